This is an optimization exercise on Yosys and OpenROAD, whose aim is a short achievable clock period and few clock cycles per item, not a production implementation.
At most, simulation tests tie the RTL to the original design; equivalence was not proved.
Order is by start time. A run may have started before the one above it ended, and the first run may already hold edits.
The series may have gaps, and a smaller design here may also do less where the tests do not look.
No functional check of the RTL was part of runs 1 and 2.

==> design.v <==
module qoi_pixel_decoder #(
    parameter int CNT_W  = 32,
    parameter int FIFO_D = 32
) (
    input  logic                 clk,
    input  logic                 rst,
    input  logic                 start,
    input  logic [CNT_W-1:0]     frame_pixels,
    input  logic [7:0]           in_data,
    input  logic                 in_valid,
    output logic                 in_ready,
    output logic [31:0]          pix_data,
    output logic                 pix_valid,
    input  logic                 pix_ready,
    output logic                 busy,
    output logic                 done,
    output logic                 err
);
    localparam int FA_W = $clog2(FIFO_D);
    logic             r_busy, r_done, r_inRdy, r_err, r_init;
    logic [CNT_W-1:0] r_frame;
    logic             w_start, w_acc;
    assign w_start   = start && !r_busy;
    assign w_acc     = in_valid && r_inRdy;
    assign in_ready  = r_inRdy;
    assign busy      = r_busy;
    assign done      = r_done;
    assign err       = r_err;
    logic       b_valid;
    logic [7:0] b_data;
    always_ff @(posedge clk) begin
        b_data  <= in_data;
        b_valid <= !rst && w_acc;
    end
    typedef enum logic [1:0] { K_RGB, K_RGBA, K_LUMA } kind_t;
    logic [31:0]      r_prev;
    logic [5:0]       r_hprev;
    logic [2:0]       r_ph;         
    kind_t            r_kind;
    logic [7:0]       r_a0, r_a1, r_a2;    
    logic [5:0]       r_hacc;
    logic [CNT_W-1:0] r_rem;        
    logic             r_mph;        
    logic [3:0]       r_mkAcc;      
    logic [31:0]      r_index [0:63];
    logic [63:0]      r_ivalid;
    logic             wp_valid;
    logic [5:0]       wp_h;
    logic [31:0]      wp_pix;
    logic             w_cmp;        
    logic [31:0]      w_pix;
    logic [5:0]       w_h;
    logic [5:0]       w_n1;         
    logic             w_isRun;
    logic             w_end, w_trunc;
    logic [5:0]       w_n1Eff;
    logic             w_dec;
    logic [7:0]       w_dg;
    logic [5:0]       w_idx;
    logic [31:0]      w_idxPix;
    logic             w_idxVal;
    logic [5:0]       w_diffH, w_lumaH;
    assign w_dec = b_valid && !r_mph;
    assign w_idx = b_data[5:0];
    assign w_dg  = {2'b00, b_data[5:0]} - 8'd32;
    always_comb begin
        if (wp_valid && wp_h == w_idx) begin
            w_idxPix = wp_pix;
            w_idxVal = 1'b1;
        end else begin
            w_idxPix = r_index[w_idx];
            w_idxVal = r_ivalid[w_idx];
        end
    end
    assign w_diffH = 6'd3 * (6'(b_data[5:4]) - 6'd2) + 6'd5 * (6'(b_data[3:2]) - 6'd2) +
                     6'd7 * (6'(b_data[1:0]) - 6'd2);
    assign w_lumaH = 6'd3 * (6'(b_data[7:4]) - 6'd8) + 6'd7 * (6'(b_data[3:0]) - 6'd8);
    always_comb begin
        w_cmp   = 1'b0;
        w_pix   = r_prev;
        w_h     = r_hprev;
        w_n1    = 6'd0;
        w_isRun = 1'b0;
        if (r_ph == 3'd0) begin
            if (b_data[7:6] == 2'b00) begin
                w_cmp = 1'b1;
                w_pix = w_idxVal ? w_idxPix : 32'h0;
                w_h   = w_idxVal ? w_idx : 6'd0;
            end else if (b_data[7:6] == 2'b01) begin
                w_cmp = 1'b1;
                w_pix = {r_prev[31:24] + {6'b0, b_data[5:4]} - 8'd2,
                         r_prev[23:16] + {6'b0, b_data[3:2]} - 8'd2,
                         r_prev[15:8]  + {6'b0, b_data[1:0]} - 8'd2,
                         r_prev[7:0]};
                w_h   = r_hprev + w_diffH;
            end else if (b_data[7:6] == 2'b11 && b_data[5:1] != 5'b11111) begin
                w_cmp   = 1'b1;
                w_n1    = b_data[5:0];
                w_isRun = 1'b1;
            end
        end else begin
            case (r_kind)
                K_LUMA: begin
                    w_cmp = 1'b1;
                    w_pix = {r_a0 + {4'b0, b_data[7:4]} - 8'd8, r_a1,
                             r_a2 + {4'b0, b_data[3:0]} - 8'd8, r_prev[7:0]};
                    w_h   = r_hacc + w_lumaH;
                end
                K_RGB: if (r_ph == 3'd3) begin
                    w_cmp = 1'b1;
                    w_pix = {r_a0, r_a1, b_data, r_prev[7:0]};
                    w_h   = r_hacc + 6'(b_data) * 6'd7;
                end
                default: if (r_ph == 3'd4) begin
                    w_cmp = 1'b1;
                    w_pix = {r_a0, r_a1, r_a2, b_data};
                    w_h   = r_hacc + 6'(b_data) * 6'd11;
                end
            endcase
        end
    end
    assign w_end   = w_isRun ? (r_rem <= CNT_W'(w_n1) + CNT_W'(1)) : (r_rem == CNT_W'(1));
    assign w_trunc = w_isRun && (r_rem < CNT_W'(w_n1) + CNT_W'(1));
    assign w_n1Eff = w_trunc ? 6'(r_rem - CNT_W'(1)) : w_n1;
    always_ff @(posedge clk) begin
        if (r_init) begin
            r_prev   <= 32'h0000_00FF;
            r_hprev  <= 6'd53;
            r_ph     <= 3'd0;
            r_rem    <= r_frame;
            r_mph    <= 1'b0;
            r_ivalid <= '0;
            wp_valid <= 1'b0;
        end else begin
            wp_valid <= 1'b0;
            if (w_dec) begin
                if (w_cmp) begin
                    r_prev   <= w_pix;
                    r_hprev  <= w_h;
                    r_ph     <= 3'd0;
                    r_rem    <= r_rem - (CNT_W'(w_n1) + CNT_W'(1));
                    wp_valid <= 1'b1;
                    wp_h     <= w_h;
                    wp_pix   <= w_pix;
                    if (w_end) r_mph <= 1'b1;
                end else if (r_ph == 3'd0) begin
                    r_ph <= 3'd1;
                    if (b_data == 8'hFE) begin
                        r_kind <= K_RGB;
                        r_hacc <= 6'(r_prev[7:0]) * 6'd11;
                    end else if (b_data == 8'hFF) begin
                        r_kind <= K_RGBA;
                        r_hacc <= 6'd0;
                    end else begin
                        r_kind <= K_LUMA;
                        r_a0   <= r_prev[31:24] + w_dg;
                        r_a1   <= r_prev[23:16] + w_dg;
                        r_a2   <= r_prev[15:8]  + w_dg;
                        r_hacc <= r_hprev + 6'(w_dg) * 6'd15;
                    end
                end else begin
                    r_ph <= r_ph + 3'd1;
                    case (r_ph)
                        3'd1: begin r_a0 <= b_data; r_hacc <= r_hacc + 6'(b_data) * 6'd3; end
                        3'd2: begin r_a1 <= b_data; r_hacc <= r_hacc + 6'(b_data) * 6'd5; end
                        default: begin r_a2 <= b_data; r_hacc <= r_hacc + 6'(b_data) * 6'd7; end
                    endcase
                end
            end
            if (wp_valid) r_ivalid[wp_h] <= 1'b1;
        end
        if (wp_valid) r_index[wp_h] <= wp_pix;
    end
    logic [31:0]     f_pix [0:FIFO_D-1];
    logic [5:0]      f_n1  [0:FIFO_D-1];
    logic [FA_W-1:0] f_wr, f_rd;
    logic [FA_W:0]   f_cnt, w_fCntNext;
    logic            w_push, w_pop;
    logic [31:0]     o_pix;
    logic [5:0]      o_n1;
    logic            o_valid, w_oValidNext, w_oFree;
    assign w_push  = w_dec && w_cmp;
    assign w_oFree = !o_valid || (pix_ready && o_n1 == 6'd0);
    assign w_pop   = w_oFree && (f_cnt != '0);
    assign w_fCntNext = f_cnt + (FA_W+1)'(w_push) - (FA_W+1)'(w_pop);
    assign w_oValidNext = w_oFree ? (f_cnt != '0) : 1'b1;
    always_ff @(posedge clk) begin
        if (w_push) begin
            f_pix[f_wr] <= w_pix;
            f_n1[f_wr]  <= w_n1Eff;
        end
        if (rst || r_init) begin
            f_wr  <= '0;
            f_rd  <= '0;
            f_cnt <= '0;
        end else begin
            if (w_push) f_wr <= f_wr + FA_W'(1);
            if (w_pop)  f_rd <= f_rd + FA_W'(1);
            f_cnt <= w_fCntNext;
        end
        if (rst) o_valid <= 1'b0;
        else     o_valid <= w_oValidNext;
        if (w_pop) begin
            o_pix <= f_pix[f_rd];
            o_n1  <= f_n1[f_rd];
        end else if (o_valid && pix_ready) begin
            o_n1  <= o_n1 - 6'd1;
        end
    end
    assign pix_data  = o_pix;
    assign pix_valid = o_valid;
    logic       w_mkByte, w_mkDoneNext;
    logic [3:0] w_mkAccNext;
    assign w_mkByte     = w_acc && !r_init && (r_mph || (w_dec && w_cmp && w_end));
    assign w_mkAccNext  = r_mkAcc + 4'(w_mkByte);
    assign w_mkDoneNext = (w_mkAccNext == 4'd8);
    always_ff @(posedge clk) begin
        if (rst) begin
            r_busy  <= 1'b0;
            r_done  <= 1'b0;
            r_inRdy <= 1'b0;
            r_err   <= 1'b0;
            r_init  <= 1'b0;
        end else begin
            r_init <= w_start;
            if (w_start) begin
                r_busy  <= 1'b1;
                r_done  <= 1'b0;
                r_inRdy <= 1'b1;
                r_err   <= 1'b0;
                r_frame <= frame_pixels;
                r_mkAcc <= 4'd0;
            end else if (r_busy) begin
                r_mkAcc <= w_mkAccNext;
                r_inRdy <= !w_mkDoneNext && (w_fCntNext <= (FA_W+1)'(FIFO_D - 2));
                r_done  <= !r_done && w_mkDoneNext && (w_fCntNext == '0) && !w_oValidNext;
                if (r_done) r_busy <= 1'b0;
                if (w_dec && w_cmp && w_trunc) r_err <= 1'b1;
                if (w_mkByte && in_data != ((r_mkAcc == 4'd7) ? 8'h01 : 8'h00)) r_err <= 1'b1;
            end
        end
    end
endmodule
==> run.sh <==
#!/bin/bash
# synth_recipe.tcl (not shown) runs the flow's synth.tcl, then flattens the netlist and writes it again
# the make line also repeats each setting of config.mk as NAME=value (left out here)
make -C /OpenROAD-flow-scripts/flow DESIGN_CONFIG=/design/flow/config.mk WORK_HOME=/design/flow/orfs CLKGATE_MAP_FILE= SYNTH_SCRIPT=/design/flow/synth_recipe.tcl finish
==> config.mk <==
export PLATFORM = sky130hd
export DESIGN_NAME = qoi_pixel_decoder
export DESIGN_NICKNAME = qoi_pixel_decoder
export VERILOG_FILES = /design/flow/design.v
export SDC_FILE = /design/flow/constraint.sdc
export NUM_CORES = 4
export LEC_CHECK = 0
export CAP_MARGIN = 20
export CORE_MARGIN = 2
export CORE_UTILIZATION = 30
export SLEW_MARGIN = 20
==> constraint.sdc <==
create_clock -name core_clock -period 13.0 [get_ports {clk}]
set_input_delay 2.6000 -clock core_clock [delete_from_list [all_inputs] [get_ports {clk}]]
set_output_delay 2.6000 -clock core_clock [all_outputs]
set_load 0.01 [all_outputs]
==> impl_metrics.json, run 1 <==
{
  "run_status": "complete, no violations",
  "dpl.cell_count": 13550,
  "chipWidth_um": 698.9,
  "routedLengthMet1_um": 159900,
  "min-delay-path-class": "flip-flop to flip-flop",
  "layout.cells.most_common_list": "sky130_fd_sc_hd__edfxtp_1 (3,440), sky130_fd_sc_hd__mux4_2 (972), sky130_fd_sc_hd__clkbuf_16 (365)",
  "floorplan.initialDensity_pct": 30.09,
  "critical_path_data_required_time_ns": 13.80,
  "critical-path-slowest-cell": "sky130_fd_sc_hd__nor2b_1",
  "area_growth_pct": 15.10,
  "layout.cells.most_common": "sky130_fd_sc_hd__edfxtp_1",
  "drt-wirelength-per-cell_um": 28.24,
  "cp-start-kind": "flip-flop",
  "report.final.hold_viol_count": 0,
  "syn-mean-instance-area_um2": 20.19,
  "vias_per_cell": 5.203,
  "insertion_delay_ns": 0.98,
  "cts_resized": 0,
  "hpwlAfterDp_um": 222900,
  "seq_area_frac_synth_pct": 73.28,
  "post-cts-setup-buffer-count": 0,
  "clk_transition_reported_paths_ns": 0.07,
  "layout-drive-gt1-share_pct": 25.22,
  "synth.net_count": 7453,
  "relative_slew_slack_pct": 18.08,
  "finalWirelength_um": 401700,
  "post-synth-top-area-cell": "sky130_fd_sc_hd__edfxtp_1",
  "synth_ff_type": "sky130_fd_sc_hd__edfxtp_1",
  "globalRouteTotalUtil_pct": 15.96,
  "yosysTopAreaCellShare_pct": 71.31,
  "nFillCells": 44350,
  "die-area_mm2": 0.4884,
  "place_congestion": 0.8557,
  "holdBufCountCts": 0,
  "fin_util_pct": 34.63,
  "async_reset_ff_share_pct": 0,
  "final.setup_skew_ns": 0.1139,
  "top_signal_layer_used": "met4",
  "post-route-drc-count": 0,
  "tns_setup_ns": 0,
  "overflow": 0,
  "grt_pass1_wl_um": 566400,
  "grt_pass1_vias": 75410,
  "timing_worst_setup_path_type": "flip-flop to flip-flop",
  "yosys-top-cells-area": "sky130_fd_sc_hd__edfxtp_1 (71%), sky130_fd_sc_hd__mux4_2 (15%), sky130_fd_sc_hd__dfxtp_1 (2.0%), sky130_fd_sc_hd__ha_1 (1.5%), sky130_fd_sc_hd__fa_1 (0.87%)",
  "final_min_period_ns": 6.487,
  "cts_tree": "built",
  "cts-buffers-inserted": 359,
  "ios": 82,
  "h-tree-depth": 5,
  "detailroute.wirelength.met3_um": 31750,
  "rsz0062_at_grt": "false",
  "synth.lib_cells_used.distinct": 80,
  "grt_antenna_before_repair": 15,
  "synth-seq-cells": 3583,
  "grt_start_max_net_pins": 113,
  "worstMarginPinSlew_ns": 1.229,
  "core_region_area_mm2": 0.4815,
  "die_height_um": 698.9,
  "setup_viol": 0,
  "tritoncts_num_sinks": 3583,
  "worst_ep_arrival_time_ns": 7.28,
  "cts-root-buf": "sky130_fd_sc_hd__clkbuf_16",
  "design.final.nets": 7772,
  "cap_viol_max_count": 0,
  "std_cell_rows": 255,
  "first_iter_violations": 9442,
  "post_synth_instance_area_mm2": 0.1449,
  "synth_cells": 7174,
  "crit_path_max_fanout": 17,
  "finalMaxSlewViolations": 0,
  "drt_first_pass_iters": 6,
  "cts-root-to-sink-buffers": 4,
  "worstSetupEndpointType": "flip-flop",
  "crit_path_max_incr_delay_ns": 0.58,
  "yosys_warnings": 1,
  "max_clock_freq_mhz": 154.2,
  "dr_wl_met2_um": 196100,
  "port_buffers": 81,
  "timing.final.crit_share_pct": 49.90,
  "finalNonFillerCells": 14220,
  "count_of_nets_left_with_antenna_violations_after_detail_routing": 0,
  "detailroute.via_count": 74000,
  "edff_count_synth": 3440
}
## synthesized netlist by cell type, types with 26 or more instances
| cell | n |
|---|---|
| sky130_fd_sc_hd__a211oi_1 | 26 |
| sky130_fd_sc_hd__a21o_1 | 35 |
| sky130_fd_sc_hd__a21oi_1 | 199 |
| sky130_fd_sc_hd__a221oi_1 | 42 |
| sky130_fd_sc_hd__a22oi_1 | 30 |
| sky130_fd_sc_hd__a31oi_1 | 45 |
| sky130_fd_sc_hd__buf_1 | 72 |
| sky130_fd_sc_hd__buf_2 | 69 |
| sky130_fd_sc_hd__buf_4 | 34 |
| sky130_fd_sc_hd__clkbuf_1 | 184 |
| sky130_fd_sc_hd__dfxtp_1 | 143 |
| sky130_fd_sc_hd__edfxtp_1 | 3440 |
| sky130_fd_sc_hd__fa_1 | 63 |
| sky130_fd_sc_hd__ha_1 | 171 |
| sky130_fd_sc_hd__inv_1 | 194 |
| sky130_fd_sc_hd__mux2_2 | 50 |
| sky130_fd_sc_hd__mux2i_1 | 90 |
| sky130_fd_sc_hd__mux4_2 | 972 |
| sky130_fd_sc_hd__nand2_1 | 247 |
| sky130_fd_sc_hd__nand3_1 | 55 |
| sky130_fd_sc_hd__nor2_1 | 334 |
| sky130_fd_sc_hd__nor2b_1 | 35 |
| sky130_fd_sc_hd__nor3_1 | 47 |
| sky130_fd_sc_hd__o21ai_0 | 132 |
| sky130_fd_sc_hd__xnor2_1 | 103 |
| sky130_fd_sc_hd__xor2_1 | 53 |
## state kept, by name (all words and copies together), names as in the netlist, 32 cells and up, named ones only
register  cells
f_pix      1024
r_frame      32
o_pix        32
r_index    2048
r_ivalid     64
f_n1        192
wp_pix       32
r_prev       32
r_rem        32
## final timing paths
check | from | end | slack [ns] | cells past startpoint
worst max-delay path | r_ph[1] | r_done | 6.51 | 28
worst min register to register | r_frame[10] | r_rem[10] | 0.46 | 2
worst min-delay path | r_frame[10] | r_rem[10] | 0.46 | 2
worst max register to register | r_ph[1] | r_done | 6.51 | 28
## per-stage QoR
stage / setup WS, ns / area (um2) / hold WS [ns]
finish: 6.513 / 166700 / 0.4639
global route: 5.936 / 166700 / 0.4978
CTS: 6.495 / 166500 / 0.4711
detailed placement: 6.555 / 154900 / 0.4547
global placement: 6.442 / 154900 / 0.4427
floorplan: 6.497 / 144900 / 0.4315
## cell families after synthesis
family | after synthesis | share of synthesized area (%)
xor+xnor | 156 | 0.9432
compound gates | 674 | 3.014
simple gates | 847 | 2.612
flops | 3583 | 73.28
buf+inv | 568 | 1.676
fa+ha+maj | 234 | 2.348
mux | 1112 | 16.12
## per-layer routing
metal,global-route usage [%],up-vias
li1,-,30100
met1,21.16,39770
met2,26.66,3469
met3,2.795,655
met4,5.132,0
met5,0,-
## final cells by class
| class | instances | area, um2 | area share [%] |
|---|---|---|---|
| repair buffers | 328 | 2810 | 1.685 |
| inverters | 198 | 753.2 | 0.4517 |
| flip-flops and latches | 3583 | 106200 | 63.70 |
| clock inverters | 210 | 2133 | 1.279 |
| diodes | 7 | 17.52 | 0.01051 |
| clock buffers | 449 | 9509 | 5.703 |
| multi-input cells | 3023 | 37270 | 22.35 |
| well taps | 6425 | 8039 | 4.821 |
## worst max-delay path, delay by kind of cell (launching register included)
kind                     cells  cell delay [ns]
AO/OA/AOI/OAI                7             1.26
XOR/XNOR                     2             0.30
adder cells (fa/ha/maj)      4             1.12
buffers and inverters        3             0.48
flip-flops                   1             0.37
AND/OR/NAND/NOR             12             2.86
Power of run 1 is not shown: the default activity estimate is doubtful for this run.
==> inputs of run 2 (changes only) <==
==> design.v (replaced) <==
module qoi_pixel_decoder #(
    parameter int CNT_W  = 32,
    parameter int FIFO_D = 32
) (
    input  logic                 clk,
    input  logic                 rst,
    input  logic                 start,
    input  logic [CNT_W-1:0]     frame_pixels,
    input  logic [7:0]           in_data,
    input  logic                 in_valid,
    output logic                 in_ready,
    output logic [31:0]          pix_data,
    output logic                 pix_valid,
    input  logic                 pix_ready,
    output logic                 busy,
    output logic                 done,
    output logic                 err
);
    logic             r_busy, r_done, r_inRdy, r_err, r_init;
    logic [CNT_W-1:0] r_frame;
    logic             w_start, w_acc;
    assign w_start   = start && !r_busy;
    assign w_acc     = in_valid && r_inRdy;
    assign in_ready  = r_inRdy;
    assign busy      = r_busy;
    assign done      = r_done;
    assign err       = r_err;
    logic        b_valid;
    logic [7:0]  b_data;
    logic [63:0] b_oh;          
    always_ff @(posedge clk) begin
        b_data  <= in_data;
        b_valid <= !rst && w_acc;
        for (int k = 0; k < 64; k++) b_oh[k] <= (in_data[5:0] == 6'(k));
    end
    logic [31:0]      r_prev;
    logic [5:0]       r_hprev;
    logic             r_opPh;       
    logic             r_lastArg;    
    logic             r_luma, r_rgba;
    logic [1:0]       r_argN;       
    logic [7:0]       r_a0, r_a1, r_a2;    
    logic [5:0]       r_hacc;
    logic [CNT_W-1:0] r_rem;        
    logic             r_mph;        
    logic [2:0]       r_mk1;        
    logic [31:0]      r_index [0:63];
    logic [63:0]      r_ivalid;
    logic             wp_valid;
    logic [5:0]       wp_h;
    logic [31:0]      wp_pix;
    logic [5:0]       wp_n1;
    logic             w_cmp;        
    logic [31:0]      w_pix;
    logic [5:0]       w_h;
    logic             w_isRun, w_remHiZ;
    logic             w_end, w_trunc;
    logic [5:0]       w_n1, w_n1Eff, w_remLo1;
    logic             w_dec;
    logic [7:0]       w_dg;
    logic [5:0]       w_idx;
    logic [31:0]      w_idxRd, w_idxPix;
    logic             w_idxVal;
    logic [5:0]       w_diffH, w_lumaH;
    assign w_dec = b_valid && !r_mph;
    assign w_idx = b_data[5:0];
    assign w_dg  = {2'b00, b_data[5:0]} - 8'd32;
    always_comb begin
        w_idxRd = 32'h0;
        for (int k = 0; k < 64; k++) w_idxRd = w_idxRd | (r_index[k] & {32{b_oh[k] & r_ivalid[k]}});
        if (wp_valid && wp_h == w_idx) begin
            w_idxPix = wp_pix;
            w_idxVal = 1'b1;
        end else begin
            w_idxPix = w_idxRd;
            w_idxVal = |(b_oh & r_ivalid);
        end
    end
    assign w_diffH = 6'd3 * (6'(b_data[5:4]) - 6'd2) + 6'd5 * (6'(b_data[3:2]) - 6'd2) +
                     6'd7 * (6'(b_data[1:0]) - 6'd2);
    assign w_lumaH = 6'd3 * (6'(b_data[7:4]) - 6'd8) + 6'd7 * (6'(b_data[3:0]) - 6'd8);
    assign w_isRun = r_opPh && b_data[7:6] == 2'b11 && b_data[5:1] != 5'b11111;
    assign w_cmp   = r_opPh ? (b_data[7:6] != 2'b10 && b_data[7:1] != 7'b1111111) : r_lastArg;
    assign w_n1    = w_isRun ? b_data[5:0] : 6'd0;
    always_comb begin
        w_pix = r_prev;
        w_h   = r_hprev;
        if (r_opPh) begin
            if (b_data[7:6] == 2'b00) begin
                w_pix = w_idxPix;
                w_h   = w_idxVal ? w_idx : 6'd0;
            end else if (b_data[7:6] == 2'b01) begin
                w_pix = {r_prev[31:24] + {6'b0, b_data[5:4]} - 8'd2,
                         r_prev[23:16] + {6'b0, b_data[3:2]} - 8'd2,
                         r_prev[15:8]  + {6'b0, b_data[1:0]} - 8'd2,
                         r_prev[7:0]};
                w_h   = r_hprev + w_diffH;
            end
        end else if (r_luma) begin
            w_pix = {r_a0 + {4'b0, b_data[7:4]} - 8'd8, r_a1,
                     r_a2 + {4'b0, b_data[3:0]} - 8'd8, r_prev[7:0]};
            w_h   = r_hacc + w_lumaH;
        end else if (!r_rgba) begin
            w_pix = {r_a0, r_a1, b_data, r_prev[7:0]};
            w_h   = r_hacc + 6'(b_data) * 6'd7;
        end else begin
            w_pix = {r_a0, r_a1, r_a2, b_data};
            w_h   = r_hacc + 6'(b_data) * 6'd11;
        end
    end
    assign w_remHiZ = (r_rem[CNT_W-1:6] == '0);
    assign w_remLo1 = r_rem[5:0] - 6'd1;
    assign w_end    = w_remHiZ && (w_remLo1 <= w_n1);
    assign w_trunc  = w_remHiZ && (w_remLo1 < w_n1);
    assign w_n1Eff  = w_trunc ? w_remLo1 : w_n1;
    always_ff @(posedge clk) begin
        if (r_init) begin
            r_prev   <= 32'h0000_00FF;
            r_hprev  <= 6'd53;
            r_opPh   <= 1'b1;
            r_rem    <= r_frame;
            r_mph    <= 1'b0;
            r_mk1    <= 3'd0;
            r_ivalid <= '0;
            wp_valid <= 1'b0;
        end else begin
            wp_valid <= 1'b0;
            if (b_valid && r_mph) r_mk1 <= r_mk1 + 3'd1;
            if (w_dec) begin
                if (w_cmp) begin
                    r_prev   <= w_pix;
                    r_hprev  <= w_h;
                    r_opPh   <= 1'b1;
                    r_rem    <= r_rem - (CNT_W'(w_n1) + CNT_W'(1));
                    wp_valid <= 1'b1;
                    if (w_end) r_mph <= 1'b1;
                end else if (r_opPh) begin
                    r_opPh    <= 1'b0;
                    r_argN    <= 2'd0;
                    r_luma    <= (b_data[7:6] == 2'b10);
                    r_rgba    <= b_data[0];
                    r_lastArg <= (b_data[7:6] == 2'b10);
                    if (b_data[7:6] == 2'b10) begin
                        r_a0   <= r_prev[31:24] + w_dg;
                        r_a1   <= r_prev[23:16] + w_dg;
                        r_a2   <= r_prev[15:8]  + w_dg;
                        r_hacc <= r_hprev + 6'(w_dg) * 6'd15;
                    end else begin
                        r_hacc <= b_data[0] ? 6'd0 : 6'(r_prev[7:0]) * 6'd11;
                    end
                end else begin
                    r_argN    <= r_argN + 2'd1;
                    r_lastArg <= (r_argN == (r_rgba ? 2'd2 : 2'd1));
                    case (r_argN)
                        2'd0: begin r_a0 <= b_data; r_hacc <= r_hacc + 6'(b_data) * 6'd3; end
                        2'd1: begin r_a1 <= b_data; r_hacc <= r_hacc + 6'(b_data) * 6'd5; end
                        default: begin r_a2 <= b_data; r_hacc <= r_hacc + 6'(b_data) * 6'd7; end
                    endcase
                end
            end
            if (wp_valid) r_ivalid[wp_h] <= 1'b1;
        end
        if (rst) wp_valid <= 1'b0;
        if (w_dec && w_cmp) begin
            wp_h   <= w_h;
            wp_pix <= w_pix;
            wp_n1  <= w_n1Eff;
        end
        if (wp_valid) r_index[wp_h] <= wp_pix;
    end
    logic [31:0]       f_pix [0:FIFO_D-1];
    logic [5:0]        f_n1  [0:FIFO_D-1];
    logic [FIFO_D-1:0] f_wr, f_rd;
    logic [5:0]        f_cnt;
    logic              w_push, w_pop, w_fEmpty;
    logic [31:0]       w_fPix;
    logic [5:0]        w_fN1;
    logic [31:0]       o_pix;
    logic [5:0]        o_n1;
    logic              o_valid, w_oFree, w_oLast;
    assign w_push   = wp_valid;
    assign w_fEmpty = (f_cnt == 6'd0);
    assign w_oLast  = pix_ready && o_n1 == 6'd0;
    assign w_oFree  = !o_valid || w_oLast;
    assign w_pop    = w_oFree && !w_fEmpty;
    always_comb begin
        w_fPix = 32'h0;
        w_fN1  = 6'd0;
        for (int k = 0; k < FIFO_D; k++) begin
            w_fPix = w_fPix | (f_pix[k] & {32{f_rd[k]}});
            w_fN1  = w_fN1  | (f_n1[k]  & {6{f_rd[k]}});
        end
    end
    always_ff @(posedge clk) begin
        for (int k = 0; k < FIFO_D; k++) begin
            if (w_push && f_wr[k]) begin
                f_pix[k] <= wp_pix;
                f_n1[k]  <= wp_n1;
            end
        end
        if (rst || r_init) begin
            f_wr  <= FIFO_D'(1);
            f_rd  <= FIFO_D'(1);
            f_cnt <= 6'd0;
        end else begin
            if (w_push) f_wr <= {f_wr[FIFO_D-2:0], f_wr[FIFO_D-1]};
            if (w_pop)  f_rd <= {f_rd[FIFO_D-2:0], f_rd[FIFO_D-1]};
            f_cnt <= f_cnt + 6'(w_push) - 6'(w_pop);
        end
        if (rst)          o_valid <= 1'b0;
        else if (w_oFree) o_valid <= !w_fEmpty;
        if (w_pop) begin
            o_pix <= w_fPix;
            o_n1  <= w_fN1;
        end else if (o_valid && pix_ready) begin
            o_n1  <= o_n1 - 6'd1;
        end
    end
    assign pix_data  = o_pix;
    assign pix_valid = o_valid;
    logic [3:0] w_mkTot;
    logic       w_mkAll, w_lastMk, r_mkAll, w_drained;
    assign w_mkTot   = {1'b0, r_mk1} + 4'(b_valid) + 4'(w_acc);
    assign w_mkAll   = r_mph && !r_init && (w_mkTot == 4'd8);
    assign w_lastMk  = w_mkAll && w_acc;
    assign w_drained = w_fEmpty && !wp_valid && (!o_valid || w_oLast);
    always_ff @(posedge clk) begin
        if (rst) begin
            r_busy  <= 1'b0;
            r_done  <= 1'b0;
            r_inRdy <= 1'b0;
            r_err   <= 1'b0;
            r_init  <= 1'b0;
            r_mkAll <= 1'b0;
        end else begin
            r_init <= w_start;
            if (w_start) begin
                r_busy  <= 1'b1;
                r_done  <= 1'b0;
                r_inRdy <= 1'b1;
                r_err   <= 1'b0;
                r_frame <= frame_pixels;
                r_mkAll <= 1'b0;
            end else if (r_busy) begin
                if (w_mkAll) r_mkAll <= 1'b1;
                r_inRdy <= !w_mkAll && !r_mkAll && (f_cnt <= 6'(FIFO_D - 4));
                r_done  <= !r_done && (w_mkAll || r_mkAll) && w_drained;
                if (r_done) r_busy <= 1'b0;
                if (w_dec && w_cmp && w_trunc) r_err <= 1'b1;
                if (b_valid && r_mph && r_mk1 != 3'd7 && b_data != 8'h00) r_err <= 1'b1;
                if (w_lastMk && in_data != 8'h01) r_err <= 1'b1;
            end
        end
    end
endmodule
==> flow/run.sh (new file) <==
#!/bin/bash
set -euo pipefail
bash standard.sh finish SETUP_SLACK_MARGIN=9 > make_finish.log 2>&1
==> standard.sh (new file) <==
#!/bin/bash
# synth_recipe.tcl (not shown) runs the flow's synth.tcl, then flattens the netlist and writes it again
# the make line also repeats each setting of config.mk as NAME=value (left out here)
make -C /OpenROAD-flow-scripts/flow DESIGN_CONFIG=/design/flow/config.mk WORK_HOME=/design/flow/orfs CLKGATE_MAP_FILE= SYNTH_SCRIPT=/design/flow/synth_recipe.tcl "${@:-finish}"
--- a/config.mk
+++ b/config.mk
@@ -5,6 +5,7 @@
 export SDC_FILE = /design/flow/constraint.sdc
 export NUM_CORES = 4
 export LEC_CHECK = 0
+export ABC_CLOCK_PERIOD_IN_PS = 3500
 export CAP_MARGIN = 20
 export CORE_MARGIN = 2
 export CORE_UTILIZATION = 30
removed: run.sh
==> impl_metrics.json, run 2 <==
{
  "worst_ep_arrival_time_ns": 5.36,
  "max_clock_freq_mhz": 212.5,
  "edff_count_synth": 3445,
  "ff_latch_area_mm2": 0.1087,
  "timing.final.crit_share_pct": 36.19,
  "grt_pass1_wl_um": 751600,
  "ios": 82,
  "h-tree-depth": 5,
  "core_region_area_mm2": 0.4664,
  "seq_area_frac_synth_pct": 77.50,
  "grt_antenna_before_repair": 35,
  "rsz0062_at_grt": "true",
  "nFillCells": 43640,
  "min-delay-path-class": "flip-flop to flip-flop",
  "std_cell_rows": 251,
  "timing_worst_setup_path_type": "flip-flop to flip-flop",
  "finalWirelength_um": 568100,
  "async_reset_ff_share_pct": 0,
  "die_height_um": 687.5,
  "min_from": "r_ivalid[40]",
  "holdPathStages": 2,
  "floorplan.initialDensity_pct": 30.05,
  "area_growth_pct": 15.60,
  "count_of_nets_left_with_antenna_violations_after_detail_routing": 0,
  "port_buffers": 81,
  "post_synth_instance_area_mm2": 0.1401,
  "synth_cells": 8378,
  "tritoncts_num_sinks": 3703,
  "synth.net_count": 8656,
  "largest_reg_flops": 2048,
  "timing.hold.worst_endpoint": "r_ivalid[40]",
  "worst-r2r-cell-count": 19,
  "final.setup_skew_ns": 0.08004,
  "layout.cells.most_common": "sky130_fd_sc_hd__edfxtp_1",
  "tns_setup_ns": 0,
  "grt_pass1_vias": 86270,
  "post-route-drc-count": 0,
  "globalRouteTotalUtil_pct": 23.07,
  "worstSetupEndpointType": "flip-flop",
  "chipWidth_um": 687.5,
  "detailroute.via_count": 92410,
  "cap_viol_max_count": 0,
  "cts_tree": "built",
  "yosys-top-cells-area": "sky130_fd_sc_hd__edfxtp_1 (74%), sky130_fd_sc_hd__a22oi_1 (5.4%), sky130_fd_sc_hd__dfxtp_1 (3.7%), sky130_fd_sc_hd__a22o_1 (1.6%), sky130_fd_sc_hd__a221oi_1 (1.5%)",
  "place_congestion": 0.9184,
  "vias_per_cell": 6.077,
  "syn-mean-instance-area_um2": 16.73,
  "cts-root-buf": "sky130_fd_sc_hd__clkbuf_16",
  "rr_endpoint": "wp_h[5]",
  "multi_input_comb_area_mm2": 0.03024,
  "synth.lib_cells_used.distinct": 78,
  "hpwlAfterDp_um": 305800,
  "final_min_period_ns": 4.705,
  "post_synth_most_frequent_cells": "sky130_fd_sc_hd__edfxtp_1 (3,445), sky130_fd_sc_hd__a22oi_1 (1,012), sky130_fd_sc_hd__nor2_1 (335)",
  "cts-buffers-inserted": 351,
  "layout.cells.most_common_list": "sky130_fd_sc_hd__edfxtp_1 (3,445), sky130_fd_sc_hd__a22oi_1 (1,012), sky130_fd_sc_hd__clkbuf_16 (363)",
  "setup_viol": 0,
  "r2r_slack_ns": 8.30,
  "drt-wirelength-per-cell_um": 37.36,
  "yosysTopAreaCellShare_pct": 73.82,
  "post-synth-top-area-cell": "sky130_fd_sc_hd__edfxtp_1",
  "insertion_delay_ns": 0.96,
  "design.final.nets": 8981,
  "cp-start-kind": "flip-flop",
  "run_status": "complete, no violations",
  "crit_path_max_fanout": 2,
  "largestRegisters": "r_index: 2048 flops, f_pix: 1024 flops, f_n1: 192 flops",
  "critical_path_data_required_time_ns": 13.65,
  "overflow": 0,
  "synth-seq-cells": 3703,
  "relative_slew_slack_pct": 9.134,
  "post-synth-top-count-cell": "sky130_fd_sc_hd__edfxtp_1",
  "timing.rr.start": "b_data[5]",
  "drt_first_pass_iters": 6,
  "worstMarginPinSlew_ns": 1.360,
  "yosys_warnings": 3,
  "grt_start_max_net_pins": 98,
  "first_iter_violations": 19290,
  "synth_ff_type": "sky130_fd_sc_hd__edfxtp_1",
  "die-area_mm2": 0.4726,
  "max_flop_register": "r_index",
  "layout-drive-gt1-share_pct": 13.18,
  "finalMaxSlewViolations": 0,
  "report.final.hold_viol_count": 0,
  "clk_transition_reported_paths_ns": 0.07,
  "cts-root-to-sink-buffers": 4
}
## run 2: changes by cell type after synthesis, sizes merged, moves of 95 or more
cell    change
nand3     +146
dfxtp     +115
a22oi     +982
mux4      -972
a221oi    +200
and2       +95
and3      +204
nand4     +204
a22o      +246
## run 2: cell type report
cell class | instances | share of cell area (%)
repair buffers | 414 | 2.122
multi-input cells | 4066 | 18.66
inverters | 165 | 0.3993
clock inverters | 194 | 1.036
flip-flops and latches | 3703 | 67.09
well taps | 6198 | 4.787
clock buffers | 446 | 5.867
repair inverters | 2 | 0.01081
diodes | 17 | 0.02626
## run 2: cells by family (layout without fill, tap and decap cells)
group | Yosys count | after routing | share of synthesized area (%)
flip-flops | 3703 | 3703 | 77.50
adder cells (fa/ha/maj) | 233 | 233 | 2.423
multiplexers | 41 | 41 | 0.2982
other | 0 | 17 | 0
AO/OA/AOI/OAI | 2073 | 2073 | 11.18
XOR/XNOR | 142 | 142 | 0.9268
AND/OR/NAND/NOR | 1577 | 1577 | 5.919
buffers and inverters | 609 | 1221 | 1.750
## run 2: worst max path at each step
stage | start | slack [ns] | depth (start not counted) | end
4_1_cts | b_data[5] | 8.32 | 19 | wp_h[5]
5_1_grt | b_data[5] | 8.11 | 19 | wp_h[5]
3_3_place_gp | pix_ready | 6.70 | 16 | f_cnt[4]
2_1_floorplan | b_data[5] | 8.11 | 21 | wp_h[5]
3_5_place_dp | pix_ready | 6.86 | 14 | f_cnt[5]
6_report | b_data[5] | 8.30 | 19 | wp_h[5]
## run 2: through the flow
step | utilization, % | area, um2 | hold WS [ns] | instances | setup WS [ns]
after floorplan | - | 140300 | 0.4285 | 8378 | 8.110
after global placement | 32.16 | 150000 | 0.4447 | 14500 | 6.702
after detailed placement | 32.17 | 150000 | 0.4562 | 14510 | 6.858
after CTS | 34.63 | 161500 | 0.4713 | 15160 | 8.315
after global routing | 34.73 | 162000 | 0.4959 | 15190 | 8.111
final | 34.74 | 162000 | 0.4726 | 15210 | 8.295
## run 2: repair_timing
action / CTS / global route
resized for setup: 229 / 29
cloned: 2 / 0
hold buffers: 0 / 0
setup buffers: 17 / 11
pin swaps: 16 / 13
setup endpoints to repair: 178 / 95
## run 2: worst max-delay path, cell delays in order (launching register included)
cell and delay [ns]:
sky130_fd_sc_hd__dfxtp_4 0.38, sky130_fd_sc_hd__clkinvlp_4 0.20, sky130_fd_sc_hd__ha_4 0.32, sky130_fd_sc_hd__inv_2 0.03
sky130_fd_sc_hd__fa_1 0.47, sky130_fd_sc_hd__inv_1 0.05, sky130_fd_sc_hd__fa_1 0.49, sky130_fd_sc_hd__inv_2 0.05
sky130_fd_sc_hd__fa_1 0.51, sky130_fd_sc_hd__inv_1 0.06, sky130_fd_sc_hd__fa_1 0.52, sky130_fd_sc_hd__inv_2 0.05
sky130_fd_sc_hd__fa_2 0.34, sky130_fd_sc_hd__nand2b_4 0.16, sky130_fd_sc_hd__a21oi_4 0.12, sky130_fd_sc_hd__xnor2_1 0.13
sky130_fd_sc_hd__nor2_1 0.08, sky130_fd_sc_hd__xnor2_1 0.16, sky130_fd_sc_hd__o22ai_1 0.10, sky130_fd_sc_hd__a21bo_2 0.22
## run 2: per-layer routing
layer,track usage [%],vias to the layer above,share of wire [%]
met1,28.98,47020,34
met4,13.35,22,7.2
li1,-,34730,-
met2,35.24,8588,44
met5,0,-,0.045
met3,7.062,2046,15
Power of run 2 is not shown: the default activity estimate is doubtful for this run.
==> inputs of run 3 (changes only) <==
--- a/design.v
+++ b/design.v
@@ -1,6 +1,6 @@
 module qoi_pixel_decoder #(
     parameter int CNT_W  = 32,
-    parameter int FIFO_D = 32
+    parameter int FA_W   = 5            
 ) (
     input  logic                 clk,
     input  logic                 rst,
@@ -16,6 +16,7 @@
     output logic                 done,
     output logic                 err
 );
+    localparam int FIFO_D = 1 << FA_W;
     logic             r_busy, r_done, r_inRdy, r_err, r_init;
     logic [CNT_W-1:0] r_frame;
     logic             w_start, w_acc;
@@ -25,13 +26,11 @@
     assign busy      = r_busy;
     assign done      = r_done;
     assign err       = r_err;
-    logic        b_valid;
-    logic [7:0]  b_data;
-    logic [63:0] b_oh;          
+    logic       b_valid;
+    logic [7:0] b_data;
     always_ff @(posedge clk) begin
         b_data  <= in_data;
         b_valid <= !rst && w_acc;
-        for (int k = 0; k < 64; k++) b_oh[k] <= (in_data[5:0] == 6'(k));
     end
     logic [31:0]      r_prev;
     logic [5:0]       r_hprev;
@@ -49,7 +48,6 @@
     logic             wp_valid;
     logic [5:0]       wp_h;
     logic [31:0]      wp_pix;
-    logic [5:0]       wp_n1;
     logic             w_cmp;        
     logic [31:0]      w_pix;
     logic [5:0]       w_h;
@@ -59,21 +57,19 @@
     logic             w_dec;
     logic [7:0]       w_dg;
     logic [5:0]       w_idx;
-    logic [31:0]      w_idxRd, w_idxPix;
+    logic [31:0]      w_idxPix;
     logic             w_idxVal;
     logic [5:0]       w_diffH, w_lumaH;
     assign w_dec = b_valid && !r_mph;
     assign w_idx = b_data[5:0];
     assign w_dg  = {2'b00, b_data[5:0]} - 8'd32;
     always_comb begin
-        w_idxRd = 32'h0;
-        for (int k = 0; k < 64; k++) w_idxRd = w_idxRd | (r_index[k] & {32{b_oh[k] & r_ivalid[k]}});
         if (wp_valid && wp_h == w_idx) begin
             w_idxPix = wp_pix;
             w_idxVal = 1'b1;
         end else begin
-            w_idxPix = w_idxRd;
-            w_idxVal = |(b_oh & r_ivalid);
+            w_idxPix = r_index[w_idx];
+            w_idxVal = r_ivalid[w_idx];
         end
     end
     assign w_diffH = 6'd3 * (6'(b_data[5:4]) - 6'd2) + 6'd5 * (6'(b_data[3:2]) - 6'd2) +
@@ -87,7 +83,7 @@
         w_h   = r_hprev;
         if (r_opPh) begin
             if (b_data[7:6] == 2'b00) begin
-                w_pix = w_idxPix;
+                w_pix = w_idxVal ? w_idxPix : 32'h0;
                 w_h   = w_idxVal ? w_idx : 6'd0;
             end else if (b_data[7:6] == 2'b01) begin
                 w_pix = {r_prev[31:24] + {6'b0, b_data[5:4]} - 8'd2,
@@ -133,6 +129,8 @@
                     r_opPh   <= 1'b1;
                     r_rem    <= r_rem - (CNT_W'(w_n1) + CNT_W'(1));
                     wp_valid <= 1'b1;
+                    wp_h     <= w_h;
+                    wp_pix   <= w_pix;
                     if (w_end) r_mph <= 1'b1;
                 end else if (r_opPh) begin
                     r_opPh    <= 1'b0;
@@ -160,58 +158,40 @@
             end
             if (wp_valid) r_ivalid[wp_h] <= 1'b1;
         end
-        if (rst) wp_valid <= 1'b0;
-        if (w_dec && w_cmp) begin
-            wp_h   <= w_h;
-            wp_pix <= w_pix;
-            wp_n1  <= w_n1Eff;
-        end
         if (wp_valid) r_index[wp_h] <= wp_pix;
     end
-    logic [31:0]       f_pix [0:FIFO_D-1];
-    logic [5:0]        f_n1  [0:FIFO_D-1];
-    logic [FIFO_D-1:0] f_wr, f_rd;
-    logic [5:0]        f_cnt;
-    logic              w_push, w_pop, w_fEmpty;
-    logic [31:0]       w_fPix;
-    logic [5:0]        w_fN1;
-    logic [31:0]       o_pix;
-    logic [5:0]        o_n1;
-    logic              o_valid, w_oFree, w_oLast;
-    assign w_push   = wp_valid;
-    assign w_fEmpty = (f_cnt == 6'd0);
+    logic [31:0]     f_pix [0:FIFO_D-1];
+    logic [5:0]      f_n1  [0:FIFO_D-1];
+    logic [FA_W-1:0] f_wr, f_rd;
+    logic [FA_W:0]   f_cnt;
+    logic            w_push, w_pop, w_fEmpty;
+    logic [31:0]     o_pix;
+    logic [5:0]      o_n1;
+    logic            o_valid, w_oFree, w_oLast;
+    assign w_push   = w_dec && w_cmp;
+    assign w_fEmpty = (f_cnt == '0);
     assign w_oLast  = pix_ready && o_n1 == 6'd0;
     assign w_oFree  = !o_valid || w_oLast;
     assign w_pop    = w_oFree && !w_fEmpty;
-    always_comb begin
-        w_fPix = 32'h0;
-        w_fN1  = 6'd0;
-        for (int k = 0; k < FIFO_D; k++) begin
-            w_fPix = w_fPix | (f_pix[k] & {32{f_rd[k]}});
-            w_fN1  = w_fN1  | (f_n1[k]  & {6{f_rd[k]}});
-        end
-    end
-    always_ff @(posedge clk) begin
-        for (int k = 0; k < FIFO_D; k++) begin
-            if (w_push && f_wr[k]) begin
-                f_pix[k] <= wp_pix;
-                f_n1[k]  <= wp_n1;
-            end
+    always_ff @(posedge clk) begin
+        if (w_push) begin
+            f_pix[f_wr] <= w_pix;
+            f_n1[f_wr]  <= w_n1Eff;
         end
         if (rst || r_init) begin
-            f_wr  <= FIFO_D'(1);
-            f_rd  <= FIFO_D'(1);
-            f_cnt <= 6'd0;
-        end else begin
-            if (w_push) f_wr <= {f_wr[FIFO_D-2:0], f_wr[FIFO_D-1]};
-            if (w_pop)  f_rd <= {f_rd[FIFO_D-2:0], f_rd[FIFO_D-1]};
-            f_cnt <= f_cnt + 6'(w_push) - 6'(w_pop);
+            f_wr  <= '0;
+            f_rd  <= '0;
+            f_cnt <= '0;
+        end else begin
+            if (w_push) f_wr <= f_wr + FA_W'(1);
+            if (w_pop)  f_rd <= f_rd + FA_W'(1);
+            f_cnt <= f_cnt + (FA_W+1)'(w_push) - (FA_W+1)'(w_pop);
         end
         if (rst)          o_valid <= 1'b0;
         else if (w_oFree) o_valid <= !w_fEmpty;
         if (w_pop) begin
-            o_pix <= w_fPix;
-            o_n1  <= w_fN1;
+            o_pix <= f_pix[f_rd];
+            o_n1  <= f_n1[f_rd];
         end else if (o_valid && pix_ready) begin
             o_n1  <= o_n1 - 6'd1;
         end
@@ -223,7 +203,7 @@
     assign w_mkTot   = {1'b0, r_mk1} + 4'(b_valid) + 4'(w_acc);
     assign w_mkAll   = r_mph && !r_init && (w_mkTot == 4'd8);
     assign w_lastMk  = w_mkAll && w_acc;
-    assign w_drained = w_fEmpty && !wp_valid && (!o_valid || w_oLast);
+    assign w_drained = w_fEmpty && (!o_valid || w_oLast);
     always_ff @(posedge clk) begin
         if (rst) begin
             r_busy  <= 1'b0;
@@ -243,7 +223,7 @@
                 r_mkAll <= 1'b0;
             end else if (r_busy) begin
                 if (w_mkAll) r_mkAll <= 1'b1;
-                r_inRdy <= !w_mkAll && !r_mkAll && (f_cnt <= 6'(FIFO_D - 4));
+                r_inRdy <= !w_mkAll && !r_mkAll && (f_cnt <= (FA_W+1)'(FIFO_D - 3));
                 r_done  <= !r_done && (w_mkAll || r_mkAll) && w_drained;
                 if (r_done) r_busy <= 1'b0;
                 if (w_dec && w_cmp && w_trunc) r_err <= 1'b1;
==> run.sh (new file) <==
#!/bin/bash
# synth_recipe.tcl (not shown) runs the flow's synth.tcl, then flattens the netlist and writes it again
# the make line also repeats each setting of config.mk as NAME=value (left out here)
make -C /OpenROAD-flow-scripts/flow DESIGN_CONFIG=/design/flow/config.mk WORK_HOME=/design/flow/orfs CLKGATE_MAP_FILE= SYNTH_SCRIPT=/design/flow/synth_recipe.tcl finish
--- a/config.mk
+++ b/config.mk
@@ -5,7 +5,6 @@
 export SDC_FILE = /design/flow/constraint.sdc
 export NUM_CORES = 4
 export LEC_CHECK = 0
-export ABC_CLOCK_PERIOD_IN_PS = 3500
 export CAP_MARGIN = 20
 export CORE_MARGIN = 2
 export CORE_UTILIZATION = 30
removed: flow/run.sh
removed: standard.sh
==> impl_metrics.json, run 3 <==
{
  "run_status": "complete, no violations",
  "cp-start-kind": "flip-flop",
  "grt_pass1_wl_um": 579400,
  "globalRouteTotalUtil_pct": 16.49,
  "setup_viol": 0,
  "synth.lib_cells_used.distinct": 82,
  "async_reset_ff_share_pct": 0,
  "timing.rr.start": "b_data[1]",
  "edff_count_synth": 3439,
  "seq_area_frac_synth_pct": 73.45,
  "crit_path_max_fanout": 59,
  "post-cts-setup-buffer-count": 0,
  "grt_pass1_vias": 74790,
  "clk_transition_reported_paths_ns": 0.07,
  "std_cell_rows": 254,
  "cap_viol_max_count": 0,
  "first_element_of_the_critical_path": "b_data[1]",
  "drt-wirelength-per-cell_um": 29.16,
  "timing_worst_setup_path_type": "flip-flop to flip-flop",
  "layout.cells.most_common": "sky130_fd_sc_hd__edfxtp_1",
  "overflow": 0,
  "tritoncts_num_sinks": 3584,
  "post-synth-top-area-cell": "sky130_fd_sc_hd__edfxtp_1",
  "final_min_period_ns": 6.824,
  "fin_util_pct": 34.65,
  "synth-seq-cells": 3584,
  "ios": 82,
  "worstSetupEndpointType": "flip-flop",
  "chipWidth_um": 698.2,
  "largestRegisters": "r_index: 2048 flops, f_pix: 1024 flops, f_n1: 192 flops",
  "grt_start_max_net_pins": 145,
  "yosysTopAreaCellShare_pct": 71.44,
  "worst-r2r-cell-count": 10,
  "worstMarginPinSlew_ns": 1.192,
  "post_synth_instance_area_mm2": 0.1446,
  "final.setup_skew_ns": 0.08928,
  "insertion_delay_ns": 0.92,
  "min_from": "r_ivalid[21]",
  "nFillCells": 44480,
  "worst_ep_arrival_time_ns": 7.13,
  "vias_per_cell": 5.275,
  "r2r_slack_ns": 6.18,
  "syn-mean-instance-area_um2": 20.12,
  "holdBufCountCts": 0,
  "yosys_warnings": 1,
  "synth_cells": 7183,
  "max_clock_freq_mhz": 146.5,
  "count_of_nets_left_with_antenna_violations_after_detail_routing": 0,
  "layout-drive-gt1-share_pct": 24.73,
  "crit_path_cell_trace": "buf_4 > buf_4 > buf_4 > mux4_2 > nand2_1 > nand2_1 > a222oi_1 > o211ai_1 > o2111ai_1 > nand2_1",
  "rsz0062_at_grt": "false",
  "cts-root-to-sink-buffers": 4,
  "design.final.nets": 7790,
  "cts_tree": "built",
  "finalMaxSlewViolations": 0,
  "cts-buffers-inserted": 359,
  "post_synth_most_frequent_cells": "sky130_fd_sc_hd__edfxtp_1 (3,439), sky130_fd_sc_hd__mux4_2 (944), sky130_fd_sc_hd__nand2_1 (363)",
  "final_critical_path_setup_slack_ns": 6.176,
  "multi_input_comb_area_mm2": 0.03683,
  "max_flop_register": "r_index",
  "post-synth-top-count-cell": "sky130_fd_sc_hd__edfxtp_1",
  "h-tree-depth": 5,
  "die-area_mm2": 0.4874,
  "post-route-drc-count": 0,
  "synth_ff_type": "sky130_fd_sc_hd__edfxtp_1",
  "cts-root-buf": "sky130_fd_sc_hd__clkbuf_16",
  "port_buffers": 81,
  "layout.cells.most_common_list": "sky130_fd_sc_hd__edfxtp_1 (3,439), sky130_fd_sc_hd__mux4_2 (944), sky130_fd_sc_hd__clkbuf_16 (368)",
  "core_region_area_mm2": 0.4793,
  "die_height_um": 698.2,
  "first_iter_violations": 9979,
  "timing.final.crit_share_pct": 52.49,
  "place_congestion": 0.8316,
  "report.final.hold_viol_count": 0,
  "min-delay-path-class": "flip-flop to flip-flop",
  "relative_slew_slack_pct": 20.47,
  "detailroute.via_count": 74890,
  "area_growth_pct": 14.88,
  "grt_antenna_before_repair": 17,
  "tns_setup_ns": 0,
  "largest_reg_flops": 2048,
  "finalWirelength_um": 414000,
  "yosys-top-cells-area": "sky130_fd_sc_hd__edfxtp_1 (71%), sky130_fd_sc_hd__mux4_2 (15%), sky130_fd_sc_hd__dfxtp_1 (2.0%), sky130_fd_sc_hd__ha_1 (1.5%), sky130_fd_sc_hd__nand2_1 (0.94%)",
  "critical_path_data_required_time_ns": 13.31,
  "crit_path_max_incr_delay_ns": 0.90,
  "critical-path-slowest-cell": "sky130_fd_sc_hd__nand2_1",
  "hpwlAfterDp_um": 222600,
  "rr_endpoint": "f_pix[29][9]",
  "drt_first_pass_iters": 7,
  "cts_resized": 0,
  "floorplan.initialDensity_pct": 30.16,
  "place_worst_setup_slack_ns": 6.084,
  "worstSetupEndpoint": "f_pix[29][9]",
  "ff_latch_area_mm2": 0.1062,
  "synth.net_count": 7466
}
-- run 3: cell count changes in the layout (fill, tap and decap cells not counted), sizes merged, moves of 149 or more --
cell / before / now
and3: 219 / 25
nand3: 201 / 52
mux4: 0 / 944
a221oi: 243 / 15
nand4: 221 / 20
a22o: 262 / 6
a22oi: 1012 / 26
-- run 3: kinds of logic after synthesis --
logic type,synth area share (%)
and+or+nand+nor,2.892
muxes,15.86
xor gates and xnor gates,0.9703
buffers and inverters,1.696
DFF,73.45
adders and majority gates,2.392
AOI/OAI and AO/OA,2.741
-- run 3: layout make-up --
| type | instances | share of cell area (%) |
|---|---|---|
| clock buffers | 433 | 5.700 |
| flip-flops and latches | 3584 | 63.96 |
| diodes | 5 | 0.007534 |
| clock inverters | 213 | 1.202 |
| repair buffers | 324 | 1.722 |
| inverters | 178 | 0.4076 |
| multi-input cells | 3060 | 22.18 |
| well taps | 6400 | 4.822 |
-- run 3: metrics by stage --
stage,instance area (um2),hold WS (ns),instances
2_1_floorplan,144600,0.4315,7183
3_5_place_dp,154500,0.4536,13540
3_3_place_gp,154400,0.4442,13540
6_report,166100,0.4640,14200
5_1_grt,166100,0.4936,14190
4_1_cts,166000,0.4684,14190
-- run 3: worst min-delay path by stage --
| stage | end | slack [ns] | cells after the start |
|---|---|---|---|
| after floorplan | r_ivalid[20] | 0.43 | 2 |
| after global placement | r_ivalid[43] | 0.44 | 2 |
| after detailed placement | r_ivalid[42] | 0.45 | 2 |
| after CTS | r_ivalid[42] | 0.47 | 2 |
| after global routing | r_ivalid[24] | 0.49 | 2 |
| final | r_ivalid[21] | 0.46 | 2 |
-- run 3: worst max-delay path, delay by kind of cell (launching register included) --
kind,cells,cell delay (ns)
AND/OR/NAND/NOR,3,1.05
flip-flops,1,0.69
AO/OA/AOI/OAI,3,1.33
multiplexers,1,0.42
buffers and inverters,3,2.45
-- run 3: layer usage --
metal / track usage, % / part of all wire (%) / vias to the layer above
met5: 0 / 0 / -
met4: 5.004 / 3.2 / 0
met3: 3.187 / 9.1 / 651
met2: 27.41 / 49 / 3838
met1: 21.89 / 39 / 40410
li1: - / - / 30000
Testbench counts for the RTL of run 3, summed over its fixed seeds: cycles 33,414, pixels 29,966.
Power of run 3 is not shown: the default activity estimate is doubtful for this run.
==> inputs of run 4 (changes only) <==
==> design.v (replaced) <==
module qoi_pixel_decoder #(
    parameter int CNT_W  = 32,
    parameter int FIFO_D = 32
) (
    input  logic                 clk,
    input  logic                 rst,
    input  logic                 start,
    input  logic [CNT_W-1:0]     frame_pixels,
    input  logic [7:0]           in_data,
    input  logic                 in_valid,
    output logic                 in_ready,
    output logic [31:0]          pix_data,
    output logic                 pix_valid,
    input  logic                 pix_ready,
    output logic                 busy,
    output logic                 done,
    output logic                 err
);
    logic             r_busy, r_done, r_inRdy, r_err, r_init;
    logic [CNT_W-1:0] r_frame;
    logic             w_start, w_acc;
    assign w_start   = start && !r_busy;
    assign w_acc     = in_valid && r_inRdy;
    assign in_ready  = r_inRdy;
    assign busy      = r_busy;
    assign done      = r_done;
    assign err       = r_err;
    logic        b_valid;
    logic [7:0]  b_data;
    logic [63:0] b_sel;         
    logic [5:0]  b_t3, b_t5, b_t7, b_t11, b_tDg, b_tDiff, b_tLuma;
    logic [7:0]  b_dR, b_dG, b_dB, b_dg, b_lR, b_lB;
    logic [5:0]  w_t3, w_t5, w_t7, w_t11, w_tDg, w_tDiff, w_tLuma;
    always_comb begin
        case (in_data[5:0])
            6'd0: w_t3 = 6'd0;
            6'd1: w_t3 = 6'd3;
            6'd2: w_t3 = 6'd6;
            6'd3: w_t3 = 6'd9;
            6'd4: w_t3 = 6'd12;
            6'd5: w_t3 = 6'd15;
            6'd6: w_t3 = 6'd18;
            6'd7: w_t3 = 6'd21;
            6'd8: w_t3 = 6'd24;
            6'd9: w_t3 = 6'd27;
            6'd10: w_t3 = 6'd30;
            6'd11: w_t3 = 6'd33;
            6'd12: w_t3 = 6'd36;
            6'd13: w_t3 = 6'd39;
            6'd14: w_t3 = 6'd42;
            6'd15: w_t3 = 6'd45;
            6'd16: w_t3 = 6'd48;
            6'd17: w_t3 = 6'd51;
            6'd18: w_t3 = 6'd54;
            6'd19: w_t3 = 6'd57;
            6'd20: w_t3 = 6'd60;
            6'd21: w_t3 = 6'd63;
            6'd22: w_t3 = 6'd2;
            6'd23: w_t3 = 6'd5;
            6'd24: w_t3 = 6'd8;
            6'd25: w_t3 = 6'd11;
            6'd26: w_t3 = 6'd14;
            6'd27: w_t3 = 6'd17;
            6'd28: w_t3 = 6'd20;
            6'd29: w_t3 = 6'd23;
            6'd30: w_t3 = 6'd26;
            6'd31: w_t3 = 6'd29;
            6'd32: w_t3 = 6'd32;
            6'd33: w_t3 = 6'd35;
            6'd34: w_t3 = 6'd38;
            6'd35: w_t3 = 6'd41;
            6'd36: w_t3 = 6'd44;
            6'd37: w_t3 = 6'd47;
            6'd38: w_t3 = 6'd50;
            6'd39: w_t3 = 6'd53;
            6'd40: w_t3 = 6'd56;
            6'd41: w_t3 = 6'd59;
            6'd42: w_t3 = 6'd62;
            6'd43: w_t3 = 6'd1;
            6'd44: w_t3 = 6'd4;
            6'd45: w_t3 = 6'd7;
            6'd46: w_t3 = 6'd10;
            6'd47: w_t3 = 6'd13;
            6'd48: w_t3 = 6'd16;
            6'd49: w_t3 = 6'd19;
            6'd50: w_t3 = 6'd22;
            6'd51: w_t3 = 6'd25;
            6'd52: w_t3 = 6'd28;
            6'd53: w_t3 = 6'd31;
            6'd54: w_t3 = 6'd34;
            6'd55: w_t3 = 6'd37;
            6'd56: w_t3 = 6'd40;
            6'd57: w_t3 = 6'd43;
            6'd58: w_t3 = 6'd46;
            6'd59: w_t3 = 6'd49;
            6'd60: w_t3 = 6'd52;
            6'd61: w_t3 = 6'd55;
            6'd62: w_t3 = 6'd58;
            6'd63: w_t3 = 6'd61;
            default: w_t3 = 6'd0;
        endcase
    end
    always_comb begin
        case (in_data[5:0])
            6'd0: w_t5 = 6'd0;
            6'd1: w_t5 = 6'd5;
            6'd2: w_t5 = 6'd10;
            6'd3: w_t5 = 6'd15;
            6'd4: w_t5 = 6'd20;
            6'd5: w_t5 = 6'd25;
            6'd6: w_t5 = 6'd30;
            6'd7: w_t5 = 6'd35;
            6'd8: w_t5 = 6'd40;
            6'd9: w_t5 = 6'd45;
            6'd10: w_t5 = 6'd50;
            6'd11: w_t5 = 6'd55;
            6'd12: w_t5 = 6'd60;
            6'd13: w_t5 = 6'd1;
            6'd14: w_t5 = 6'd6;
            6'd15: w_t5 = 6'd11;
            6'd16: w_t5 = 6'd16;
            6'd17: w_t5 = 6'd21;
            6'd18: w_t5 = 6'd26;
            6'd19: w_t5 = 6'd31;
            6'd20: w_t5 = 6'd36;
            6'd21: w_t5 = 6'd41;
            6'd22: w_t5 = 6'd46;
            6'd23: w_t5 = 6'd51;
            6'd24: w_t5 = 6'd56;
            6'd25: w_t5 = 6'd61;
            6'd26: w_t5 = 6'd2;
            6'd27: w_t5 = 6'd7;
            6'd28: w_t5 = 6'd12;
            6'd29: w_t5 = 6'd17;
            6'd30: w_t5 = 6'd22;
            6'd31: w_t5 = 6'd27;
            6'd32: w_t5 = 6'd32;
            6'd33: w_t5 = 6'd37;
            6'd34: w_t5 = 6'd42;
            6'd35: w_t5 = 6'd47;
            6'd36: w_t5 = 6'd52;
            6'd37: w_t5 = 6'd57;
            6'd38: w_t5 = 6'd62;
            6'd39: w_t5 = 6'd3;
            6'd40: w_t5 = 6'd8;
            6'd41: w_t5 = 6'd13;
            6'd42: w_t5 = 6'd18;
            6'd43: w_t5 = 6'd23;
            6'd44: w_t5 = 6'd28;
            6'd45: w_t5 = 6'd33;
            6'd46: w_t5 = 6'd38;
            6'd47: w_t5 = 6'd43;
            6'd48: w_t5 = 6'd48;
            6'd49: w_t5 = 6'd53;
            6'd50: w_t5 = 6'd58;
            6'd51: w_t5 = 6'd63;
            6'd52: w_t5 = 6'd4;
            6'd53: w_t5 = 6'd9;
            6'd54: w_t5 = 6'd14;
            6'd55: w_t5 = 6'd19;
            6'd56: w_t5 = 6'd24;
            6'd57: w_t5 = 6'd29;
            6'd58: w_t5 = 6'd34;
            6'd59: w_t5 = 6'd39;
            6'd60: w_t5 = 6'd44;
            6'd61: w_t5 = 6'd49;
            6'd62: w_t5 = 6'd54;
            6'd63: w_t5 = 6'd59;
            default: w_t5 = 6'd0;
        endcase
    end
    always_comb begin
        case (in_data[5:0])
            6'd0: w_t7 = 6'd0;
            6'd1: w_t7 = 6'd7;
            6'd2: w_t7 = 6'd14;
            6'd3: w_t7 = 6'd21;
            6'd4: w_t7 = 6'd28;
            6'd5: w_t7 = 6'd35;
            6'd6: w_t7 = 6'd42;
            6'd7: w_t7 = 6'd49;
            6'd8: w_t7 = 6'd56;
            6'd9: w_t7 = 6'd63;
            6'd10: w_t7 = 6'd6;
            6'd11: w_t7 = 6'd13;
            6'd12: w_t7 = 6'd20;
            6'd13: w_t7 = 6'd27;
            6'd14: w_t7 = 6'd34;
            6'd15: w_t7 = 6'd41;
            6'd16: w_t7 = 6'd48;
            6'd17: w_t7 = 6'd55;
            6'd18: w_t7 = 6'd62;
            6'd19: w_t7 = 6'd5;
            6'd20: w_t7 = 6'd12;
            6'd21: w_t7 = 6'd19;
            6'd22: w_t7 = 6'd26;
            6'd23: w_t7 = 6'd33;
            6'd24: w_t7 = 6'd40;
            6'd25: w_t7 = 6'd47;
            6'd26: w_t7 = 6'd54;
            6'd27: w_t7 = 6'd61;
            6'd28: w_t7 = 6'd4;
            6'd29: w_t7 = 6'd11;
            6'd30: w_t7 = 6'd18;
            6'd31: w_t7 = 6'd25;
            6'd32: w_t7 = 6'd32;
            6'd33: w_t7 = 6'd39;
            6'd34: w_t7 = 6'd46;
            6'd35: w_t7 = 6'd53;
            6'd36: w_t7 = 6'd60;
            6'd37: w_t7 = 6'd3;
            6'd38: w_t7 = 6'd10;
            6'd39: w_t7 = 6'd17;
            6'd40: w_t7 = 6'd24;
            6'd41: w_t7 = 6'd31;
            6'd42: w_t7 = 6'd38;
            6'd43: w_t7 = 6'd45;
            6'd44: w_t7 = 6'd52;
            6'd45: w_t7 = 6'd59;
            6'd46: w_t7 = 6'd2;
            6'd47: w_t7 = 6'd9;
            6'd48: w_t7 = 6'd16;
            6'd49: w_t7 = 6'd23;
            6'd50: w_t7 = 6'd30;
            6'd51: w_t7 = 6'd37;
            6'd52: w_t7 = 6'd44;
            6'd53: w_t7 = 6'd51;
            6'd54: w_t7 = 6'd58;
            6'd55: w_t7 = 6'd1;
            6'd56: w_t7 = 6'd8;
            6'd57: w_t7 = 6'd15;
            6'd58: w_t7 = 6'd22;
            6'd59: w_t7 = 6'd29;
            6'd60: w_t7 = 6'd36;
            6'd61: w_t7 = 6'd43;
            6'd62: w_t7 = 6'd50;
            6'd63: w_t7 = 6'd57;
            default: w_t7 = 6'd0;
        endcase
    end
    always_comb begin
        case (in_data[5:0])
            6'd0: w_t11 = 6'd0;
            6'd1: w_t11 = 6'd11;
            6'd2: w_t11 = 6'd22;
            6'd3: w_t11 = 6'd33;
            6'd4: w_t11 = 6'd44;
            6'd5: w_t11 = 6'd55;
            6'd6: w_t11 = 6'd2;
            6'd7: w_t11 = 6'd13;
            6'd8: w_t11 = 6'd24;
            6'd9: w_t11 = 6'd35;
            6'd10: w_t11 = 6'd46;
            6'd11: w_t11 = 6'd57;
            6'd12: w_t11 = 6'd4;
            6'd13: w_t11 = 6'd15;
            6'd14: w_t11 = 6'd26;
            6'd15: w_t11 = 6'd37;
            6'd16: w_t11 = 6'd48;
            6'd17: w_t11 = 6'd59;
            6'd18: w_t11 = 6'd6;
            6'd19: w_t11 = 6'd17;
            6'd20: w_t11 = 6'd28;
            6'd21: w_t11 = 6'd39;
            6'd22: w_t11 = 6'd50;
            6'd23: w_t11 = 6'd61;
            6'd24: w_t11 = 6'd8;
            6'd25: w_t11 = 6'd19;
            6'd26: w_t11 = 6'd30;
            6'd27: w_t11 = 6'd41;
            6'd28: w_t11 = 6'd52;
            6'd29: w_t11 = 6'd63;
            6'd30: w_t11 = 6'd10;
            6'd31: w_t11 = 6'd21;
            6'd32: w_t11 = 6'd32;
            6'd33: w_t11 = 6'd43;
            6'd34: w_t11 = 6'd54;
            6'd35: w_t11 = 6'd1;
            6'd36: w_t11 = 6'd12;
            6'd37: w_t11 = 6'd23;
            6'd38: w_t11 = 6'd34;
            6'd39: w_t11 = 6'd45;
            6'd40: w_t11 = 6'd56;
            6'd41: w_t11 = 6'd3;
            6'd42: w_t11 = 6'd14;
            6'd43: w_t11 = 6'd25;
            6'd44: w_t11 = 6'd36;
            6'd45: w_t11 = 6'd47;
            6'd46: w_t11 = 6'd58;
            6'd47: w_t11 = 6'd5;
            6'd48: w_t11 = 6'd16;
            6'd49: w_t11 = 6'd27;
            6'd50: w_t11 = 6'd38;
            6'd51: w_t11 = 6'd49;
            6'd52: w_t11 = 6'd60;
            6'd53: w_t11 = 6'd7;
            6'd54: w_t11 = 6'd18;
            6'd55: w_t11 = 6'd29;
            6'd56: w_t11 = 6'd40;
            6'd57: w_t11 = 6'd51;
            6'd58: w_t11 = 6'd62;
            6'd59: w_t11 = 6'd9;
            6'd60: w_t11 = 6'd20;
            6'd61: w_t11 = 6'd31;
            6'd62: w_t11 = 6'd42;
            6'd63: w_t11 = 6'd53;
            default: w_t11 = 6'd0;
        endcase
    end
    always_comb begin
        case (in_data[5:0])
            6'd0: w_tDg = 6'd32;
            6'd1: w_tDg = 6'd47;
            6'd2: w_tDg = 6'd62;
            6'd3: w_tDg = 6'd13;
            6'd4: w_tDg = 6'd28;
            6'd5: w_tDg = 6'd43;
            6'd6: w_tDg = 6'd58;
            6'd7: w_tDg = 6'd9;
            6'd8: w_tDg = 6'd24;
            6'd9: w_tDg = 6'd39;
            6'd10: w_tDg = 6'd54;
            6'd11: w_tDg = 6'd5;
            6'd12: w_tDg = 6'd20;
            6'd13: w_tDg = 6'd35;
            6'd14: w_tDg = 6'd50;
            6'd15: w_tDg = 6'd1;
            6'd16: w_tDg = 6'd16;
            6'd17: w_tDg = 6'd31;
            6'd18: w_tDg = 6'd46;
            6'd19: w_tDg = 6'd61;
            6'd20: w_tDg = 6'd12;
            6'd21: w_tDg = 6'd27;
            6'd22: w_tDg = 6'd42;
            6'd23: w_tDg = 6'd57;
            6'd24: w_tDg = 6'd8;
            6'd25: w_tDg = 6'd23;
            6'd26: w_tDg = 6'd38;
            6'd27: w_tDg = 6'd53;
            6'd28: w_tDg = 6'd4;
            6'd29: w_tDg = 6'd19;
            6'd30: w_tDg = 6'd34;
            6'd31: w_tDg = 6'd49;
            6'd32: w_tDg = 6'd0;
            6'd33: w_tDg = 6'd15;
            6'd34: w_tDg = 6'd30;
            6'd35: w_tDg = 6'd45;
            6'd36: w_tDg = 6'd60;
            6'd37: w_tDg = 6'd11;
            6'd38: w_tDg = 6'd26;
            6'd39: w_tDg = 6'd41;
            6'd40: w_tDg = 6'd56;
            6'd41: w_tDg = 6'd7;
            6'd42: w_tDg = 6'd22;
            6'd43: w_tDg = 6'd37;
            6'd44: w_tDg = 6'd52;
            6'd45: w_tDg = 6'd3;
            6'd46: w_tDg = 6'd18;
            6'd47: w_tDg = 6'd33;
            6'd48: w_tDg = 6'd48;
            6'd49: w_tDg = 6'd63;
            6'd50: w_tDg = 6'd14;
            6'd51: w_tDg = 6'd29;
            6'd52: w_tDg = 6'd44;
            6'd53: w_tDg = 6'd59;
            6'd54: w_tDg = 6'd10;
            6'd55: w_tDg = 6'd25;
            6'd56: w_tDg = 6'd40;
            6'd57: w_tDg = 6'd55;
            6'd58: w_tDg = 6'd6;
            6'd59: w_tDg = 6'd21;
            6'd60: w_tDg = 6'd36;
            6'd61: w_tDg = 6'd51;
            6'd62: w_tDg = 6'd2;
            6'd63: w_tDg = 6'd17;
            default: w_tDg = 6'd0;
        endcase
    end
    always_comb begin
        case (in_data[5:0])
            6'd0: w_tDiff = 6'd34;
            6'd1: w_tDiff = 6'd41;
            6'd2: w_tDiff = 6'd48;
            6'd3: w_tDiff = 6'd55;
            6'd4: w_tDiff = 6'd39;
            6'd5: w_tDiff = 6'd46;
            6'd6: w_tDiff = 6'd53;
            6'd7: w_tDiff = 6'd60;
            6'd8: w_tDiff = 6'd44;
            6'd9: w_tDiff = 6'd51;
            6'd10: w_tDiff = 6'd58;
            6'd11: w_tDiff = 6'd1;
            6'd12: w_tDiff = 6'd49;
            6'd13: w_tDiff = 6'd56;
            6'd14: w_tDiff = 6'd63;
            6'd15: w_tDiff = 6'd6;
            6'd16: w_tDiff = 6'd37;
            6'd17: w_tDiff = 6'd44;
            6'd18: w_tDiff = 6'd51;
            6'd19: w_tDiff = 6'd58;
            6'd20: w_tDiff = 6'd42;
            6'd21: w_tDiff = 6'd49;
            6'd22: w_tDiff = 6'd56;
            6'd23: w_tDiff = 6'd63;
            6'd24: w_tDiff = 6'd47;
            6'd25: w_tDiff = 6'd54;
            6'd26: w_tDiff = 6'd61;
            6'd27: w_tDiff = 6'd4;
            6'd28: w_tDiff = 6'd52;
            6'd29: w_tDiff = 6'd59;
            6'd30: w_tDiff = 6'd2;
            6'd31: w_tDiff = 6'd9;
            6'd32: w_tDiff = 6'd40;
            6'd33: w_tDiff = 6'd47;
            6'd34: w_tDiff = 6'd54;
            6'd35: w_tDiff = 6'd61;
            6'd36: w_tDiff = 6'd45;
            6'd37: w_tDiff = 6'd52;
            6'd38: w_tDiff = 6'd59;
            6'd39: w_tDiff = 6'd2;
            6'd40: w_tDiff = 6'd50;
            6'd41: w_tDiff = 6'd57;
            6'd42: w_tDiff = 6'd0;
            6'd43: w_tDiff = 6'd7;
            6'd44: w_tDiff = 6'd55;
            6'd45: w_tDiff = 6'd62;
            6'd46: w_tDiff = 6'd5;
            6'd47: w_tDiff = 6'd12;
            6'd48: w_tDiff = 6'd43;
            6'd49: w_tDiff = 6'd50;
            6'd50: w_tDiff = 6'd57;
            6'd51: w_tDiff = 6'd0;
            6'd52: w_tDiff = 6'd48;
            6'd53: w_tDiff = 6'd55;
            6'd54: w_tDiff = 6'd62;
            6'd55: w_tDiff = 6'd5;
            6'd56: w_tDiff = 6'd53;
            6'd57: w_tDiff = 6'd60;
            6'd58: w_tDiff = 6'd3;
            6'd59: w_tDiff = 6'd10;
            6'd60: w_tDiff = 6'd58;
            6'd61: w_tDiff = 6'd1;
            6'd62: w_tDiff = 6'd8;
            6'd63: w_tDiff = 6'd15;
            default: w_tDiff = 6'd0;
        endcase
    end
    always_comb begin
        case (in_data[7:0])
            8'd0: w_tLuma = 6'd48;
            8'd1: w_tLuma = 6'd55;
            8'd2: w_tLuma = 6'd62;
            8'd3: w_tLuma = 6'd5;
            8'd4: w_tLuma = 6'd12;
            8'd5: w_tLuma = 6'd19;
            8'd6: w_tLuma = 6'd26;
            8'd7: w_tLuma = 6'd33;
            8'd8: w_tLuma = 6'd40;
            8'd9: w_tLuma = 6'd47;
            8'd10: w_tLuma = 6'd54;
            8'd11: w_tLuma = 6'd61;
            8'd12: w_tLuma = 6'd4;
            8'd13: w_tLuma = 6'd11;
            8'd14: w_tLuma = 6'd18;
            8'd15: w_tLuma = 6'd25;
            8'd16: w_tLuma = 6'd51;
            8'd17: w_tLuma = 6'd58;
            8'd18: w_tLuma = 6'd1;
            8'd19: w_tLuma = 6'd8;
            8'd20: w_tLuma = 6'd15;
            8'd21: w_tLuma = 6'd22;
            8'd22: w_tLuma = 6'd29;
            8'd23: w_tLuma = 6'd36;
            8'd24: w_tLuma = 6'd43;
            8'd25: w_tLuma = 6'd50;
            8'd26: w_tLuma = 6'd57;
            8'd27: w_tLuma = 6'd0;
            8'd28: w_tLuma = 6'd7;
            8'd29: w_tLuma = 6'd14;
            8'd30: w_tLuma = 6'd21;
            8'd31: w_tLuma = 6'd28;
            8'd32: w_tLuma = 6'd54;
            8'd33: w_tLuma = 6'd61;
            8'd34: w_tLuma = 6'd4;
            8'd35: w_tLuma = 6'd11;
            8'd36: w_tLuma = 6'd18;
            8'd37: w_tLuma = 6'd25;
            8'd38: w_tLuma = 6'd32;
            8'd39: w_tLuma = 6'd39;
            8'd40: w_tLuma = 6'd46;
            8'd41: w_tLuma = 6'd53;
            8'd42: w_tLuma = 6'd60;
            8'd43: w_tLuma = 6'd3;
            8'd44: w_tLuma = 6'd10;
            8'd45: w_tLuma = 6'd17;
            8'd46: w_tLuma = 6'd24;
            8'd47: w_tLuma = 6'd31;
            8'd48: w_tLuma = 6'd57;
            8'd49: w_tLuma = 6'd0;
            8'd50: w_tLuma = 6'd7;
            8'd51: w_tLuma = 6'd14;
            8'd52: w_tLuma = 6'd21;
            8'd53: w_tLuma = 6'd28;
            8'd54: w_tLuma = 6'd35;
            8'd55: w_tLuma = 6'd42;
            8'd56: w_tLuma = 6'd49;
            8'd57: w_tLuma = 6'd56;
            8'd58: w_tLuma = 6'd63;
            8'd59: w_tLuma = 6'd6;
            8'd60: w_tLuma = 6'd13;
            8'd61: w_tLuma = 6'd20;
            8'd62: w_tLuma = 6'd27;
            8'd63: w_tLuma = 6'd34;
            8'd64: w_tLuma = 6'd60;
            8'd65: w_tLuma = 6'd3;
            8'd66: w_tLuma = 6'd10;
            8'd67: w_tLuma = 6'd17;
            8'd68: w_tLuma = 6'd24;
            8'd69: w_tLuma = 6'd31;
            8'd70: w_tLuma = 6'd38;
            8'd71: w_tLuma = 6'd45;
            8'd72: w_tLuma = 6'd52;
            8'd73: w_tLuma = 6'd59;
            8'd74: w_tLuma = 6'd2;
            8'd75: w_tLuma = 6'd9;
            8'd76: w_tLuma = 6'd16;
            8'd77: w_tLuma = 6'd23;
            8'd78: w_tLuma = 6'd30;
            8'd79: w_tLuma = 6'd37;
            8'd80: w_tLuma = 6'd63;
            8'd81: w_tLuma = 6'd6;
            8'd82: w_tLuma = 6'd13;
            8'd83: w_tLuma = 6'd20;
            8'd84: w_tLuma = 6'd27;
            8'd85: w_tLuma = 6'd34;
            8'd86: w_tLuma = 6'd41;
            8'd87: w_tLuma = 6'd48;
            8'd88: w_tLuma = 6'd55;
            8'd89: w_tLuma = 6'd62;
            8'd90: w_tLuma = 6'd5;
            8'd91: w_tLuma = 6'd12;
            8'd92: w_tLuma = 6'd19;
            8'd93: w_tLuma = 6'd26;
            8'd94: w_tLuma = 6'd33;
            8'd95: w_tLuma = 6'd40;
            8'd96: w_tLuma = 6'd2;
            8'd97: w_tLuma = 6'd9;
            8'd98: w_tLuma = 6'd16;
            8'd99: w_tLuma = 6'd23;
            8'd100: w_tLuma = 6'd30;
            8'd101: w_tLuma = 6'd37;
            8'd102: w_tLuma = 6'd44;
            8'd103: w_tLuma = 6'd51;
            8'd104: w_tLuma = 6'd58;
            8'd105: w_tLuma = 6'd1;
            8'd106: w_tLuma = 6'd8;
            8'd107: w_tLuma = 6'd15;
            8'd108: w_tLuma = 6'd22;
            8'd109: w_tLuma = 6'd29;
            8'd110: w_tLuma = 6'd36;
            8'd111: w_tLuma = 6'd43;
            8'd112: w_tLuma = 6'd5;
            8'd113: w_tLuma = 6'd12;
            8'd114: w_tLuma = 6'd19;
            8'd115: w_tLuma = 6'd26;
            8'd116: w_tLuma = 6'd33;
            8'd117: w_tLuma = 6'd40;
            8'd118: w_tLuma = 6'd47;
            8'd119: w_tLuma = 6'd54;
            8'd120: w_tLuma = 6'd61;
            8'd121: w_tLuma = 6'd4;
            8'd122: w_tLuma = 6'd11;
            8'd123: w_tLuma = 6'd18;
            8'd124: w_tLuma = 6'd25;
            8'd125: w_tLuma = 6'd32;
            8'd126: w_tLuma = 6'd39;
            8'd127: w_tLuma = 6'd46;
            8'd128: w_tLuma = 6'd8;
            8'd129: w_tLuma = 6'd15;
            8'd130: w_tLuma = 6'd22;
            8'd131: w_tLuma = 6'd29;
            8'd132: w_tLuma = 6'd36;
            8'd133: w_tLuma = 6'd43;
            8'd134: w_tLuma = 6'd50;
            8'd135: w_tLuma = 6'd57;
            8'd136: w_tLuma = 6'd0;
            8'd137: w_tLuma = 6'd7;
            8'd138: w_tLuma = 6'd14;
            8'd139: w_tLuma = 6'd21;
            8'd140: w_tLuma = 6'd28;
            8'd141: w_tLuma = 6'd35;
            8'd142: w_tLuma = 6'd42;
            8'd143: w_tLuma = 6'd49;
            8'd144: w_tLuma = 6'd11;
            8'd145: w_tLuma = 6'd18;
            8'd146: w_tLuma = 6'd25;
            8'd147: w_tLuma = 6'd32;
            8'd148: w_tLuma = 6'd39;
            8'd149: w_tLuma = 6'd46;
            8'd150: w_tLuma = 6'd53;
            8'd151: w_tLuma = 6'd60;
            8'd152: w_tLuma = 6'd3;
            8'd153: w_tLuma = 6'd10;
            8'd154: w_tLuma = 6'd17;
            8'd155: w_tLuma = 6'd24;
            8'd156: w_tLuma = 6'd31;
            8'd157: w_tLuma = 6'd38;
            8'd158: w_tLuma = 6'd45;
            8'd159: w_tLuma = 6'd52;
            8'd160: w_tLuma = 6'd14;
            8'd161: w_tLuma = 6'd21;
            8'd162: w_tLuma = 6'd28;
            8'd163: w_tLuma = 6'd35;
            8'd164: w_tLuma = 6'd42;
            8'd165: w_tLuma = 6'd49;
            8'd166: w_tLuma = 6'd56;
            8'd167: w_tLuma = 6'd63;
            8'd168: w_tLuma = 6'd6;
            8'd169: w_tLuma = 6'd13;
            8'd170: w_tLuma = 6'd20;
            8'd171: w_tLuma = 6'd27;
            8'd172: w_tLuma = 6'd34;
            8'd173: w_tLuma = 6'd41;
            8'd174: w_tLuma = 6'd48;
            8'd175: w_tLuma = 6'd55;
            8'd176: w_tLuma = 6'd17;
            8'd177: w_tLuma = 6'd24;
            8'd178: w_tLuma = 6'd31;
            8'd179: w_tLuma = 6'd38;
            8'd180: w_tLuma = 6'd45;
            8'd181: w_tLuma = 6'd52;
            8'd182: w_tLuma = 6'd59;
            8'd183: w_tLuma = 6'd2;
            8'd184: w_tLuma = 6'd9;
            8'd185: w_tLuma = 6'd16;
            8'd186: w_tLuma = 6'd23;
            8'd187: w_tLuma = 6'd30;
            8'd188: w_tLuma = 6'd37;
            8'd189: w_tLuma = 6'd44;
            8'd190: w_tLuma = 6'd51;
            8'd191: w_tLuma = 6'd58;
            8'd192: w_tLuma = 6'd20;
            8'd193: w_tLuma = 6'd27;
            8'd194: w_tLuma = 6'd34;
            8'd195: w_tLuma = 6'd41;
            8'd196: w_tLuma = 6'd48;
            8'd197: w_tLuma = 6'd55;
            8'd198: w_tLuma = 6'd62;
            8'd199: w_tLuma = 6'd5;
            8'd200: w_tLuma = 6'd12;
            8'd201: w_tLuma = 6'd19;
            8'd202: w_tLuma = 6'd26;
            8'd203: w_tLuma = 6'd33;
            8'd204: w_tLuma = 6'd40;
            8'd205: w_tLuma = 6'd47;
            8'd206: w_tLuma = 6'd54;
            8'd207: w_tLuma = 6'd61;
            8'd208: w_tLuma = 6'd23;
            8'd209: w_tLuma = 6'd30;
            8'd210: w_tLuma = 6'd37;
            8'd211: w_tLuma = 6'd44;
            8'd212: w_tLuma = 6'd51;
            8'd213: w_tLuma = 6'd58;
            8'd214: w_tLuma = 6'd1;
            8'd215: w_tLuma = 6'd8;
            8'd216: w_tLuma = 6'd15;
            8'd217: w_tLuma = 6'd22;
            8'd218: w_tLuma = 6'd29;
            8'd219: w_tLuma = 6'd36;
            8'd220: w_tLuma = 6'd43;
            8'd221: w_tLuma = 6'd50;
            8'd222: w_tLuma = 6'd57;
            8'd223: w_tLuma = 6'd0;
            8'd224: w_tLuma = 6'd26;
            8'd225: w_tLuma = 6'd33;
            8'd226: w_tLuma = 6'd40;
            8'd227: w_tLuma = 6'd47;
            8'd228: w_tLuma = 6'd54;
            8'd229: w_tLuma = 6'd61;
            8'd230: w_tLuma = 6'd4;
            8'd231: w_tLuma = 6'd11;
            8'd232: w_tLuma = 6'd18;
            8'd233: w_tLuma = 6'd25;
            8'd234: w_tLuma = 6'd32;
            8'd235: w_tLuma = 6'd39;
            8'd236: w_tLuma = 6'd46;
            8'd237: w_tLuma = 6'd53;
            8'd238: w_tLuma = 6'd60;
            8'd239: w_tLuma = 6'd3;
            8'd240: w_tLuma = 6'd29;
            8'd241: w_tLuma = 6'd36;
            8'd242: w_tLuma = 6'd43;
            8'd243: w_tLuma = 6'd50;
            8'd244: w_tLuma = 6'd57;
            8'd245: w_tLuma = 6'd0;
            8'd246: w_tLuma = 6'd7;
            8'd247: w_tLuma = 6'd14;
            8'd248: w_tLuma = 6'd21;
            8'd249: w_tLuma = 6'd28;
            8'd250: w_tLuma = 6'd35;
            8'd251: w_tLuma = 6'd42;
            8'd252: w_tLuma = 6'd49;
            8'd253: w_tLuma = 6'd56;
            8'd254: w_tLuma = 6'd63;
            8'd255: w_tLuma = 6'd6;
            default: w_tLuma = 6'd0;
        endcase
    end
    always_ff @(posedge clk) begin
        b_data  <= in_data;
        b_valid <= !rst && w_acc;
        b_t3    <= w_t3;
        b_t5    <= w_t5;
        b_t7    <= w_t7;
        b_t11   <= w_t11;
        b_tDg   <= w_tDg;
        b_tDiff <= w_tDiff;
        b_tLuma <= w_tLuma;
        b_dR    <= {6'b0, in_data[5:4]} - 8'd2;
        b_dG    <= {6'b0, in_data[3:2]} - 8'd2;
        b_dB    <= {6'b0, in_data[1:0]} - 8'd2;
        b_dg    <= {2'b00, in_data[5:0]} - 8'd32;
        b_lR    <= {4'b0, in_data[7:4]} - 8'd8;
        b_lB    <= {4'b0, in_data[3:0]} - 8'd8;
    end
    logic [31:0]      r_prev;
    logic [5:0]       r_hprev;
    logic             r_opPh;       
    logic             r_lastArg;    
    logic             r_luma, r_rgba;
    logic [1:0]       r_argN;       
    logic [7:0]       r_a0, r_a1, r_a2;    
    logic [5:0]       r_hacc;
    logic [CNT_W-1:0] r_rem;        
    logic             r_mph;        
    logic [2:0]       r_mk1;        
    logic [31:0]      r_index [0:63];
    logic [63:0]      r_ivalid;
    logic             wp_valid;
    logic [5:0]       wp_h;
    logic [31:0]      wp_pix;
    logic [5:0]       wp_n1;
    logic             w_cmp;        
    logic [31:0]      w_pix;
    logic [5:0]       w_h;
    logic             w_isRun, w_remHiZ;
    logic             w_end, w_trunc;
    logic [5:0]       w_n1, w_n1Eff, w_remLo1;
    logic             w_dec;
    logic [7:0]       w_dg;
    logic [5:0]       w_idx;
    logic [31:0]      w_idxRd, w_idxPix;
    logic             w_idxVal;
    logic [5:0]       w_hBase, w_hAdd, w_hSum;
    assign w_dec = b_valid && !r_mph;
    assign w_idx = b_data[5:0];
    assign w_dg  = b_dg;
    logic [63:0] w_ivalidNext;
    always_comb begin
        for (int k = 0; k < 64; k++)
            w_ivalidNext[k] = !r_init && (r_ivalid[k] || (wp_valid && wp_h == 6'(k)));
    end
    always_ff @(posedge clk) begin
        for (int k = 0; k < 64; k++) b_sel[k] <= (in_data[5:0] == 6'(k)) && w_ivalidNext[k];
    end
    always_comb begin
        w_idxRd = 32'h0;
        for (int k = 0; k < 64; k++) w_idxRd = w_idxRd | (r_index[k] & {32{b_sel[k]}});
        if (wp_valid && wp_h == w_idx) begin
            w_idxPix = wp_pix;
            w_idxVal = 1'b1;
        end else begin
            w_idxPix = w_idxRd;
            w_idxVal = |b_sel;
        end
    end
    assign w_isRun = r_opPh && b_data[7:6] == 2'b11 && b_data[5:1] != 5'b11111;
    assign w_cmp   = r_opPh ? (b_data[7:6] != 2'b10 && b_data[7:1] != 7'b1111111) : r_lastArg;
    assign w_n1    = w_isRun ? b_data[5:0] : 6'd0;
    assign w_hBase = r_opPh ? r_hprev : r_hacc;
    always_comb begin
        if (r_opPh)      w_hAdd = (b_data[7:6] == 2'b01) ? b_tDiff : 6'd0;
        else if (r_luma) w_hAdd = b_tLuma;
        else if (r_rgba) w_hAdd = b_t11;
        else             w_hAdd = b_t7;
    end
    assign w_hSum = w_hBase + w_hAdd;
    assign w_h    = (r_opPh && b_data[7:6] == 2'b00) ? (w_idxVal ? w_idx : 6'd0) : w_hSum;
    always_comb begin
        w_pix = r_prev;
        if (r_opPh) begin
            if (b_data[7:6] == 2'b00) begin
                w_pix = w_idxPix;
            end else if (b_data[7:6] == 2'b01) begin
                w_pix = {r_prev[31:24] + b_dR, r_prev[23:16] + b_dG,
                         r_prev[15:8] + b_dB, r_prev[7:0]};
            end
        end else if (r_luma) begin
            w_pix = {r_a0 + b_lR, r_a1, r_a2 + b_lB, r_prev[7:0]};
        end else if (!r_rgba) begin
            w_pix = {r_a0, r_a1, b_data, r_prev[7:0]};
        end else begin
            w_pix = {r_a0, r_a1, r_a2, b_data};
        end
    end
    assign w_remHiZ = (r_rem[CNT_W-1:6] == '0);
    assign w_remLo1 = r_rem[5:0] - 6'd1;
    assign w_end    = w_remHiZ && (w_remLo1 <= w_n1);
    assign w_trunc  = w_remHiZ && (w_remLo1 < w_n1);
    assign w_n1Eff  = w_trunc ? w_remLo1 : w_n1;
    always_ff @(posedge clk) begin
        if (r_init) begin
            r_prev   <= 32'h0000_00FF;
            r_hprev  <= 6'd53;
            r_opPh   <= 1'b1;
            r_rem    <= r_frame;
            r_mph    <= 1'b0;
            r_mk1    <= 3'd0;
            r_ivalid <= '0;
            wp_valid <= 1'b0;
        end else begin
            wp_valid <= 1'b0;
            if (b_valid && r_mph) r_mk1 <= r_mk1 + 3'd1;
            if (w_dec) begin
                if (w_cmp) begin
                    r_prev   <= w_pix;
                    r_hprev  <= w_h;
                    r_opPh   <= 1'b1;
                    r_rem    <= r_rem - (CNT_W'(w_n1) + CNT_W'(1));
                    wp_valid <= 1'b1;
                    if (w_end) r_mph <= 1'b1;
                end else if (r_opPh) begin
                    r_opPh    <= 1'b0;
                    r_argN    <= 2'd0;
                    r_luma    <= (b_data[7:6] == 2'b10);
                    r_rgba    <= b_data[0];
                    r_lastArg <= (b_data[7:6] == 2'b10);
                    if (b_data[7:6] == 2'b10) begin
                        r_a0   <= r_prev[31:24] + w_dg;
                        r_a1   <= r_prev[23:16] + w_dg;
                        r_a2   <= r_prev[15:8]  + w_dg;
                        r_hacc <= r_hprev + b_tDg;
                    end else begin
                        r_hacc <= b_data[0] ? 6'd0 : 6'(r_prev[7:0]) * 6'd11;
                    end
                end else begin
                    r_argN    <= r_argN + 2'd1;
                    r_lastArg <= (r_argN == (r_rgba ? 2'd2 : 2'd1));
                    case (r_argN)
                        2'd0: begin r_a0 <= b_data; r_hacc <= r_hacc + b_t3; end
                        2'd1: begin r_a1 <= b_data; r_hacc <= r_hacc + b_t5; end
                        default: begin r_a2 <= b_data; r_hacc <= r_hacc + b_t7; end
                    endcase
                end
            end
            if (wp_valid) r_ivalid[wp_h] <= 1'b1;
        end
        if (rst) wp_valid <= 1'b0;
        if (w_dec && w_cmp) begin
            wp_h   <= w_h;
            wp_pix <= w_pix;
            wp_n1  <= w_n1Eff;
        end
        if (wp_valid) r_index[wp_h] <= wp_pix;
    end
    logic [31:0]       f_pix [0:FIFO_D-1];
    logic [5:0]        f_n1  [0:FIFO_D-1];
    logic [FIFO_D-1:0] f_wr, f_cur, w_nxt;
    logic [5:0]        f_cnt, w_cntNext;
    logic              w_push, w_adv, w_fEmpty;
    logic [31:0]       w_curPix, w_nxtPix;
    logic [5:0]        w_nxtN1;
    logic              w_curByp, w_nxtByp;
    logic [31:0]       o_pix;
    logic [5:0]        o_n1;
    logic              o_valid, o_last;
    assign w_push    = wp_valid;
    assign w_fEmpty  = (f_cnt == 6'd0);
    assign w_adv     = o_valid && pix_ready && o_last;
    assign w_cntNext = f_cnt + 6'(w_push) - 6'(w_adv);
    assign w_nxt     = {f_cur[FIFO_D-2:0], f_cur[FIFO_D-1]};
    assign w_curByp  = w_push && ((f_wr & f_cur) != '0);
    assign w_nxtByp  = w_push && ((f_wr & w_nxt) != '0);
    always_comb begin
        w_curPix = 32'h0;
        w_nxtPix = 32'h0;
        w_nxtN1  = 6'd0;
        for (int k = 0; k < FIFO_D; k++) begin
            w_curPix = w_curPix | (f_pix[k] & {32{f_cur[k]}});
            w_nxtPix = w_nxtPix | (f_pix[k] & {32{w_nxt[k]}});
            w_nxtN1  = w_nxtN1  | (f_n1[k]  & {6{w_nxt[k]}});
        end
        if (w_curByp) w_curPix = wp_pix;
        if (w_nxtByp) begin
            w_nxtPix = wp_pix;
            w_nxtN1  = wp_n1;
        end
    end
    always_ff @(posedge clk) begin
        for (int k = 0; k < FIFO_D; k++) begin
            if (w_push && f_wr[k]) begin
                f_pix[k] <= wp_pix;
                f_n1[k]  <= wp_n1;
            end
        end
        if (rst || r_init) begin
            f_wr    <= FIFO_D'(1);
            f_cur   <= FIFO_D'(1);
            f_cnt   <= 6'd0;
            o_valid <= 1'b0;
        end else begin
            if (w_push) f_wr <= {f_wr[FIFO_D-2:0], f_wr[FIFO_D-1]};
            if (w_adv)  f_cur <= w_nxt;
            f_cnt   <= w_cntNext;
            o_valid <= (w_cntNext != 6'd0);
        end
        o_pix <= w_adv ? w_nxtPix : w_curPix;
        if (w_adv) begin
            o_n1   <= w_nxtN1;
            o_last <= (w_nxtN1 == 6'd0);
        end else if (!o_valid) begin
            o_n1   <= wp_n1;
            o_last <= (wp_n1 == 6'd0);
        end else if (pix_ready) begin
            o_n1   <= o_n1 - 6'd1;
            o_last <= (o_n1 == 6'd1);
        end
    end
    assign pix_data  = o_pix;
    assign pix_valid = o_valid;
    logic [3:0] w_mkTot;
    logic       w_mkAll, w_lastMk, r_mkAll, w_drained;
    assign w_mkTot   = {1'b0, r_mk1} + 4'(b_valid) + 4'(w_acc);
    assign w_mkAll   = r_mph && !r_init && (w_mkTot == 4'd8);
    assign w_lastMk  = w_mkAll && w_acc;
    assign w_drained = (w_cntNext == 6'd0);
    always_ff @(posedge clk) begin
        if (rst) begin
            r_busy  <= 1'b0;
            r_done  <= 1'b0;
            r_inRdy <= 1'b0;
            r_err   <= 1'b0;
            r_init  <= 1'b0;
            r_mkAll <= 1'b0;
        end else begin
            r_init <= w_start;
            if (w_start) begin
                r_busy  <= 1'b1;
                r_done  <= 1'b0;
                r_inRdy <= 1'b1;
                r_err   <= 1'b0;
                r_frame <= frame_pixels;
                r_mkAll <= 1'b0;
            end else if (r_busy) begin
                if (w_mkAll) r_mkAll <= 1'b1;
                r_inRdy <= !w_mkAll && !r_mkAll && (f_cnt <= 6'(FIFO_D - 4));
                r_done  <= !r_done && (w_mkAll || r_mkAll) && w_drained;
                if (r_done) r_busy <= 1'b0;
                if (w_dec && w_cmp && w_trunc) r_err <= 1'b1;
                if (b_valid && r_mph && r_mk1 != 3'd7 && b_data != 8'h00) r_err <= 1'b1;
                if (w_lastMk && in_data != 8'h01) r_err <= 1'b1;
            end
        end
    end
endmodule
==> flow/run.sh (new file) <==
#!/bin/bash
set -euo pipefail
bash standard.sh finish SETUP_SLACK_MARGIN=9 > make_finish.log 2>&1
==> standard.sh (new file) <==
#!/bin/bash
# synth_recipe.tcl (not shown) runs the flow's synth.tcl, then flattens the netlist and writes it again
# the make line also repeats each setting of config.mk as NAME=value (left out here)
make -C /OpenROAD-flow-scripts/flow DESIGN_CONFIG=/design/flow/config.mk WORK_HOME=/design/flow/orfs CLKGATE_MAP_FILE= SYNTH_SCRIPT=/design/flow/synth_recipe.tcl "${@:-finish}"
--- a/config.mk
+++ b/config.mk
@@ -5,6 +5,7 @@
 export SDC_FILE = /design/flow/constraint.sdc
 export NUM_CORES = 4
 export LEC_CHECK = 0
+export ABC_CLOCK_PERIOD_IN_PS = 3500
 export CAP_MARGIN = 20
 export CORE_MARGIN = 2
 export CORE_UTILIZATION = 30
removed: run.sh
==> impl_metrics.json, run 4 <==
{
  "yosys_warnings": 3,
  "std_cell_rows": 256,
  "post_synth_most_frequent_cells": "sky130_fd_sc_hd__edfxtp_1 (3,414), sky130_fd_sc_hd__a22oi_1 (764), sky130_fd_sc_hd__a22o_1 (734)",
  "cell_family_with_most_cp_delay": "flip-flops",
  "insertion_delay_ns": 1.07,
  "edff_count_synth": 3414,
  "ios": 82,
  "detailroute.via_count": 102900,
  "synth-seq-cells": 3739,
  "h-tree-depth": 5,
  "layout.cells.most_common_list": "sky130_fd_sc_hd__edfxtp_1 (3,414), sky130_fd_sc_hd__a22oi_1 (764), sky130_fd_sc_hd__a22o_1 (734)",
  "worstMarginPinSlew_ns": 1.327,
  "core_region_area_mm2": 0.4856,
  "report.final.hold_viol_count": 0,
  "final_min_period_ns": 4.164,
  "design.final.nets": 9581,
  "synth_cells": 9186,
  "timing.final.crit_share_pct": 32.03,
  "final_critical_path_setup_slack_ns": 8.836,
  "grt_antenna_before_repair": 32,
  "port_buffers": 81,
  "grt_start_max_net_pins": 99,
  "worst_ep_arrival_time_ns": 1.56,
  "max_flop_register": "r_index",
  "critical-path-slowest-cell": "sky130_fd_sc_hd__dfxtp_4",
  "finalWirelength_um": 610600,
  "synth_ff_type": "sky130_fd_sc_hd__edfxtp_1",
  "max_clock_freq_mhz": 240.1,
  "clk_transition_reported_paths_ns": 0.06,
  "place_congestion": 0.8562,
  "tritoncts_num_sinks": 3739,
  "die-area_mm2": 0.4924,
  "crit_path_max_fanout": 1,
  "first_iter_violations": 20850,
  "cts_tree": "built",
  "overflow": 0,
  "layout.cells.most_common": "sky130_fd_sc_hd__edfxtp_1",
  "holdBufCountCts": 0,
  "final.setup_skew_ns": 0.1032,
  "layout-drive-gt1-share_pct": 13.70,
  "yosys-top-cells-area": "sky130_fd_sc_hd__edfxtp_1 (70%), sky130_fd_sc_hd__dfxtp_1 (4.5%), sky130_fd_sc_hd__a22o_1 (4.4%), sky130_fd_sc_hd__a221oi_1 (4.3%), sky130_fd_sc_hd__a22oi_1 (3.9%)",
  "timing.rr.start": "wp_h[4]",
  "count_of_nets_left_with_antenna_violations_after_detail_routing": 0,
  "chipWidth_um": 701.7,
  "r2r_slack_ns": 9.01,
  "cap_viol_max_count": 0,
  "async_reset_ff_share_pct": 0,
  "timing.critical_path.buf_inv": 1,
  "timing_worst_setup_path_type": "flip-flop to primary output",
  "cts-root-buf": "sky130_fd_sc_hd__clkbuf_16",
  "cp-start-kind": "flip-flop",
  "place_worst_setup_slack_ns": 6.817,
  "synth.net_count": 9375,
  "critical_path_data_required_time_ns": 10.40,
  "cp_num_cells": 1,
  "vias_per_cell": 6.369,
  "run_status": "complete, no violations",
  "first_element_of_the_critical_path": "o_pix[0]",
  "post-synth-top-area-cell": "sky130_fd_sc_hd__edfxtp_1",
  "rsz0062_at_grt": "true",
  "post-synth-top-count-cell": "sky130_fd_sc_hd__edfxtp_1",
  "min_from": "r_ivalid[41]",
  "largestRegisters": "r_index: 2048 flops, f_pix: 1024 flops, f_n1: 192 flops",
  "area_growth_pct": 15.79,
  "hpwlAfterDp_um": 319200,
  "seq_area_frac_synth_pct": 74.65,
  "cts-buffers-inserted": 365,
  "synth.lib_cells_used.distinct": 80,
  "relative_slew_slack_pct": 11.52,
  "syn-mean-instance-area_um2": 15.90,
  "worstSetupEndpoint": "pix_data[0]",
  "cts-root-to-sink-buffers": 4,
  "worstSetupEndpointType": "primary output",
  "tns_setup_ns": 0,
  "floorplan.initialDensity_pct": 30.08,
  "globalRouteTotalUtil_pct": 23.72,
  "crit_path_cell_trace": "buf_6",
  "largest_reg_flops": 2048,
  "yosysTopAreaCellShare_pct": 70.19,
  "grt_pass1_wl_um": 814800,
  "drt_first_pass_iters": 8,
  "finalMaxSlewViolations": 0,
  "min-delay-path-class": "flip-flop to flip-flop",
  "setup_viol": 0,
  "post-route-drc-count": 0,
  "worst-r2r-cell-count": 5,
  "post_synth_instance_area_mm2": 0.1461,
  "drt-wirelength-per-cell_um": 37.78,
  "crit_path_max_incr_delay_ns": 0.44,
  "rr_endpoint": "r_index[28][1]",
  "grt_pass1_vias": 95870,
  "die_height_um": 701.7
}
run 4: changes by cell type in the layout (fill, tap and decap cells not counted), sizes merged, moves of 78 or more:
cell,previous run,this run
a22o,6,734
a21oi,198,312
nand2,363,230
nand4,20,359
mux4,944,9
nor3,42,192
buf,243,446
a221oi,15,717
inv,190,112
a22oi,26,764
dfxtp,145,325
run 4: timing repair:
item	CTS	global route
setup endpoints to repair	378	126
setup buffers	29	11
pin swaps	13	5
cloned	4	0
gates resized for setup	326	16
run 4: cells by family (layout without fill, tap and decap cells):
kind of cell / count (synthesis) / after routing / synth area share (%)
multiplexers: 54 / 54 / 0.4558
XOR/XNOR: 133 / 133 / 0.7976
flip-flops: 3739 / 3739 / 74.65
buffers and inverters: 751 / 1265 / 1.944
AO/OA/AOI/OAI: 2999 / 2999 / 16.00
other: 0 / 11 / 0
AND/OR/NAND/NOR: 1366 / 1366 / 4.838
adder cells (fa/ha/maj): 144 / 144 / 1.316
run 4: stage by stage:
| stage | hold WS (ns) | instance area (um2) | std cells | util, % |
|---|---|---|---|---|
| final | 0.4680 | 169100 | 16160 | 34.83 |
| after detailed placement | 0.4552 | 156300 | 15420 | 32.19 |
| after global routing | 0.4841 | 169100 | 16150 | 34.82 |
| after CTS | 0.4702 | 168800 | 16130 | 34.76 |
| after floorplan | 0.4373 | 146400 | 9186 | - |
| after global placement | 0.4480 | 156300 | 15420 | 32.18 |
run 4: how the worst min path moves through the flow:
| stage | slack [ns] | depth (start not counted) | to |
|---|---|---|---|
| 3_5_place_dp | 0.46 | 2 | r_ivalid[48] |
| 6_report | 0.47 | 2 | r_ivalid[41] |
| 2_1_floorplan | 0.44 | 2 | r_ivalid[24] |
| 3_3_place_gp | 0.45 | 2 | r_ivalid[59] |
| 4_1_cts | 0.47 | 2 | r_ivalid[48] |
| 5_1_grt | 0.48 | 2 | r_ivalid[42] |
run 4: layout make-up:
type                            count  area [um2]
Fill cell                       46160      316500
Sequential cell                  3739      109400
Multi-Input combinational cell   4696       35180
Clock buffer                      482        9997
Tap cell                         6450        8070
Timing Repair Buffer              487        4212
Clock inverter                    193        1800
Inverter                          101       439.2
Antenna cell                       11       27.53
Timing Repair inverter              2       17.52
run 4: metal layers:
metal	track usage, %	routed length (um)	vias up
met5	0	206	-
met4	13.75	44750	28
met3	7.094	92570	2342
met2	36.07	264000	9929
met1	30.00	209200	51720
li1	-	-	38910
Testbench counts for the RTL of run 4, summed over its fixed seeds: cycles 33,417, pixels 29,966.
Power of run 4 is not shown: the default activity estimate is doubtful for this run.
==> inputs of run 5 (changes only) <==
--- a/design.v
+++ b/design.v
@@ -28,9 +28,9 @@
     logic        b_valid;
     logic [7:0]  b_data;
     logic [63:0] b_sel;         
-    logic [5:0]  b_t3, b_t5, b_t7, b_t11, b_tDg, b_tDiff, b_tLuma;
+    logic [5:0]  b_t3, b_t5, b_t7, b_t11, b_tDg, b_tDiff, b_tLr, b_tLb;
     logic [7:0]  b_dR, b_dG, b_dB, b_dg, b_lR, b_lB;
-    logic [5:0]  w_t3, w_t5, w_t7, w_t11, w_tDg, w_tDiff, w_tLuma;
+    logic [5:0]  w_t3, w_t5, w_t7, w_t11, w_tDg, w_tDiff, w_tLr, w_tLb;
     always_comb begin
         case (in_data[5:0])
             6'd0: w_t3 = 6'd0;
@@ -446,264 +446,45 @@
         endcase
     end
     always_comb begin
-        case (in_data[7:0])
-            8'd0: w_tLuma = 6'd48;
-            8'd1: w_tLuma = 6'd55;
-            8'd2: w_tLuma = 6'd62;
-            8'd3: w_tLuma = 6'd5;
-            8'd4: w_tLuma = 6'd12;
-            8'd5: w_tLuma = 6'd19;
-            8'd6: w_tLuma = 6'd26;
-            8'd7: w_tLuma = 6'd33;
-            8'd8: w_tLuma = 6'd40;
-            8'd9: w_tLuma = 6'd47;
-            8'd10: w_tLuma = 6'd54;
-            8'd11: w_tLuma = 6'd61;
-            8'd12: w_tLuma = 6'd4;
-            8'd13: w_tLuma = 6'd11;
-            8'd14: w_tLuma = 6'd18;
-            8'd15: w_tLuma = 6'd25;
-            8'd16: w_tLuma = 6'd51;
-            8'd17: w_tLuma = 6'd58;
-            8'd18: w_tLuma = 6'd1;
-            8'd19: w_tLuma = 6'd8;
-            8'd20: w_tLuma = 6'd15;
-            8'd21: w_tLuma = 6'd22;
-            8'd22: w_tLuma = 6'd29;
-            8'd23: w_tLuma = 6'd36;
-            8'd24: w_tLuma = 6'd43;
-            8'd25: w_tLuma = 6'd50;
-            8'd26: w_tLuma = 6'd57;
-            8'd27: w_tLuma = 6'd0;
-            8'd28: w_tLuma = 6'd7;
-            8'd29: w_tLuma = 6'd14;
-            8'd30: w_tLuma = 6'd21;
-            8'd31: w_tLuma = 6'd28;
-            8'd32: w_tLuma = 6'd54;
-            8'd33: w_tLuma = 6'd61;
-            8'd34: w_tLuma = 6'd4;
-            8'd35: w_tLuma = 6'd11;
-            8'd36: w_tLuma = 6'd18;
-            8'd37: w_tLuma = 6'd25;
-            8'd38: w_tLuma = 6'd32;
-            8'd39: w_tLuma = 6'd39;
-            8'd40: w_tLuma = 6'd46;
-            8'd41: w_tLuma = 6'd53;
-            8'd42: w_tLuma = 6'd60;
-            8'd43: w_tLuma = 6'd3;
-            8'd44: w_tLuma = 6'd10;
-            8'd45: w_tLuma = 6'd17;
-            8'd46: w_tLuma = 6'd24;
-            8'd47: w_tLuma = 6'd31;
-            8'd48: w_tLuma = 6'd57;
-            8'd49: w_tLuma = 6'd0;
-            8'd50: w_tLuma = 6'd7;
-            8'd51: w_tLuma = 6'd14;
-            8'd52: w_tLuma = 6'd21;
-            8'd53: w_tLuma = 6'd28;
-            8'd54: w_tLuma = 6'd35;
-            8'd55: w_tLuma = 6'd42;
-            8'd56: w_tLuma = 6'd49;
-            8'd57: w_tLuma = 6'd56;
-            8'd58: w_tLuma = 6'd63;
-            8'd59: w_tLuma = 6'd6;
-            8'd60: w_tLuma = 6'd13;
-            8'd61: w_tLuma = 6'd20;
-            8'd62: w_tLuma = 6'd27;
-            8'd63: w_tLuma = 6'd34;
-            8'd64: w_tLuma = 6'd60;
-            8'd65: w_tLuma = 6'd3;
-            8'd66: w_tLuma = 6'd10;
-            8'd67: w_tLuma = 6'd17;
-            8'd68: w_tLuma = 6'd24;
-            8'd69: w_tLuma = 6'd31;
-            8'd70: w_tLuma = 6'd38;
-            8'd71: w_tLuma = 6'd45;
-            8'd72: w_tLuma = 6'd52;
-            8'd73: w_tLuma = 6'd59;
-            8'd74: w_tLuma = 6'd2;
-            8'd75: w_tLuma = 6'd9;
-            8'd76: w_tLuma = 6'd16;
-            8'd77: w_tLuma = 6'd23;
-            8'd78: w_tLuma = 6'd30;
-            8'd79: w_tLuma = 6'd37;
-            8'd80: w_tLuma = 6'd63;
-            8'd81: w_tLuma = 6'd6;
-            8'd82: w_tLuma = 6'd13;
-            8'd83: w_tLuma = 6'd20;
-            8'd84: w_tLuma = 6'd27;
-            8'd85: w_tLuma = 6'd34;
-            8'd86: w_tLuma = 6'd41;
-            8'd87: w_tLuma = 6'd48;
-            8'd88: w_tLuma = 6'd55;
-            8'd89: w_tLuma = 6'd62;
-            8'd90: w_tLuma = 6'd5;
-            8'd91: w_tLuma = 6'd12;
-            8'd92: w_tLuma = 6'd19;
-            8'd93: w_tLuma = 6'd26;
-            8'd94: w_tLuma = 6'd33;
-            8'd95: w_tLuma = 6'd40;
-            8'd96: w_tLuma = 6'd2;
-            8'd97: w_tLuma = 6'd9;
-            8'd98: w_tLuma = 6'd16;
-            8'd99: w_tLuma = 6'd23;
-            8'd100: w_tLuma = 6'd30;
-            8'd101: w_tLuma = 6'd37;
-            8'd102: w_tLuma = 6'd44;
-            8'd103: w_tLuma = 6'd51;
-            8'd104: w_tLuma = 6'd58;
-            8'd105: w_tLuma = 6'd1;
-            8'd106: w_tLuma = 6'd8;
-            8'd107: w_tLuma = 6'd15;
-            8'd108: w_tLuma = 6'd22;
-            8'd109: w_tLuma = 6'd29;
-            8'd110: w_tLuma = 6'd36;
-            8'd111: w_tLuma = 6'd43;
-            8'd112: w_tLuma = 6'd5;
-            8'd113: w_tLuma = 6'd12;
-            8'd114: w_tLuma = 6'd19;
-            8'd115: w_tLuma = 6'd26;
-            8'd116: w_tLuma = 6'd33;
-            8'd117: w_tLuma = 6'd40;
-            8'd118: w_tLuma = 6'd47;
-            8'd119: w_tLuma = 6'd54;
-            8'd120: w_tLuma = 6'd61;
-            8'd121: w_tLuma = 6'd4;
-            8'd122: w_tLuma = 6'd11;
-            8'd123: w_tLuma = 6'd18;
-            8'd124: w_tLuma = 6'd25;
-            8'd125: w_tLuma = 6'd32;
-            8'd126: w_tLuma = 6'd39;
-            8'd127: w_tLuma = 6'd46;
-            8'd128: w_tLuma = 6'd8;
-            8'd129: w_tLuma = 6'd15;
-            8'd130: w_tLuma = 6'd22;
-            8'd131: w_tLuma = 6'd29;
-            8'd132: w_tLuma = 6'd36;
-            8'd133: w_tLuma = 6'd43;
-            8'd134: w_tLuma = 6'd50;
-            8'd135: w_tLuma = 6'd57;
-            8'd136: w_tLuma = 6'd0;
-            8'd137: w_tLuma = 6'd7;
-            8'd138: w_tLuma = 6'd14;
-            8'd139: w_tLuma = 6'd21;
-            8'd140: w_tLuma = 6'd28;
-            8'd141: w_tLuma = 6'd35;
-            8'd142: w_tLuma = 6'd42;
-            8'd143: w_tLuma = 6'd49;
-            8'd144: w_tLuma = 6'd11;
-            8'd145: w_tLuma = 6'd18;
-            8'd146: w_tLuma = 6'd25;
-            8'd147: w_tLuma = 6'd32;
-            8'd148: w_tLuma = 6'd39;
-            8'd149: w_tLuma = 6'd46;
-            8'd150: w_tLuma = 6'd53;
-            8'd151: w_tLuma = 6'd60;
-            8'd152: w_tLuma = 6'd3;
-            8'd153: w_tLuma = 6'd10;
-            8'd154: w_tLuma = 6'd17;
-            8'd155: w_tLuma = 6'd24;
-            8'd156: w_tLuma = 6'd31;
-            8'd157: w_tLuma = 6'd38;
-            8'd158: w_tLuma = 6'd45;
-            8'd159: w_tLuma = 6'd52;
-            8'd160: w_tLuma = 6'd14;
-            8'd161: w_tLuma = 6'd21;
-            8'd162: w_tLuma = 6'd28;
-            8'd163: w_tLuma = 6'd35;
-            8'd164: w_tLuma = 6'd42;
-            8'd165: w_tLuma = 6'd49;
-            8'd166: w_tLuma = 6'd56;
-            8'd167: w_tLuma = 6'd63;
-            8'd168: w_tLuma = 6'd6;
-            8'd169: w_tLuma = 6'd13;
-            8'd170: w_tLuma = 6'd20;
-            8'd171: w_tLuma = 6'd27;
-            8'd172: w_tLuma = 6'd34;
-            8'd173: w_tLuma = 6'd41;
-            8'd174: w_tLuma = 6'd48;
-            8'd175: w_tLuma = 6'd55;
-            8'd176: w_tLuma = 6'd17;
-            8'd177: w_tLuma = 6'd24;
-            8'd178: w_tLuma = 6'd31;
-            8'd179: w_tLuma = 6'd38;
-            8'd180: w_tLuma = 6'd45;
-            8'd181: w_tLuma = 6'd52;
-            8'd182: w_tLuma = 6'd59;
-            8'd183: w_tLuma = 6'd2;
-            8'd184: w_tLuma = 6'd9;
-            8'd185: w_tLuma = 6'd16;
-            8'd186: w_tLuma = 6'd23;
-            8'd187: w_tLuma = 6'd30;
-            8'd188: w_tLuma = 6'd37;
-            8'd189: w_tLuma = 6'd44;
-            8'd190: w_tLuma = 6'd51;
-            8'd191: w_tLuma = 6'd58;
-            8'd192: w_tLuma = 6'd20;
-            8'd193: w_tLuma = 6'd27;
-            8'd194: w_tLuma = 6'd34;
-            8'd195: w_tLuma = 6'd41;
-            8'd196: w_tLuma = 6'd48;
-            8'd197: w_tLuma = 6'd55;
-            8'd198: w_tLuma = 6'd62;
-            8'd199: w_tLuma = 6'd5;
-            8'd200: w_tLuma = 6'd12;
-            8'd201: w_tLuma = 6'd19;
-            8'd202: w_tLuma = 6'd26;
-            8'd203: w_tLuma = 6'd33;
-            8'd204: w_tLuma = 6'd40;
-            8'd205: w_tLuma = 6'd47;
-            8'd206: w_tLuma = 6'd54;
-            8'd207: w_tLuma = 6'd61;
-            8'd208: w_tLuma = 6'd23;
-            8'd209: w_tLuma = 6'd30;
-            8'd210: w_tLuma = 6'd37;
-            8'd211: w_tLuma = 6'd44;
-            8'd212: w_tLuma = 6'd51;
-            8'd213: w_tLuma = 6'd58;
-            8'd214: w_tLuma = 6'd1;
-            8'd215: w_tLuma = 6'd8;
-            8'd216: w_tLuma = 6'd15;
-            8'd217: w_tLuma = 6'd22;
-            8'd218: w_tLuma = 6'd29;
-            8'd219: w_tLuma = 6'd36;
-            8'd220: w_tLuma = 6'd43;
-            8'd221: w_tLuma = 6'd50;
-            8'd222: w_tLuma = 6'd57;
-            8'd223: w_tLuma = 6'd0;
-            8'd224: w_tLuma = 6'd26;
-            8'd225: w_tLuma = 6'd33;
-            8'd226: w_tLuma = 6'd40;
-            8'd227: w_tLuma = 6'd47;
-            8'd228: w_tLuma = 6'd54;
-            8'd229: w_tLuma = 6'd61;
-            8'd230: w_tLuma = 6'd4;
-            8'd231: w_tLuma = 6'd11;
-            8'd232: w_tLuma = 6'd18;
-            8'd233: w_tLuma = 6'd25;
-            8'd234: w_tLuma = 6'd32;
-            8'd235: w_tLuma = 6'd39;
-            8'd236: w_tLuma = 6'd46;
-            8'd237: w_tLuma = 6'd53;
-            8'd238: w_tLuma = 6'd60;
-            8'd239: w_tLuma = 6'd3;
-            8'd240: w_tLuma = 6'd29;
-            8'd241: w_tLuma = 6'd36;
-            8'd242: w_tLuma = 6'd43;
-            8'd243: w_tLuma = 6'd50;
-            8'd244: w_tLuma = 6'd57;
-            8'd245: w_tLuma = 6'd0;
-            8'd246: w_tLuma = 6'd7;
-            8'd247: w_tLuma = 6'd14;
-            8'd248: w_tLuma = 6'd21;
-            8'd249: w_tLuma = 6'd28;
-            8'd250: w_tLuma = 6'd35;
-            8'd251: w_tLuma = 6'd42;
-            8'd252: w_tLuma = 6'd49;
-            8'd253: w_tLuma = 6'd56;
-            8'd254: w_tLuma = 6'd63;
-            8'd255: w_tLuma = 6'd6;
-            default: w_tLuma = 6'd0;
+        case (in_data[7:4])
+            4'd0: w_tLr = 6'd40;
+            4'd1: w_tLr = 6'd43;
+            4'd2: w_tLr = 6'd46;
+            4'd3: w_tLr = 6'd49;
+            4'd4: w_tLr = 6'd52;
+            4'd5: w_tLr = 6'd55;
+            4'd6: w_tLr = 6'd58;
+            4'd7: w_tLr = 6'd61;
+            4'd8: w_tLr = 6'd0;
+            4'd9: w_tLr = 6'd3;
+            4'd10: w_tLr = 6'd6;
+            4'd11: w_tLr = 6'd9;
+            4'd12: w_tLr = 6'd12;
+            4'd13: w_tLr = 6'd15;
+            4'd14: w_tLr = 6'd18;
+            4'd15: w_tLr = 6'd21;
+            default: w_tLr = 6'd0;
+        endcase
+    end
+    always_comb begin
+        case (in_data[3:0])
+            4'd0: w_tLb = 6'd8;
+            4'd1: w_tLb = 6'd15;
+            4'd2: w_tLb = 6'd22;
+            4'd3: w_tLb = 6'd29;
+            4'd4: w_tLb = 6'd36;
+            4'd5: w_tLb = 6'd43;
+            4'd6: w_tLb = 6'd50;
+            4'd7: w_tLb = 6'd57;
+            4'd8: w_tLb = 6'd0;
+            4'd9: w_tLb = 6'd7;
+            4'd10: w_tLb = 6'd14;
+            4'd11: w_tLb = 6'd21;
+            4'd12: w_tLb = 6'd28;
+            4'd13: w_tLb = 6'd35;
+            4'd14: w_tLb = 6'd42;
+            4'd15: w_tLb = 6'd49;
+            default: w_tLb = 6'd0;
         endcase
     end
     always_ff @(posedge clk) begin
@@ -715,7 +496,8 @@
         b_t11   <= w_t11;
         b_tDg   <= w_tDg;
         b_tDiff <= w_tDiff;
-        b_tLuma <= w_tLuma;
+        b_tLr   <= w_tLr;
+        b_tLb   <= w_tLb;
         b_dR    <= {6'b0, in_data[5:4]} - 8'd2;
         b_dG    <= {6'b0, in_data[3:2]} - 8'd2;
         b_dB    <= {6'b0, in_data[1:0]} - 8'd2;
@@ -751,7 +533,7 @@
     logic [5:0]       w_idx;
     logic [31:0]      w_idxRd, w_idxPix;
     logic             w_idxVal;
-    logic [5:0]       w_hBase, w_hAdd, w_hSum;
+    logic [5:0]       w_hBase, w_hAdd, w_hAdd2, w_hSum;
     assign w_dec = b_valid && !r_mph;
     assign w_idx = b_data[5:0];
     assign w_dg  = b_dg;
@@ -780,11 +562,12 @@
     assign w_hBase = r_opPh ? r_hprev : r_hacc;
     always_comb begin
         if (r_opPh)      w_hAdd = (b_data[7:6] == 2'b01) ? b_tDiff : 6'd0;
-        else if (r_luma) w_hAdd = b_tLuma;
+        else if (r_luma) w_hAdd = b_tLr;
         else if (r_rgba) w_hAdd = b_t11;
         else             w_hAdd = b_t7;
     end
-    assign w_hSum = w_hBase + w_hAdd;
+    assign w_hAdd2 = (!r_opPh && r_luma) ? b_tLb : 6'd0;
+    assign w_hSum  = w_hBase + w_hAdd + w_hAdd2;
     assign w_h    = (r_opPh && b_data[7:6] == 2'b00) ? (w_idxVal ? w_idx : 6'd0) : w_hSum;
     always_comb begin
         w_pix = r_prev;
==> impl_metrics.json, run 5 <==
{
  "seq_area_frac_synth_pct": 75.10,
  "synth-seq-cells": 3742,
  "die_height_um": 699.9,
  "timing.hold.worst_endpoint": "r_ivalid[10]",
  "worstSetupEndpointType": "primary output",
  "async_reset_ff_share_pct": 0,
  "cts-buffers-inserted": 367,
  "grt_start_max_net_pins": 99,
  "max_clock_freq_mhz": 238.7,
  "critical-path-slowest-cell": "sky130_fd_sc_hd__dfxtp_4",
  "synth_ff_type": "sky130_fd_sc_hd__edfxtp_1",
  "tritoncts_num_sinks": 3742,
  "final.setup_skew_ns": 0.1216,
  "area_growth_pct": 16.18,
  "synth.lib_cells_used.distinct": 82,
  "crit_path_max_fanout": 1,
  "std_cell_rows": 255,
  "final_min_period_ns": 4.189,
  "edff_count_synth": 3414,
  "count_of_nets_left_with_antenna_violations_after_detail_routing": 0,
  "rsz0062_at_grt": "true",
  "first_iter_violations": 20770,
  "cts-root-buf": "sky130_fd_sc_hd__clkbuf_16",
  "grt_pass1_wl_um": 810800,
  "cp-start-kind": "flip-flop",
  "nFillCells": 45680,
  "r2r_slack_ns": 8.92,
  "cts-root-to-sink-buffers": 4,
  "layout.cells.most_common": "sky130_fd_sc_hd__edfxtp_1",
  "cell_family_with_most_cp_delay": "flip-flops",
  "yosysTopAreaCellShare_pct": 70.57,
  "grt_antenna_before_repair": 28,
  "vias_per_cell": 6.373,
  "synth_cells": 9031,
  "finalWirelength_um": 608100,
  "overflow": 0,
  "worst-r2r-cell-count": 3,
  "drt-wirelength-per-cell_um": 37.97,
  "max_flop_register": "r_index",
  "h-tree-depth": 5,
  "largestRegisters": "r_index: 2048 flops, f_pix: 1024 flops, f_n1: 192 flops",
  "min-delay-path-class": "flip-flop to flip-flop",
  "relative_slew_slack_pct": 14.73,
  "min_from": "r_ivalid[10]",
  "report.final.hold_viol_count": 0,
  "largest_reg_flops": 2048,
  "fin_util_pct": 34.98,
  "rr_endpoint": "r_index[61][6]",
  "multi_input_comb_area_mm2": 0.03435,
  "ios": 82,
  "insertion_delay_ns": 1.08,
  "post_synth_instance_area_mm2": 0.1453,
  "die-area_mm2": 0.4898,
  "grt_pass1_vias": 94760,
  "design.final.nets": 9467,
  "timing_worst_setup_path_type": "flip-flop to primary output",
  "holdPathStages": 2,
  "ff_latch_area_mm2": 0.1094,
  "yosys_warnings": 3,
  "crit_path_cell_trace": "buf_6",
  "port_buffers": 81,
  "timing.final.crit_share_pct": 32.22,
  "post-synth-top-area-cell": "sky130_fd_sc_hd__edfxtp_1",
  "run_status": "complete, no violations",
  "synth.net_count": 9223,
  "clk_transition_reported_paths_ns": 0.07,
  "critical_path_data_required_time_ns": 10.40,
  "worstMarginPinSlew_ns": 1.279,
  "cap_viol_max_count": 0,
  "first_element_of_the_critical_path": "o_pix[16]",
  "finalMaxSlewViolations": 0,
  "syn-mean-instance-area_um2": 16.08,
  "timing.critical_path.buf_inv": 1,
  "cts_tree": "built",
  "post-route-drc-count": 0,
  "place_congestion": 0.8456,
  "worst_hold_slack_ns": 0.4670,
  "chipWidth_um": 699.9,
  "core_region_area_mm2": 0.4824,
  "timing.rr.start": "wp_h[2]",
  "crit_path_max_incr_delay_ns": 0.45,
  "globalRouteTotalUtil_pct": 23.69,
  "post-synth-top-count-cell": "sky130_fd_sc_hd__edfxtp_1",
  "layout.cells.most_common_list": "sky130_fd_sc_hd__edfxtp_1 (3,414), sky130_fd_sc_hd__a22o_1 (771), sky130_fd_sc_hd__a221oi_1 (755)",
  "worst_ep_arrival_time_ns": 1.59,
  "setup_viol": 0,
  "drt_first_pass_iters": 7,
  "post_synth_most_frequent_cells": "sky130_fd_sc_hd__edfxtp_1 (3,414), sky130_fd_sc_hd__a22o_1 (771), sky130_fd_sc_hd__a221oi_1 (755)",
  "hpwlAfterDp_um": 314400,
  "tns_setup_ns": 0,
  "detailroute.via_count": 102100,
  "yosys-top-cells-area": "sky130_fd_sc_hd__edfxtp_1 (71%), sky130_fd_sc_hd__a22o_1 (4.6%), sky130_fd_sc_hd__a221oi_1 (4.6%), sky130_fd_sc_hd__dfxtp_1 (4.5%), sky130_fd_sc_hd__a22oi_1 (3.6%)",
  "floorplan.initialDensity_pct": 30.11,
  "layout-drive-gt1-share_pct": 13.92
}
-- run 5: changes by cell type after synthesis, sizes merged, moves of 9 or more --
cell    previous run  this run
o211ai            36        14
o21ai            162       137
a211oi            20        11
or3               24        13
nor3             192       182
a221oi           717       755
a22o             734       771
a22oi            764       691
a21oi            312       295
buf              161       144
nor2             282       271
-- run 5: area by class of cell --
class	instances	area share [%]
repair inverters	4	0.01631
multi-input cells	4564	20.35
clock inverters	203	1.299
diodes	13	0.01928
inverters	99	0.2447
flip-flops and latches	3742	64.84
well taps	6425	4.764
clock buffers	471	5.868
repair buffers	497	2.596
-- run 5: cells by family after synthesis --
kind of cell,Yosys count,synth area share (%)
XOR/XNOR,128,0.7718
buffers and inverters,725,1.883
flip-flops,3742,75.10
adder cells (fa/ha/maj),147,1.375
AND/OR/NAND/NOR,1320,4.678
multiplexers,43,0.3308
AO/OA/AOI/OAI,2926,15.87
-- run 5: per-stage QoR --
step                std cells  cell area, um2  setup WS (ns)
finish                  16020          168800          8.811
global route            16010          168700          8.769
detailed placement      15280          155600          6.959
CTS                     15980          168300          8.781
floorplan                9031          145500          8.160
global placement        15270          155500          6.986
-- run 5: worst min-delay path, delay by kind of cell (launching register included) --
kind	cells	cell delay, ns
simple gates	1	0.07
flops	1	0.33
compound gates	1	0.04
-- run 5: what timing repair did --
| item | 4_1_cts | 5_1_grt |
|---|---|---|
| cloned | 4 | 2 |
| pin swaps | 7 | 3 |
| hold buffers | 0 | 0 |
| setup buffers | 23 | 15 |
| resized for setup | 308 | 15 |
| setup endpoints to repair | 151 | 113 |
-- run 5: worst max path at each step --
stage	end	slack [ns]	depth (start not counted)
3_5_place_dp	r_done	6.96	14
5_1_grt	pix_data[13]	8.77	1
6_report	pix_data[16]	8.81	1
3_3_place_gp	r_done	6.99	14
4_1_cts	pix_data[13]	8.78	1
2_1_floorplan	r_done	8.16	12
-- run 5: per-layer routing --
layer | share of wire, % | track usage (%) | vias up
met5 | 0.027 | 0 | -
met4 | 7.2 | 13.74 | 22
met3 | 16 | 7.643 | 2340
met2 | 43 | 35.67 | 9981
met1 | 34 | 29.92 | 51330
li1 | - | - | 38410
Testbench counts for the RTL of run 5, summed over its fixed seeds: cycles 33,417, pixels 29,966.
Power of run 5 is not shown: the default activity estimate is doubtful for this run.
==> inputs of run 6 (changes only) <==
==> design.v: back to that of run 4 <==
--- a/config.mk
+++ b/config.mk
@@ -8,5 +8,6 @@
 export ABC_CLOCK_PERIOD_IN_PS = 3500
 export CAP_MARGIN = 20
 export CORE_MARGIN = 2
-export CORE_UTILIZATION = 30
+export CORE_UTILIZATION = 55
+export PLACE_DENSITY = 0.7
 export SLEW_MARGIN = 20
==> impl_metrics.json, run 6 <==
{
  "rsz0062_at_grt": "true",
  "nFillCells": 18280,
  "die-area_mm2": 0.2697,
  "vias_per_cell": 8.033,
  "core_region_area_mm2": 0.2646,
  "cts-root-buf": "sky130_fd_sc_hd__clkbuf_16",
  "globalRouteTotalUtil_pct": 43.53,
  "cts_tree": "built",
  "place_congestion": 0.9416,
  "final.setup_skew_ns": 0.07823,
  "largestRegisters": "r_index: 2048 flops, f_pix: 1024 flops, f_n1: 192 flops",
  "post-synth-top-count-cell": "sky130_fd_sc_hd__edfxtp_1",
  "layout.cells.most_common": "sky130_fd_sc_hd__edfxtp_1",
  "yosys-top-cells-area": "sky130_fd_sc_hd__edfxtp_1 (70%), sky130_fd_sc_hd__dfxtp_1 (4.5%), sky130_fd_sc_hd__a22o_1 (4.4%), sky130_fd_sc_hd__a221oi_1 (4.3%), sky130_fd_sc_hd__a22oi_1 (3.9%)",
  "port_buffers": 81,
  "chipWidth_um": 519.3,
  "area_growth_pct": 13.91,
  "yosys_warnings": 3,
  "worst-r2r-cell-count": 8,
  "overflow": 0,
  "count_of_nets_left_with_antenna_violations_after_detail_routing": 0,
  "crit_path_max_fanout": 17,
  "clk_transition_reported_paths_ns": 0.07,
  "first_element_of_the_critical_path": "b_sel[29]",
  "cts-buffers-inserted": 372,
  "synth-seq-cells": 3739,
  "h-tree-depth": 5,
  "die_height_um": 519.3,
  "post_synth_most_frequent_cells": "sky130_fd_sc_hd__edfxtp_1 (3,414), sky130_fd_sc_hd__a22oi_1 (764), sky130_fd_sc_hd__a22o_1 (734)",
  "worstSetupEndpointType": "flip-flop",
  "r2r_slack_ns": 8.81,
  "timing_worst_setup_path_type": "flip-flop to flip-flop",
  "async_reset_ff_share_pct": 0,
  "report.final.hold_viol_count": 0,
  "min-delay-path-class": "flip-flop to flip-flop",
  "hpwlAfterDp_um": 311800,
  "final_min_period_ns": 4.193,
  "standard_cell_area_after_detailed_placement_mm2": 0.1525,
  "floorplan.initialDensity_pct": 55.19,
  "multi_input_comb_area_mm2": 0.03521,
  "max_flop_register": "r_index",
  "post-synth-top-area-cell": "sky130_fd_sc_hd__edfxtp_1",
  "finish.instance_area_mm2": 0.1664,
  "run_status": "complete, no violations",
  "critical_path_data_required_time_ns": 13.81,
  "grt_start_max_net_pins": 99,
  "ios": 82,
  "finalWirelength_um": 601400,
  "layout.cells.most_common_list": "sky130_fd_sc_hd__edfxtp_1 (3,414), sky130_fd_sc_hd__a22oi_1 (764), sky130_fd_sc_hd__a22o_1 (734)",
  "detailroute.via_count": 106800,
  "post-route-drc-count": 0,
  "synth.lib_cells_used.distinct": 80,
  "grt_antenna_before_repair": 50,
  "post_synth_instance_area_mm2": 0.1461,
  "cp-start-kind": "flip-flop",
  "largest_reg_flops": 2048,
  "std_cell_rows": 189,
  "insertion_delay_ns": 0.98,
  "drt_first_pass_iters": 8,
  "layout-drive-gt1-share_pct": 13.97,
  "cap_viol_max_count": 0,
  "max_clock_freq_mhz": 238.5,
  "tritoncts_num_sinks": 3739,
  "synth_cells": 9186,
  "timing.rr.start": "b_sel[29]",
  "relative_slew_slack_pct": 8.814,
  "first_iter_violations": 23880,
  "timing.final.crit_share_pct": 32.25,
  "drt-wirelength-per-cell_um": 45.23,
  "cts-root-to-sink-buffers": 4,
  "synth_ff_type": "sky130_fd_sc_hd__edfxtp_1",
  "seq_area_frac_synth_pct": 74.65,
  "worstMarginPinSlew_ns": 1.357,
  "finalMaxSlewViolations": 0,
  "rr_endpoint": "r_prev[27]",
  "design.final.nets": 9599,
  "worstSetupEndpoint": "r_prev[27]",
  "min_from": "r_ivalid[21]",
  "worst_ep_arrival_time_ns": 5.00,
  "syn-mean-instance-area_um2": 15.90,
  "holdBufCountCts": 0,
  "grt_pass1_wl_um": 808500,
  "tns_setup_ns": 0,
  "grt_pass1_vias": 99270,
  "synth.net_count": 9375,
  "edff_count_synth": 3414,
  "setup_viol": 0,
  "yosysTopAreaCellShare_pct": 70.19,
  "ff_latch_area_mm2": 0.1093
}
[run 6: cell count changes after synthesis, moves of 10 or more]
cell and change:
sky130_fd_sc_hd__a211oi_1 +10, sky130_fd_sc_hd__a21oi_1 +17, sky130_fd_sc_hd__a221oi_1 -38, sky130_fd_sc_hd__a22o_1 -37
sky130_fd_sc_hd__a22oi_1 +73, sky130_fd_sc_hd__buf_1 +12, sky130_fd_sc_hd__nor2_1 +12, sky130_fd_sc_hd__nor3_1 +11
sky130_fd_sc_hd__o211ai_1 +22, sky130_fd_sc_hd__o21ai_0 +30, sky130_fd_sc_hd__or3_1 +11
[run 6: critical path, cell delays in order (launching register included)]
cell                       delay, ns
sky130_fd_sc_hd__dfxtp_2        0.43
sky130_fd_sc_hd__buf_4          0.35
sky130_fd_sc_hd__buf_4          0.42
sky130_fd_sc_hd__a221oi_1       0.70
sky130_fd_sc_hd__nand4_1        0.31
sky130_fd_sc_hd__nor4_1         1.07
sky130_fd_sc_hd__a21oi_1        0.23
sky130_fd_sc_hd__o22a_1         0.30
sky130_fd_sc_hd__a22o_1         0.21
[run 6: cell type report]
cell class	instances	area share, %
clock buffers	462	6.030
multi-input cells	4698	21.16
diodes	46	0.06919
flip-flops and latches	3739	65.71
well taps	3533	2.657
clock inverters	221	1.511
repair buffers	497	2.588
inverters	101	0.2662
repair inverters	1	0.005264
[run 6: cells by family (layout without fill, tap and decap cells)]
| family | count (synthesis) | count (layout) | share of synthesized area [%] |
|---|---|---|---|
| AO/OA/AOI/OAI | 2999 | 2999 | 16.00 |
| XOR/XNOR | 133 | 133 | 0.7976 |
| adder cells (fa/ha/maj) | 144 | 144 | 1.316 |
| buffers and inverters | 751 | 1282 | 1.944 |
| flip-flops | 3739 | 3739 | 74.65 |
| multiplexers | 54 | 54 | 0.4558 |
| other | 0 | 46 | 0 |
| AND/OR/NAND/NOR | 1366 | 1368 | 4.838 |
[run 6: repair_timing]
action	in CTS	in global routing
pin swaps	9	11
gates resized for setup	289	36
endpoints found under the setup margin	411	132
endpoints found under the hold margin	0	0
cloned	3	1
setup buffers	29	34
[run 6: per-layer routing]
layer  global-route usage, %  part of all wire [%]  vias to the layer above
li1                        -                     -                    38960
met1                   52.20                    30                    51190
met2                   61.74                    42                    12840
met3                   18.07                    18                     3797
met4                   35.04                    10                       47
met5                  0.1931                 0.073                        -
[run 6: how the worst min path moves through the flow]
stage / endpoint / depth (start not counted)
floorplan: r_ivalid[24] / 2
global placement: r_ivalid[24] / 2
detailed placement: r_ivalid[63] / 2
CTS: r_ivalid[63] / 2
finish: r_ivalid[21] / 2
global route: r_ivalid[21] / 2
[run 6: through the flow]
stage / utilization (%) / cells / worst slack (ns) / hold WS, ns
floorplan: - / 9186 / 8.161 / 0.4373
global placement: 57.60 / 12490 / 6.803 / 0.4486
detailed placement: 57.65 / 12490 / 6.788 / 0.4555
CTS: 62.56 / 13210 / 8.917 / 0.4699
global route: 62.83 / 13260 / 8.890 / 0.4874
finish: 62.87 / 13300 / 8.807 / 0.4695
Testbench counts for the RTL of run 6, summed over its fixed seeds: cycles 33,417, pixels 29,966.
Power of run 6 is not shown: the default activity estimate is doubtful for this run.

[port drivers added, routing unchanged]
How much do the figures lean on ideal ports? The routed layouts below were timed once more, with nothing changed but the port constraints.
Step 1 sets driving cells, clkbuf_16 on the clock port and buf_2 on the other inputs (assumed; they add their load-dependent delay and slew).
Step 2 times the ports against the registers' clock, not the clock port: input delays grow and output delays shrink by t, the midpoint of the rising clock arrivals with the driver on.
Slacks: no drivers / after step 1 / after step 2; pairs: no drivers / after step 1.
run	shift t [ns]	setup slack, ns	worst setup path after step 2	clock arrival spread, ns	worst slew at a driven data input, ns
run 1	1.010	6.513 / 6.513 / 6.513	register to register	0.117 / 0.117	0.04
run 2	1.024	8.295 / 8.295 / 8.139	input to register	0.092 / 0.092	0.06
run 3	0.980	6.176 / 6.176 / 6.176	register to register	0.090 / 0.090	0.32
run 4	1.108	8.836 / 8.731 / 7.822	input to register	0.131 / 0.131	0.07
run 5	1.111	8.811 / 8.706 / 7.976	input to register	0.139 / 0.139	0.06
run 6	1.042	8.807 / 8.807 / 7.939	input to register	0.095 / 0.095	0.09
After both steps setup and hold are still met in every run listed. For run 4, which loses most, drivers alone change the setup slack by -0.105 ns; drivers and shift together by -1.014 ns.
